From an optimization exercise on the open Yosys and OpenROAD flow, aimed at small area; shortcuts taken in it are not production practice. In this exercise RTL edits were held to simulation tests only and were not proved equivalent to the original. Runs are listed by start time; runs that overlapped did not see each other's results, and the first one shown may already differ from the original design. The series may have gaps, and a smaller design here may also do less where the tests do not look.

==> design/flow/design.v <==
`default_nettype none
package lcm_pkg;
	typedef logic [133:0] flit_t;
	typedef logic [1:0]   tag_t;
	typedef logic [47:0]  mac_t;
	typedef logic [47:0]  time_t;
	typedef logic [63:0]  cnt_t;
	typedef logic [5:0]   qcnt_t;
	typedef logic [31:0]  tbpara_t;
	localparam tag_t TAG_HEAD = 2'b01;
	localparam tag_t TAG_MID  = 2'b11;
	localparam tag_t TAG_TAIL = 2'b10;
	localparam logic [15:0] ETH_TYPE_SYNC = 16'h88f7;
	localparam logic [3:0]  MSG_REPORT    = 4'he;
	localparam logic [3:0]  MSG_UPDATE    = 4'hf;
	localparam mac_t        CNC_MAC       = 48'h0102_0304_0506;
	localparam int REPORT_PERIOD_BITS = 20;
	localparam int REPORT_FLITS       = 6;
	localparam int FIFO_DEPTH         = 8;
	localparam int OUT_CREDITS        = 4;
	localparam logic    CFG_DIRECTION_RST  = 1'b0;
	localparam tbpara_t CFG_TBPARA_RST     = 32'h0000_0000;
	localparam mac_t    CFG_DIRECT_MAC_RST = 48'h0000_0000_0000;
	function automatic logic [1:0] flit_tag(input logic [133:0] f);
		flit_tag = f[133:132];
	endfunction
	function automatic logic [133:0] make_flit(input logic [1:0] tag, input logic [127:0] payload);
		make_flit = {tag, 4'h0, payload};
	endfunction
endpackage
`default_nettype wire
`timescale 1ns/1ps
`default_nettype none
module lcm_top (
	input  wire                   clk,
	input  wire                   rst_n,
	input  wire lcm_pkg::flit_t   in_flit,
	input  wire                   in_flit_wr,
	output wire                   in_credit,
	output wire lcm_pkg::flit_t   out_flit,
	output wire                   out_flit_wr,
	input  wire                   out_credit,
	input  wire lcm_pkg::time_t   precision_time,
	input  wire lcm_pkg::mac_t    local_mac,
	input  wire lcm_pkg::cnt_t    esw_pktin_cnt,
	input  wire lcm_pkg::cnt_t    esw_pktout_cnt,
	input  wire lcm_pkg::qcnt_t   eos_q0_used_cnt,
	input  wire lcm_pkg::qcnt_t   eos_q1_used_cnt,
	input  wire lcm_pkg::qcnt_t   eos_q2_used_cnt,
	input  wire lcm_pkg::qcnt_t   eos_q3_used_cnt,
	input  wire lcm_pkg::cnt_t    goe_pktin_cnt,
	input  wire lcm_pkg::cnt_t    goe_discard_cnt,
	output logic                  cfg_direction,
	output lcm_pkg::tbpara_t      cfg_tbpara,
	output lcm_pkg::mac_t         cfg_direct_mac
);
	localparam int DEPTH = lcm_pkg::FIFO_DEPTH;
	lcm_pkg::flit_t mem [DEPTH];
	logic [3:0] wr_ptr;
	logic [3:0] rd_ptr;
	logic valid;
	logic pop;
	assign valid = (wr_ptr != rd_ptr);
	for (genvar i = 0; i < DEPTH; i++) begin : g_slot
		always_ff @(posedge clk) begin
			if (in_flit_wr && wr_ptr[2:0] == i) begin
				mem[i] <= in_flit;
			end
		end
	end
	always_ff @(posedge clk or negedge rst_n) begin
		if (!rst_n) begin
			wr_ptr <= '0;
			rd_ptr <= '0;
		end else begin
			if (in_flit_wr) begin
				wr_ptr <= wr_ptr + 1'b1;
			end
			if (pop) begin
				rd_ptr <= rd_ptr + 1'b1;
			end
		end
	end
	assign in_credit = pop;
	logic prev_nz;
	logic low_nz;
	logic rollover;
	logic owed;
	logic [2:0] rep_idx;
	logic [47:lcm_pkg::REPORT_PERIOD_BITS] ts;
	logic in_pkt;
	logic rep_on;
	logic [2:0] credit_cnt;
	logic credit_ok;
	logic rep_send;
	logic fwd;
	assign low_nz = |precision_time[lcm_pkg::REPORT_PERIOD_BITS-1:0];
	assign rollover = prev_nz && !low_nz;
	assign rep_on = owed && !in_pkt;
	assign credit_ok = (credit_cnt != '0);
	assign rep_send = rep_on && credit_ok;
	always_ff @(posedge clk or negedge rst_n) begin
		if (!rst_n) begin
			prev_nz <= 1'b0;
		end else begin
			prev_nz <= low_nz;
		end
	end
	always_ff @(posedge clk) begin
		if (rollover) begin
			ts <= precision_time[47:lcm_pkg::REPORT_PERIOD_BITS];
		end
	end
	always_ff @(posedge clk or negedge rst_n) begin
		if (!rst_n) begin
			owed <= 1'b0;
			rep_idx <= '0;
		end else begin
			if (rollover) begin
				owed <= 1'b1;
			end else if (rep_send && rep_idx == 3'd5) begin
				owed <= 1'b0;
			end
			if (rep_send) begin
				rep_idx <= (rep_idx == 3'd5) ? 3'd0 : rep_idx + 1'b1;
			end
		end
	end
	lcm_pkg::flit_t rf [lcm_pkg::REPORT_FLITS];
	lcm_pkg::flit_t bus;
	always_comb begin
		rf[0] = lcm_pkg::make_flit(lcm_pkg::TAG_HEAD, {lcm_pkg::CNC_MAC, local_mac,
			lcm_pkg::ETH_TYPE_SYNC, 4'h0, lcm_pkg::MSG_REPORT, 8'h00});
		rf[1] = lcm_pkg::make_flit(lcm_pkg::TAG_MID, {ts, 100'h0});
		rf[2] = lcm_pkg::make_flit(lcm_pkg::TAG_MID, {cfg_direct_mac, cfg_direction,
			15'h0, cfg_tbpara, 32'h0});
		rf[3] = lcm_pkg::make_flit(lcm_pkg::TAG_MID, {esw_pktin_cnt, esw_pktout_cnt});
		rf[4] = lcm_pkg::make_flit(lcm_pkg::TAG_MID, {eos_q0_used_cnt, eos_q1_used_cnt,
			eos_q2_used_cnt, eos_q3_used_cnt, 104'h0});
		rf[5] = lcm_pkg::make_flit(lcm_pkg::TAG_TAIL, {goe_pktin_cnt, goe_discard_cnt});
		bus = '0;
		for (int i = 0; i < DEPTH; i++) begin
			bus = bus | ({$bits(bus){!rep_on && rd_ptr[2:0] == i}} & mem[i]);
		end
		for (int k = 0; k < lcm_pkg::REPORT_FLITS; k++) begin
			bus = bus | ({$bits(bus){rep_on && rep_idx == k}} & rf[k]);
		end
	end
	assign out_flit = bus;
	logic is_upd_head;
	logic drop_act;
	logic cfg_next;
	logic drop;
	assign is_upd_head = (lcm_pkg::flit_tag(bus) == lcm_pkg::TAG_HEAD) &&
		(bus[127:80] == local_mac) &&
		(bus[31:16] == lcm_pkg::ETH_TYPE_SYNC) &&
		(bus[11:8] == lcm_pkg::MSG_UPDATE);
	assign drop = valid && !rep_on && (drop_act || is_upd_head);
	assign fwd = valid && !rep_on && !(drop_act || is_upd_head) && credit_ok;
	assign pop = drop || fwd;
	assign out_flit_wr = fwd || rep_send;
	always_ff @(posedge clk or negedge rst_n) begin
		if (!rst_n) begin
			drop_act <= 1'b0;
			cfg_next <= 1'b0;
			in_pkt <= 1'b0;
		end else begin
			if (drop) begin
				drop_act <= bus[132];
				cfg_next <= !drop_act;
			end
			if (fwd) begin
				in_pkt <= bus[132];
			end
		end
	end
	always_ff @(posedge clk or negedge rst_n) begin
		if (!rst_n) begin
			cfg_direction <= lcm_pkg::CFG_DIRECTION_RST;
			cfg_tbpara <= lcm_pkg::CFG_TBPARA_RST;
			cfg_direct_mac <= lcm_pkg::CFG_DIRECT_MAC_RST;
		end else if (drop && cfg_next) begin
			cfg_direction <= bus[79];
			cfg_tbpara <= bus[63:32];
			cfg_direct_mac <= bus[127:80];
		end
	end
	always_ff @(posedge clk or negedge rst_n) begin
		if (!rst_n) begin
			credit_cnt <= 3'(lcm_pkg::OUT_CREDITS);
		end else begin
			case ({out_flit_wr, out_credit})
				2'b10: credit_cnt <= credit_cnt - 1'b1;
				2'b01: credit_cnt <= credit_cnt + 1'b1;
				default: credit_cnt <= credit_cnt;
			endcase
		end
	end
endmodule
`default_nettype wire
==> design/flow/run.sh <==
#!/bin/bash
# synth_recipe.tcl (not shown) runs the flow's synth.tcl, then flattens the netlist and writes it again
# the make line also repeats each setting of config.mk as NAME=value (left out here)
make -C /OpenROAD-flow-scripts/flow DESIGN_CONFIG=/design/flow/config.mk WORK_HOME=/design/flow/orfs CLKGATE_MAP_FILE= SYNTH_SCRIPT=/design/flow/synth_recipe.tcl finish
==> design/flow/config.mk <==
export PLATFORM = sky130hd
export DESIGN_NAME = lcm_top
export DESIGN_NICKNAME = lcm_top
export VERILOG_FILES = /design/flow/design.v
export SDC_FILE = /design/flow/constraint.sdc
export NUM_CORES = 4
export LEC_CHECK = 0
export CAP_MARGIN = 20
export CORE_MARGIN = 2
export CORE_UTILIZATION = 45
export PLACE_DENSITY = 0.6
export SLEW_MARGIN = 20
==> design/flow/constraint.sdc <==
create_clock -name core_clock -period 10.0 [get_ports {clk}]
set_input_delay 2.0000 -clock core_clock [delete_from_list [all_inputs] [get_ports {clk}]]
set_output_delay 2.0000 -clock core_clock [all_outputs]
set_load 0.01 [all_outputs]
==> flow_summary.ini, run 1 <==
[status]
status = complete, no violations

[synth]
netlist_instances = 2934
yosys_warnings = 3
synth_ff_type = edfxtp_1
synth_cell_types = 85
netlist_area_sq_um = 48000
synth_area_leaders = edfxtp_1 69%, dfrtp_1 5.2%, mux2i_1 2.3%
synth-seq-cells = 1200
yosysSeqAreaShare_pct = 74.0
postSynthAreaPerCell_sq_um = 16.4
synth_nets = 3463
synth_edf_count = 1100
yosysTopAreaCell = edfxtp_1
yosysTopAreaCellShare_pct = 68.8
async_flop_share_pct = 8.33

[worst_hold_path]
hp-class = reg -> reg

[floorplanning]
die_w_microns = 331
fp-row-count = 119
io_pins = 731
fp.dieH_microns = 331
initial_core_util_pct = 45.5
core_area_sq_um = 106000
dieArea_sq_um = 109000

[placement]
gp_congestion = 0.947
dp_hpwl_microns = 126000
numPortBuffers = 730

[route]
ant_nets = 0
viasPerCell = 6.49
drtIter0Drc = 4713
dr_total_vias = 33693
wl_microns = 192000
post_drt_wl_per_cell_microns = 37.0
drc = 0
dr.pass1.iters = 8

[worst_setup_path]
cpPeakStageDelay_ns = 0.97
critPathBufInv = 3
critPathTopFamily = compound AO/OA/AOI/OAI gates
cp.required_ns = 8.00
crit_path_start_kind = flip-flop
end_kind = output port
arrival_ns = 7.40
cp_cell_sequence = clkinv_1, ha_4, buf_4, a222oi_1, o211ai_1, a2111o_1, xnor2_1, nand4_1, nor4_1, a41oi_1, a21oi_1, clkdlybuf4s50_1
critPathKind = reg -> out
crit_slowest_cell = dfrtp_4
crit_fanout = 45

[flow_run]
max-cap-violations = 0

[sta]
period_needed_ns = 9.40
fin_tns_setup_ns = 0
fmax_ghz = 0.106
drv_slew = 0
worstMarginPinSlew_ns = 1.16
hold_violations = 0
max-slew-margin-rel_pct = 22.4
final.period_utilization_pct = 94.0
finClkSkew_ns = 0.0280
rsz0062_at_grt = no
setup_violations = 0

[clock_network]
cts.path.max_buffers = 3
cts_buffers = 121
clk_latency_ns = 0.74
postCtsResizedCells = 0
cts_sinks = 1200
cts_setup_buffers = 0
cts_hold_buf = 0
clk_pin_slew_worst_paths_ns = 0.06
cts-root-buf = clkbuf_16
h-tree-depth = 3
cts_tree = built

[final_layout]
syn2layout_area_growth_pct = 27.6
final_cell_mix = 1100 x edfxtp_1, 729 x clkdlybuf4s50_1, 139 x nand3_1
drive_gt1_share_pct = 11.2
mostFrequentLayoutCell = edfxtp_1
fin_nets = 4206

[global_route]
grt_pass1_vias = 32890
gr-total-overflow = 0
grt_max_degree = 92
grtUsageTotal_pct = 34.5
grt_pass1_wl_microns = 261000
antenna_found_initial = 38
## cell usage after synthesis, types with 29 or more instances
cell type and n:
nand3_1 139, inv_1 39, nor2_1 52, a21oi_1 55, a221oi_1 122, a22o_1 56
dfrtp_1 99, and3_1 29, mux2i_1 112, nand2_1 126, edfxtp_1 1100, mux2_1 41
clkbuf_1 108, xor2_1 31, buf_2 37, a222oi_1 111, buf_1 39, o21ai_0 37
a22oi_1 136, mux2_2 91
## sequential cells by signal (all words and copies together) (netlist names), 3 cells and up
name            cells
mem              1072
credit_cnt          3
ts                 28
cfg_direct_mac     48
cfg_tbpara         32
rep_idx             3
rd_ptr              4
wr_ptr              4
## through the flow
step | setup slack [ns] | std cells | cell area, sq um | utilization [%] | hold slack (ns)
floorplan | 3.33 | 2934 | 48000 | - | 0.461
detailed placement | 1.50 | 4945 | 57100 | 54.1 | 0.488
CTS | 0.796 | 5173 | 61200 | 57.9 | 0.497
global route | 0.464 | 5185 | 61200 | 58.0 | 0.531
finish | 0.600 | 5190 | 61200 | 58.0 | 0.501
global placement | 1.54 | 4944 | 57100 | 54.1 | 0.485
## cell type report
type | count | area, sq um
Tap cell | 1391 | 1740
Clock buffer | 160 | 3280
Inverter | 40 | 150
Antenna cell | 17 | 42.5
Multi-Input combinational cell | 1494 | 11700
Sequential cell | 1200 | 35500
Clock inverter | 68 | 744
Fill cell | 8180 | 44300
Timing Repair Buffer | 820 | 8060
## routing by layer
layer | part of all wire [%] | vias to the layer above | routed length, microns | track usage, %
li1 | - | 13705 | - | -
met1 | 38 | 17247 | 72300 | 46.2
met2 | 46 | 2332 | 87600 | 52.7
met3 | 12 | 379 | 22900 | 9.80
met4 | 4.8 | 30 | 9130 | 15.1
met5 | 0.11 | - | 203 | 0
## cell families after synthesis
| family | share of synthesized area [%] |
|---|---|
| and+or+nand+nor | 5.49 |
| buffers and inverters | 2.11 |
| xor gates and xnor gates | 0.912 |
| AOI/OAI and AO/OA | 11.6 |
| adders and majority gates | 0.407 |
| DFF | 74.0 |
| muxes | 5.43 |
## final timing paths
path / from / end / slack, ns / depth (start not counted)
setup / recovery: rd_ptr[2]$_DFFE_PN0P_ / in_credit / 0.60 / 12
hold / removal: wr_ptr[3]$_DFFE_PN0P_ / wr_ptr[3]$_DFFE_PN0P_ / 0.50 / 1
setup reg to reg: rd_ptr[2]$_DFFE_PN0P_ / credit_cnt[2]$_DFFE_PN1P_ / 2.98 / 18
hold reg to reg: wr_ptr[3]$_DFFE_PN0P_ / wr_ptr[3]$_DFFE_PN0P_ / 0.50 / 1
max in group asynchronous: rst_n / rd_ptr[2]$_DFFE_PN0P_ / 7.22 / 2
min in group asynchronous: rst_n / cfg_tbpara[24]$_DFFE_PN0P_ / 1.25 / 1
Power of run 1 is not shown: the default activity estimate is doubtful for this run.
==> inputs of run 2 (changes only) <==
--- a/design/flow/design.v
+++ b/design/flow/design.v
@@ -58,6 +58,7 @@
 	lcm_pkg::flit_t mem [DEPTH];
 	logic [3:0] wr_ptr;
 	logic [3:0] rd_ptr;
+	logic [DEPTH-1:0] rd_oh;
 	logic valid;
 	logic pop;
 	assign valid = (wr_ptr != rd_ptr);
@@ -72,12 +73,14 @@
 		if (!rst_n) begin
 			wr_ptr <= '0;
 			rd_ptr <= '0;
+			rd_oh <= DEPTH'(1);
 		end else begin
 			if (in_flit_wr) begin
 				wr_ptr <= wr_ptr + 1'b1;
 			end
 			if (pop) begin
 				rd_ptr <= rd_ptr + 1'b1;
+				rd_oh <= {rd_oh[DEPTH-2:0], rd_oh[DEPTH-1]};
 			end
 		end
 	end
@@ -140,7 +143,7 @@
 		rf[5] = lcm_pkg::make_flit(lcm_pkg::TAG_TAIL, {goe_pktin_cnt, goe_discard_cnt});
 		bus = '0;
 		for (int i = 0; i < DEPTH; i++) begin
-			bus = bus | ({$bits(bus){!rep_on && rd_ptr[2:0] == i}} & mem[i]);
+			bus = bus | ({$bits(bus){!rep_on && rd_oh[i]}} & mem[i]);
 		end
 		for (int k = 0; k < lcm_pkg::REPORT_FLITS; k++) begin
 			bus = bus | ({$bits(bus){rep_on && rep_idx == k}} & rf[k]);
==> design/flow/flow/run.sh (new file) <==
#!/bin/bash
# Standard ORFS layout (standard.sh, standard synthesis unchanged) with two changes:
#  - port buffers are the smallest buffer, sky130_fd_sc_hd__buf_1
#  - the clock tree uses clkbuf_4 with small sink clusters and no dummy loads
# make's full output goes to standard.log; ORFS keeps each step's log under orfs/logs.
set -euo pipefail
export BUFFER_PORTS_ARGS="-buffer_cell sky130_fd_sc_hd__buf_1"
export CTS_ARGS="-sink_clustering_enable -repair_clock_nets -dont_use_dummy_load -buf_list sky130_fd_sc_hd__clkbuf_4 -sink_clustering_size 8 -sink_clustering_max_diameter 45"
bash standard.sh > standard.log 2>&1
==> design/flow/standard.sh (new file) <==
#!/bin/bash
# synth_recipe.tcl (not shown) runs the flow's synth.tcl, then flattens the netlist and writes it again
# the make line also repeats each setting of config.mk as NAME=value (left out here)
make -C /OpenROAD-flow-scripts/flow DESIGN_CONFIG=/design/flow/config.mk WORK_HOME=/design/flow/orfs CLKGATE_MAP_FILE= SYNTH_SCRIPT=/design/flow/synth_recipe.tcl "${@:-finish}"
--- a/design/flow/config.mk
+++ b/design/flow/config.mk
@@ -7,6 +7,6 @@
 export LEC_CHECK = 0
 export CAP_MARGIN = 20
 export CORE_MARGIN = 2
-export CORE_UTILIZATION = 45
-export PLACE_DENSITY = 0.6
+export CORE_UTILIZATION = 65
+export PLACE_DENSITY = 0.72
 export SLEW_MARGIN = 20
removed: design/flow/run.sh
==> run 2 against run 1 <==
Still clean on timing, DRC and antenna; non-clock buffer count fell by 34; setup slack improved by 0.061 ns; synthesized area fell by 1.4%; clock skew rose by 0.097 ns; hold slack got worse by 0.016 ns; clock-buffer cell count rose by 11; cell count fell by 13%; sequential share of layout area rose by 10 points; global-route usage rose by 9.6 points; utilization rose by 15 points; critical path depth did not move; wire length fell by 13%.
==> flow_summary.ini, run 2 <==
[clock_network]
cts_setup_buffers = 0
cts_tree = built
cts_hold_buf = 0
clk_latency_ns = 1.08
cts_buffers = 171
cts_sinks = 1208
clk_pin_slew_worst_paths_ns = 0.09
postCtsResizedCells = 0
cts.path.max_buffers = 3
cts-root-buf = clkbuf_4
h-tree-depth = 4

[synth]
yosysSeqAreaShare_pct = 75.5
yosys_warnings = 3
yosysTopAreaCell = edfxtp_1
yosysTopAreaCellShare_pct = 69.8
postSynthAreaPerCell_sq_um = 17.1
synth_common_cells = 1100 x edfxtp_1, 336 x a22oi_1, 129 x a222oi_1, 125 x clkbuf_1, 106 x dfrtp_1
synth_cell_types = 72
synth_edf_count = 1100
synth-seq-cells = 1208
netlist_area_sq_um = 47300
async_flop_share_pct = 8.94
yosysMostFrequentCell = edfxtp_1
synth_nets = 3294
synth_area_leaders = edfxtp_1 70%, dfrtp_1 5.6%, a22oi_1 5.3%
netlist_instances = 2770
synth_ff_type = edfxtp_1

[global_route]
antenna_found_initial = 40
grtUsageTotal_pct = 44.0
grt_pass1_vias = 31322
grt_pass1_wl_microns = 229000
gr-total-overflow = 0
grt_max_degree = 109

[final_layout]
fin_nets = 4047
num-fill-cells = 4699
largest_reg_flops = 1072
syn2layout_area_growth_pct = 10.4
final_cell_mix = 1100 x edfxtp_1, 729 x buf_1, 336 x a22oi_1
top_register = mem
fin_cells = 4504
mostFrequentLayoutCell = edfxtp_1
drive_gt1_share_pct = 10.6
largestRegisters = mem: 1072 flops, cfg_direct_mac: 48 flops, cfg_tbpara: 32 flops
fin_util_pct = 72.8

[route]
dr_total_vias = 33160
drtIter0Drc = 6246
wl_microns = 167000
viasPerCell = 7.36
dr.pass1.iters = 9
ant_nets = 0
drc = 0
post_drt_wl_per_cell_microns = 37.1

[placement]
numPortBuffers = 730
gp_congestion = 0.979
place_inst = 4300
place_ws_ns = 2.21
dp_hpwl_microns = 105000

[sta]
fin_ws_ns = 0.662
period_needed_ns = 9.34
rsz0062_at_grt = no
setup_violations = 0
worstMarginPinSlew_ns = 1.18
max-slew-margin-rel_pct = 20.9
fin_tns_setup_ns = 0
hold_violations = 0
fmax_ghz = 0.107
finClkSkew_ns = 0.125
drv_slew = 0
final.period_utilization_pct = 93.4

[flow_run]
max-cap-violations = 0

[worst_setup_path]
cp.required_ns = 8.00
arrival_ns = 7.34
crit_fanout = 56
crit_path_start_kind = flip-flop
ff2ff_path_depth = 11
critPathKind = reg -> out
end_kind = output port

[floorplanning]
initial_core_util_pct = 65.9
core_area_sq_um = 71700
fp-row-count = 98
fp.dieH_microns = 274
die_w_microns = 274
dieArea_sq_um = 74900
io_pins = 731

[worst_hold_path]
holdPathStages = 1
hp-class = reg -> reg

[status]
status = complete, no violations
[run 2: cell types whose count changed after synthesis, moves of 41 or more]
cell	before	now
mux2i_1	112	14
mux2_4	0	80
mux2_1	41	0
a22oi_1	136	336
nand3_1	139	70
a221oi_1	122	56
mux2_2	91	19
[run 2: worst paths after layout]
path / start / endpoint / slack [ns]
setup reg to reg: in_pkt$_DFFE_PN0P_ / cfg_direct_mac[25]$_DFFE_PN0P_ / 2.30
hold reg to reg: drop_act$_DFFE_PN0P_ / cfg_next$_DFFE_PN0P_ / 0.48
hold / removal: drop_act$_DFFE_PN0P_ / cfg_next$_DFFE_PN0P_ / 0.48
min in group asynchronous: rst_n / cfg_tbpara[8]$_DFFE_PN0P_ / 1.13
setup / recovery: in_pkt$_DFFE_PN0P_ / in_credit / 0.66
max in group asynchronous: rst_n / rd_oh[2]$_DFFE_PN0P_ / 7.14
[run 2: layout make-up]
cell class              instances  area [sq um]  area share, %
well taps                     950          1190           2.28
multi-input cells            1339         10600           20.4
clock buffers                 171          1280           2.46
diodes                         33          82.6          0.158
flip-flops and latches       1208         35800           68.5
repair buffers                786          3190           6.10
inverters                      17          63.8          0.122
[run 2: kinds of logic after synthesis]
family                     count (synthesis)  share of synthesized area (%)
muxes                                    113                           3.29
DFF                                     1208                           75.5
buffers and inverters                    223                           2.18
and+or+nand+nor                          386                           4.45
AOI/OAI and AO/OA                        777                           13.3
xor gates and xnor gates                  53                          0.981
adders and majority gates                 10                          0.280
[run 2: critical path: stages (launching register included)]
cell and delay, ns:
dfrtp_1 0.54, and3b_1 0.74, and2_4 0.90, a2111oi_0 0.41, nor4b_1 0.94, nand3_1 0.20, nor4_1 1.00, nand4_1 0.26
o41ai_2 0.53, o21ai_0 0.14, buf_4 0.24, inv_1 0.16, buf_1 0.19
[run 2: metal layers]
metal | wire length [microns] | up-vias | global-route usage, %
li1 | - | 13147 | -
met1 | 54500 | 16292 | 58.2
met2 | 76500 | 3196 | 65.7
met3 | 26600 | 499 | 14.9
met4 | 9530 | 26 | 22.6
met5 | 165 | - | 0
[run 2: per-stage QoR]
stage | cell area [sq um] | hold WS [ns]
final | 52200 | 0.484
after global routing | 52200 | 0.512
after CTS | 52100 | 0.475
after detailed placement | 50800 | 0.460
after global placement | 50800 | 0.455
after floorplan | 47300 | 0.441
Power of run 2 is not shown: the default activity estimate is doubtful for this run.
==> inputs of run 3 (changes only) <==
--- a/design/flow/design.v
+++ b/design/flow/design.v
@@ -55,33 +55,45 @@
 	output lcm_pkg::mac_t         cfg_direct_mac
 );
 	localparam int DEPTH = lcm_pkg::FIFO_DEPTH;
-	lcm_pkg::flit_t mem [DEPTH];
-	logic [3:0] wr_ptr;
-	logic [3:0] rd_ptr;
-	logic [DEPTH-1:0] rd_oh;
+	localparam int TAP = 0;
+	lcm_pkg::flit_t ring [DEPTH];
+	logic [2:0] wpos;
+	logic [2:0] rpos;
+	logic [3:0] count;
 	logic valid;
+	logic at_tap;
 	logic pop;
-	assign valid = (wr_ptr != rd_ptr);
-	for (genvar i = 0; i < DEPTH; i++) begin : g_slot
+	lcm_pkg::flit_t tap;
+	assign valid = (count != '0);
+	assign at_tap = (rpos == 3'(TAP));
+	assign tap = ring[TAP];
+	for (genvar p = 0; p < DEPTH; p++) begin : g_slot
+		localparam int Q = (p + DEPTH - 1) % DEPTH;
+		lcm_pkg::flit_t prev_val;
+		lcm_pkg::flit_t next_val;
+		assign prev_val = (Q % 2 == 1) ? ~ring[Q] : ring[Q];
+		assign next_val = (in_flit_wr && wpos == 3'(p)) ? in_flit : prev_val;
 		always_ff @(posedge clk) begin
-			if (in_flit_wr && wr_ptr[2:0] == i) begin
-				mem[i] <= in_flit;
-			end
-		end
-	end
-	always_ff @(posedge clk or negedge rst_n) begin
-		if (!rst_n) begin
-			wr_ptr <= '0;
-			rd_ptr <= '0;
-			rd_oh <= DEPTH'(1);
-		end else begin
-			if (in_flit_wr) begin
-				wr_ptr <= wr_ptr + 1'b1;
-			end
-			if (pop) begin
-				rd_ptr <= rd_ptr + 1'b1;
-				rd_oh <= {rd_oh[DEPTH-2:0], rd_oh[DEPTH-1]};
-			end
+			ring[p] <= (p % 2 == 1) ? ~next_val : next_val;
+		end
+	end
+	always_ff @(posedge clk or negedge rst_n) begin
+		if (!rst_n) begin
+			wpos <= 3'd1;
+			rpos <= '0;
+			count <= '0;
+		end else begin
+			if (!in_flit_wr) begin
+				wpos <= wpos + 1'b1;
+			end
+			if (!pop) begin
+				rpos <= rpos + 1'b1;
+			end
+			case ({in_flit_wr, pop})
+				2'b10: count <= count + 1'b1;
+				2'b01: count <= count - 1'b1;
+				default: count <= count;
+			endcase
 		end
 	end
 	assign in_credit = pop;
@@ -141,10 +153,7 @@
 		rf[4] = lcm_pkg::make_flit(lcm_pkg::TAG_MID, {eos_q0_used_cnt, eos_q1_used_cnt,
 			eos_q2_used_cnt, eos_q3_used_cnt, 104'h0});
 		rf[5] = lcm_pkg::make_flit(lcm_pkg::TAG_TAIL, {goe_pktin_cnt, goe_discard_cnt});
-		bus = '0;
-		for (int i = 0; i < DEPTH; i++) begin
-			bus = bus | ({$bits(bus){!rep_on && rd_oh[i]}} & mem[i]);
-		end
+		bus = {$bits(bus){!rep_on}} & tap;
 		for (int k = 0; k < lcm_pkg::REPORT_FLITS; k++) begin
 			bus = bus | ({$bits(bus){rep_on && rep_idx == k}} & rf[k]);
 		end
@@ -154,12 +163,12 @@
 	logic drop_act;
 	logic cfg_next;
 	logic drop;
-	assign is_upd_head = (lcm_pkg::flit_tag(bus) == lcm_pkg::TAG_HEAD) &&
-		(bus[127:80] == local_mac) &&
-		(bus[31:16] == lcm_pkg::ETH_TYPE_SYNC) &&
-		(bus[11:8] == lcm_pkg::MSG_UPDATE);
-	assign drop = valid && !rep_on && (drop_act || is_upd_head);
-	assign fwd = valid && !rep_on && !(drop_act || is_upd_head) && credit_ok;
+	assign is_upd_head = (lcm_pkg::flit_tag(tap) == lcm_pkg::TAG_HEAD) &&
+		(tap[127:80] == local_mac) &&
+		(tap[31:16] == lcm_pkg::ETH_TYPE_SYNC) &&
+		(tap[11:8] == lcm_pkg::MSG_UPDATE);
+	assign drop = valid && at_tap && (drop_act || is_upd_head);
+	assign fwd = valid && at_tap && !rep_on && !(drop_act || is_upd_head) && credit_ok;
 	assign pop = drop || fwd;
 	assign out_flit_wr = fwd || rep_send;
 	always_ff @(posedge clk or negedge rst_n) begin
@@ -169,11 +178,11 @@
 			in_pkt <= 1'b0;
 		end else begin
 			if (drop) begin
-				drop_act <= bus[132];
+				drop_act <= tap[132];
 				cfg_next <= !drop_act;
 			end
 			if (fwd) begin
-				in_pkt <= bus[132];
+				in_pkt <= tap[132];
 			end
 		end
 	end
@@ -183,9 +192,9 @@
 			cfg_tbpara <= lcm_pkg::CFG_TBPARA_RST;
 			cfg_direct_mac <= lcm_pkg::CFG_DIRECT_MAC_RST;
 		end else if (drop && cfg_next) begin
-			cfg_direction <= bus[79];
-			cfg_tbpara <= bus[63:32];
-			cfg_direct_mac <= bus[127:80];
+			cfg_direction <= tap[79];
+			cfg_tbpara <= tap[63:32];
+			cfg_direct_mac <= tap[127:80];
 		end
 	end
 	always_ff @(posedge clk or negedge rst_n) begin
==> run 3 against run 2 <==
Fmax is 46% higher; register-to-register slack better by 3.1 ns; cell count is 20% higher; synthesized cell count is 45% higher; via count is 4.1% lower; global-route usage is 7.7 points lower; first-iteration DRC count is 56% lower; critical path depth is 4 lower; non-clock buffer count is 23 lower; final area is 11% lower; clock skew is 0.036 ns lower.
==> flow_summary.ini, run 3 <==
[worst_setup_path]
critPathKind = in -> out
arrival_ns = 4.41
crit_fanout = 3
regToRegSetupSlack_ns = 5.43
crit_path_start_kind = primary input
cp_cell_sequence = buf_1, xor2_1, nor4_2, nand4_1, nor4_2, or3_2, o21ai_0, buf_1
cp.required_ns = 8.00
crit_slowest_cell = nor4_2
end_kind = output port
cpPeakStageDelay_ns = 0.70

[flow_run]
max-cap-violations = 0

[synth]
postSynthAreaPerCell_sq_um = 10.6
yosysTopAreaCell = dfxtp_1
synth_edf_count = 28
synth_cell_types = 52
synth_common_cells = 1072 x dfxtp_1, 605 x nor2_1, 574 x a21oi_1, 537 x mux2i_1, 209 x clkbuf_1
synth-seq-cells = 1202
yosysTopAreaCellShare_pct = 50.7
netlist_area_sq_um = 42300
yosys_warnings = 3
async_flop_share_pct = 8.49
yosysSeqAreaShare_pct = 58.7
yosysMostFrequentCell = dfxtp_1
synth_nets = 4538
netlist_instances = 4009
synth_area_leaders = dfxtp_1 51%, mux2i_1 13%, a21oi_1 6.8%
synth_ff_type = dfxtp_1

[final_layout]
num-fill-cells = 5075
drive_gt1_share_pct = 6.96
mostFrequentLayoutCell = dfxtp_1
final_cell_mix = 1072 x dfxtp_1, 729 x buf_1, 604 x nor2_1
largest_reg_flops = 1072
largestRegisters = ring: 1072 flops, cfg_direct_mac: 48 flops, cfg_tbpara: 32 flops
syn2layout_area_growth_pct = 9.39
top_register = ring
fin_nets = 5074

[route]
wl_microns = 126000
dr_total_vias = 31801
drc = 0
ant_nets = 0
viasPerCell = 5.86
drtIter0Drc = 2745
post_drt_wl_per_cell_microns = 23.1
dr.pass1.iters = 10

[clock_network]
cts_buffers = 170
cts_setup_buffers = 0
h-tree-depth = 4
cts_hold_buf = 0
clk_pin_slew_worst_paths_ns = 0.10
cts_sinks = 1202
clk_latency_ns = 1.03
cts-root-buf = clkbuf_4
cts.path.max_buffers = 3
cts_tree = built
postCtsResizedCells = 0

[floorplanning]
initial_core_util_pct = 65.6
fp-row-count = 93
fp.dieH_microns = 259
dieArea_sq_um = 67200
io_pins = 731
die_w_microns = 259
core_area_sq_um = 64500

[global_route]
grt_pass1_vias = 29029
gr-total-overflow = 0
antenna_found_initial = 38
grtUsageTotal_pct = 36.4
grt_max_degree = 187
grt_pass1_wl_microns = 183000

[placement]
gp_congestion = 1.02
numPortBuffers = 730
dp_hpwl_microns = 84000

[sta]
hold_violations = 0
drv_slew = 0
max-slew-margin-rel_pct = 24.5
fmax_ghz = 0.156
period_needed_ns = 6.41
finClkSkew_ns = 0.0891
fin_tns_setup_ns = 0
worstMarginPinSlew_ns = 1.13
rsz0062_at_grt = no
setup_violations = 0
final.period_utilization_pct = 64.1

[worst_hold_path]
hp-class = reg -> reg

[status]
status = complete, no violations
[run 3: changes by cell type after synthesis, moves of 84 or more]
cell	change
a222oi_1	-105
mux2i_1	+523
buf_1	+116
nor2_1	+587
edfxtp_1	-1072
a22oi_1	-299
clkbuf_1	+84
dfxtp_1	+1072
a21oi_1	+527
[run 3: cells by family after synthesis]
family / Yosys count / synth area share, %
XOR/XNOR: 58 / 1.20
AND/OR/NAND/NOR: 973 / 9.86
buffers and inverters: 412 / 4.05
multiplexers: 622 / 15.7
AO/OA/AOI/OAI: 727 / 9.99
adder cells (fa/ha/maj): 15 / 0.479
flip-flops: 1202 / 58.7
[run 3: worst max-delay path, delay by kind of cell]
family | cells | cell delay [ns]
XOR/XNOR | 1 | 0.24
AO/OA/AOI/OAI | 1 | 0.26
AND/OR/NAND/NOR | 4 | 1.56
buffers and inverters | 2 | 0.33
[run 3: cell type report]
type / instances / area [sq um] / share of cell area [%]
diodes: 29 / 72.6 / 0.157
repair buffers: 763 / 3080 / 6.65
multi-input cells: 2395 / 15900 / 34.3
inverters: 13 / 48.8 / 0.105
well taps: 855 / 1070 / 2.31
flip-flops and latches: 1202 / 24900 / 53.7
clock buffers: 170 / 1280 / 2.76
[run 3: per-stage QoR]
| stage | setup slack [ns] | area [sq um] | std cells | utilization, % | hold slack (ns) |
|---|---|---|---|---|---|
| floorplan | 4.77 | 42300 | 4009 | - | 0.383 |
| finish | 3.59 | 46300 | 5427 | 71.8 | 0.369 |
| global placement | 3.60 | 44900 | 5226 | 69.6 | 0.384 |
| detailed placement | 3.61 | 44900 | 5227 | 69.7 | 0.388 |
| CTS | 3.61 | 46200 | 5397 | 71.6 | 0.345 |
| global route | 3.53 | 46300 | 5414 | 71.8 | 0.364 |
[run 3: final timing paths]
path                       cells past startpoint                start                              to
max reg2reg                                    7  ring[0][89]$_DFF_P_      cfg_tbpara[31]$_DFFE_PN0P_
min reg2reg                                    1   ring[5][1]$_DFF_P_              ring[6][1]$_DFF_P_
max                                            8        local_mac[29]                     out_flit_wr
min in group asynchronous                      1                rst_n  cfg_direct_mac[31]$_DFFE_PN0P_
max in group asynchronous                      2                rst_n       credit_cnt[0]$_DFFE_PN0P_
min                                            1   ring[5][1]$_DFF_P_              ring[6][1]$_DFF_P_
[run 3: per-layer routing]
metal	wire length [microns]	GRT usage [%]	share of wire (%)	vias up
li1	-	-	-	14816
met1	51800	48.7	41	15215
met2	56700	55.4	45	1455
met3	11400	9.21	9.1	297
met4	5510	17.3	4.4	18
met5	127	1.07	0.10	-
Power of run 3 is not shown: the default activity estimate is doubtful for this run.
==> inputs of run 4 (changes only) <==
--- a/design/flow/design.v
+++ b/design/flow/design.v
@@ -186,17 +186,27 @@
 			end
 		end
 	end
-	always_ff @(posedge clk or negedge rst_n) begin
-		if (!rst_n) begin
-			cfg_direction <= lcm_pkg::CFG_DIRECTION_RST;
-			cfg_tbpara <= lcm_pkg::CFG_TBPARA_RST;
-			cfg_direct_mac <= lcm_pkg::CFG_DIRECT_MAC_RST;
+	logic cfg_set;
+	logic cfg_dir_q;
+	lcm_pkg::tbpara_t cfg_tb_q;
+	lcm_pkg::mac_t cfg_mac_q;
+	always_ff @(posedge clk or negedge rst_n) begin
+		if (!rst_n) begin
+			cfg_set <= 1'b0;
 		end else if (drop && cfg_next) begin
-			cfg_direction <= tap[79];
-			cfg_tbpara <= tap[63:32];
-			cfg_direct_mac <= tap[127:80];
-		end
-	end
+			cfg_set <= 1'b1;
+		end
+	end
+	always_ff @(posedge clk) begin
+		if (drop && cfg_next) begin
+			cfg_dir_q <= tap[79];
+			cfg_tb_q <= tap[63:32];
+			cfg_mac_q <= tap[127:80];
+		end
+	end
+	assign cfg_direction = cfg_set & cfg_dir_q;
+	assign cfg_tbpara = {$bits(cfg_tbpara){cfg_set}} & cfg_tb_q;
+	assign cfg_direct_mac = {$bits(cfg_direct_mac){cfg_set}} & cfg_mac_q;
 	always_ff @(posedge clk or negedge rst_n) begin
 		if (!rst_n) begin
 			credit_cnt <= 3'(lcm_pkg::OUT_CREDITS);
==> run 4 against run 3 <==
Still clean on timing, DRC and antenna; flip-flop and latch count grew 1; synthesized cell count is 1.1% lower; fmax decreased by 6.9%; non-clock buffer count rose by 5; sequential share of layout area grew 1.3 points; register-to-register slack better by 0.28 ns; final area fell by 0.71%; global-route usage grew 1.5 points.
==> flow_summary.ini, run 4 <==
[status]
status = complete, no violations

[synth]
netlist_instances = 3964
synth_cell_types = 54
synth_simple_gate_area_share_pct = 10.2
synth-seq-cells = 1203
synth_ff_type = dfxtp_1
synthAdderAreaFrac_pct = 0.483
synth_comb_area_leader = multiplexers
yosysSeqAreaShare_pct = 60.3
yosysTopAreaCell = dfxtp_1
synth_nets = 4493
synth_common_cells = 1072 x dfxtp_1, 607 x nor2_1, 591 x a21oi_1, 537 x mux2i_1, 200 x clkbuf_1
synth-compound-area-share_pct = 11.2
synth_area_leaders = dfxtp_1 51%, mux2i_1 13%, edfxtp_1 7.8%
yosysMostFrequentCell = dfxtp_1
netlist_area_sq_um = 41900
async_flop_share_pct = 1.83
synth_xor_area_share_pct = 1.02
synthMuxAreaShare_pct = 12.9
synth_edf_count = 109
yosys_warnings = 3
yosysTopAreaCellShare_pct = 51.2
postSynthAreaPerCell_sq_um = 10.6

[sta]
fin_tns_setup_ns = 0
max-slew-margin-rel_pct = 23.1
drv_slew = 0
worstMarginPinSlew_ns = 1.15
setup_violations = 0
period_needed_ns = 6.89
rsz0062_at_grt = no
fmax_ghz = 0.145
hold_ws_ns = 0.355
finClkSkew_ns = 0.0926
final.period_utilization_pct = 68.9
hold_violations = 0

[final_layout]
largestRegisters = ring: 1072 flops, cfg_mac_q: 48 flops, cfg_tb_q: 32 flops
fin_nets = 5037
largest_reg_flops = 1072
num-fill-cells = 5065
final_cell_mix = 1072 x dfxtp_1, 730 x buf_1, 607 x nor2_1
top_register = ring
mostFrequentLayoutCell = dfxtp_1
drive_gt1_share_pct = 5.24
syn2layout_area_growth_pct = 9.56

[clock_network]
cts_hold_buf = 0
cts_setup_buffers = 0
cts_buffers = 171
h-tree-depth = 4
cts_tree = built
cts-root-buf = clkbuf_4
cts_sinks = 1203
clk_latency_ns = 1.06
clk_pin_slew_worst_paths_ns = 0.09
postCtsResizedCells = 0
cts.path.max_buffers = 3

[route]
dr_total_vias = 32034
drtIter0Drc = 3231
post_drt_wl_per_cell_microns = 24.3
viasPerCell = 5.96
ant_nets = 0
wl_microns = 131000
dr.pass1.iters = 8
drc = 0

[global_route]
grtUsageTotal_pct = 37.9
grt_max_degree = 95
antenna_found_initial = 23
grt_pass1_wl_microns = 187000
grt_pass1_vias = 29024
gr-total-overflow = 0

[worst_setup_path]
crit_slowest_cell = nor2b_4
crit_fanout = 80
regToRegSetupSlack_ns = 5.71
endpoint = out_flit[93]
reg2reg_from = ring[0][100]$_DFF_P_
arrival_ns = 4.89
cp.depth = 5
crit_path_start_kind = flip-flop
critPathKind = reg -> out
cp_cell_sequence = nor2b_4, and3_4, buf_4, a221o_1, buf_1
r2r-end = cfg_mac_q[25]$_DFFE_PP_
cp.required_ns = 8.00
ff2ff_path_depth = 7
critPathLaunch = owed$_DFFE_PN0P_
cpPeakStageDelay_ns = 0.91
end_kind = output port
critPathBufInv = 2
critPathTopFamily = simple AND/OR/NAND/NOR gates

[floorplanning]
io_pins = 731
dieArea_sq_um = 66600
fp.dieH_microns = 258
initial_core_util_pct = 65.4
core_area_sq_um = 64100
die_w_microns = 258
fp-row-count = 93

[placement]
gp_congestion = 0.986
numPortBuffers = 730
dp_hpwl_microns = 88100

[worst_hold_path]
hp-class = reg -> reg

[flow_run]
max-cap-violations = 0
## run 4: cell count changes after synthesis, moves of 67 or more
cell and delta:
mux2_4 -80, a221o_1 +67, edfxtp_1 +81, dfrtp_1 -80, nand2_1 -69, and2_1 +81
## run 4: routing by layer
metal | GRT usage, % | share of wire (%) | routed length [microns] | vias up
met1 | 52.4 | 42 | 55200 | 15403
met2 | 58.0 | 45 | 58600 | 1662
li1 | - | - | - | 14695
met3 | 8.39 | 8.8 | 11500 | 262
met4 | 15.9 | 3.9 | 5150 | 12
met5 | 0 | 0.054 | 71 | -
## run 4: area by class of cell
| class | count | area (sq um) | share of cell area (%) |
|---|---|---|---|
| antenna | 17 | 42.5 | 0.0926 |
| clock buffer | 171 | 1280 | 2.79 |
| inverter | 21 | 78.8 | 0.172 |
| multi-input combinational | 2343 | 15200 | 33.0 |
| sequential | 1203 | 25300 | 55.0 |
| tap | 855 | 1070 | 2.33 |
| timing repair buffer | 768 | 3030 | 6.58 |
## run 4: logic make-up (layout without fill, tap and decap cells)
group / after synthesis / after routing
multiplexers: 541 / 541
buffers and inverters: 418 / 960
other: 0 / 17
adder cells (fa/ha/maj): 15 / 15
XOR/XNOR: 49 / 49
AND/OR/NAND/NOR: 962 / 962
AO/OA/AOI/OAI: 776 / 776
flip-flops: 1203 / 1203
## run 4: worst min-delay path by stage
| stage | start | end | slack (ns) | depth (start not counted) |
|---|---|---|---|---|
| 2_1_floorplan | ring[7][0]$_DFF_P_ | ring[0][0]$_DFF_P_ | 0.38 | 1 |
| 3_3_place_gp | ring[3][72]$_DFF_P_ | ring[4][72]$_DFF_P_ | 0.38 | 1 |
| 3_5_place_dp | ring[1][96]$_DFF_P_ | ring[2][96]$_DFF_P_ | 0.39 | 1 |
| 4_1_cts | ring[7][17]$_DFF_P_ | ring[0][17]$_DFF_P_ | 0.35 | 1 |
| 5_1_grt | ring[1][54]$_DFF_P_ | ring[2][54]$_DFF_P_ | 0.35 | 1 |
| 6_report | ring[1][54]$_DFF_P_ | ring[2][54]$_DFF_P_ | 0.35 | 1 |
## run 4: per-stage QoR
| step | utilization [%] | cells | area (sq um) | setup slack, ns |
|---|---|---|---|---|
| 2_1_floorplan | - | 3964 | 41900 | 4.42 |
| 3_3_place_gp | 69.6 | 5190 | 44600 | 3.49 |
| 3_5_place_dp | 69.6 | 5190 | 44600 | 3.51 |
| 4_1_cts | 71.6 | 5361 | 45900 | 3.17 |
| 5_1_grt | 71.7 | 5376 | 46000 | 2.87 |
| 6_report | 71.7 | 5378 | 46000 | 3.11 |
## run 4: worst register-to-register path, cell delays in order, from the launching register on
cell      delay [ns]
dfxtp_1         0.78
xnor2_1         0.20
nand4_1         0.24
nor4_1          0.71
nand4_4         0.32
o21bai_1        0.28
and3_4          0.61
buf_4           0.69
Power of run 4 is not shown: the default activity estimate is doubtful for this run.
==> inputs of run 5 (changes only) <==
==> design/flow/flow/run.sh (replaced) <==
#!/bin/bash
# Standard ORFS layout (standard.sh, standard synthesis unchanged) with two changes:
#  - port buffers are the smallest buffer, sky130_fd_sc_hd__buf_1
#  - the clock tree uses clkbuf_4 with small sink clusters and no dummy loads
# make's full output goes to standard.log; ORFS keeps each step's log under orfs/logs.
set -euo pipefail
export BUFFER_PORTS_ARGS="-buffer_cell sky130_fd_sc_hd__buf_1"
export CTS_ARGS="-sink_clustering_enable -repair_clock_nets -dont_use_dummy_load -buf_list sky130_fd_sc_hd__clkbuf_4 -sink_clustering_size 10 -sink_clustering_max_diameter 50"
bash standard.sh > standard.log 2>&1
==> run 5 against run 4 <==
Still clean; register-to-register slack gained 0.09 ns; clock skew fell by 0.019 ns; sequential share of layout area is 0.27 points higher; non-clock buffer count is the same; synthesized area did not move; global-route usage down 0.066 points; hold slack got worse by 0.0088 ns; critical path depth unchanged; setup slack worse by 0.053 ns; wire length decreased by 0.35%.
==> flow_summary.ini, run 5 <==
[clock_network]
clk_latency_ns = 1.03
cts_hold_buf = 0
cts_setup_buffers = 0
h-tree-depth = 4
clk_pin_slew_worst_paths_ns = 0.10
cts_buffers = 140
cts_tree = built
cts.path.max_buffers = 3
cts-root-buf = clkbuf_4
postCtsResizedCells = 0
cts_sinks = 1203

[sta]
fin_ws_ns = 3.06
hold_violations = 0
final.period_utilization_pct = 69.4
rsz0062_at_grt = no
worstMarginPinSlew_ns = 1.16
period_needed_ns = 6.94
fin_tns_setup_ns = 0
max-slew-margin-rel_pct = 22.4
fmax_ghz = 0.144
finClkSkew_ns = 0.0732
drv_slew = 0
setup_violations = 0

[global_route]
grtUsageTotal_pct = 37.8
gr-total-overflow = 0
grt_pass1_wl_microns = 187000
grt_max_degree = 95
grt_pass1_vias = 28657
antenna_found_initial = 24

[route]
drtIter0Drc = 3282
wl_microns = 130000
dr_total_vias = 31630
ant_nets = 0
drc = 0
viasPerCell = 5.91
dr.pass1.iters = 8
post_drt_wl_per_cell_microns = 24.3

[synth]
async_flop_share_pct = 1.83
yosys_warnings = 3
netlist_area_sq_um = 41900
yosysTopAreaCellShare_pct = 51.2
synth_common_cells = 1072 x dfxtp_1, 607 x nor2_1, 591 x a21oi_1, 537 x mux2i_1, 200 x clkbuf_1
netlist_instances = 3964
yosysSeqAreaShare_pct = 60.3
synth_ff_type = dfxtp_1
synth-seq-cells = 1203
yosysMostFrequentCell = dfxtp_1
postSynthAreaPerCell_sq_um = 10.6
synth_nets = 4493
synth_area_leaders = dfxtp_1 51%, mux2i_1 13%, edfxtp_1 7.8%
synth_edf_count = 109
synth_cell_types = 54
yosysTopAreaCell = dfxtp_1

[placement]
gp_congestion = 0.986
numPortBuffers = 730
place_inst = 5190
dp_hpwl_microns = 88100
place_ws_ns = 3.51

[final_layout]
fin_cells = 5349
mostFrequentLayoutCell = dfxtp_1
largestRegisters = ring: 1072 flops, cfg_mac_q: 48 flops, cfg_tb_q: 32 flops
multi_input_area_sq_um = 15200
regArea_sq_um = 25300
fin_nets = 5006
final_cell_mix = 1072 x dfxtp_1, 730 x buf_1, 607 x nor2_1
top_register = ring
drive_gt1_share_pct = 4.58
syn2layout_area_growth_pct = 9.02
largest_reg_flops = 1072
num-fill-cells = 5063
fin_util_pct = 71.3

[worst_setup_path]
crit_fanout = 80
critPathTopFamily = simple AND/OR/NAND/NOR gates
critPathBufInv = 2
cpPeakStageDelay_ns = 0.91
crit_slowest_cell = nor2b_4
end_kind = output port
cp.required_ns = 8.00
critPathKind = reg -> out
cp_cell_sequence = nor2b_4, and3_4, buf_4, a221o_1, buf_1
arrival_ns = 4.94
cp.depth = 5
ff2ff_path_depth = 7
crit_path_start_kind = flip-flop

[floorplanning]
initial_core_util_pct = 65.4
dieArea_sq_um = 66600
fp-row-count = 93
core_area_sq_um = 64100
die_w_microns = 258
fp.dieH_microns = 258
io_pins = 731

[worst_hold_path]
holdPathStages = 1
hp-class = reg -> reg

[flow_run]
max-cap-violations = 0

[status]
status = complete, no violations
==> run 5: final cells by class <==
class | instances | area share [%]
diodes | 19 | 0.104
inverters | 21 | 0.172
multi-input cells | 2343 | 33.2
clock buffers | 140 | 2.30
repair buffers | 768 | 6.62
well taps | 855 | 2.34
flip-flops and latches | 1203 | 55.3
==> run 5: per-layer routing <==
metal | up-vias | GRT usage, % | part of all wire (%)
met1 | 15227 | 52.5 | 43
met4 | 14 | 14.6 | 3.8
met5 | - | 0 | 0.070
met3 | 244 | 8.44 | 8.6
li1 | 14625 | - | -
met2 | 1520 | 58.2 | 45
==> run 5: cells by family (layout without fill, tap and decap cells) <==
group	after synthesis	in the layout	share of synthesized area, %
mux	541	541	12.9
simple gates	962	962	10.2
compound gates	776	776	11.2
flops	1203	1203	60.3
fa+ha+maj	15	15	0.483
xor+xnor	49	49	1.02
buf+inv	418	929	3.87
other cells	0	19	0
==> run 5: worst paths after layout <==
| kind | from | to | slack, ns |
|---|---|---|---|
| max | owed$_DFFE_PN0P_ | out_flit[79] | 3.06 |
| min | ring[1][54]$_DFF_P_ | ring[2][54]$_DFF_P_ | 0.35 |
| max reg2reg | ring[0][100]$_DFF_P_ | cfg_mac_q[20]$_DFFE_PP_ | 5.80 |
| min reg2reg | ring[1][54]$_DFF_P_ | ring[2][54]$_DFF_P_ | 0.35 |
| max in group asynchronous | rst_n | credit_cnt[2]$_DFFE_PN1P_ | 8.72 |
| min in group asynchronous | rst_n | count[2]$_DFFE_PN0P_ | 0.98 |
==> run 5: metrics by stage <==
stage / hold slack (ns) / instance area [sq um]
2_1_floorplan: 0.383 / 41900
3_3_place_gp: 0.384 / 44600
3_5_place_dp: 0.388 / 44600
4_1_cts: 0.340 / 45700
5_1_grt: 0.342 / 45700
6_report: 0.346 / 45700
Power of run 5 is not shown: the default activity estimate is doubtful for this run.
==> inputs of run 6 (changes only) <==
--- a/design/flow/design.v
+++ b/design/flow/design.v
@@ -100,8 +100,9 @@
 	logic prev_nz;
 	logic low_nz;
 	logic rollover;
+	logic [lcm_pkg::REPORT_FLITS-1:0] rep_st;
 	logic owed;
-	logic [2:0] rep_idx;
+	logic [lcm_pkg::REPORT_FLITS-1:0] rep_sel;
 	logic [47:lcm_pkg::REPORT_PERIOD_BITS] ts;
 	logic in_pkt;
 	logic rep_on;
@@ -111,7 +112,9 @@
 	logic fwd;
 	assign low_nz = |precision_time[lcm_pkg::REPORT_PERIOD_BITS-1:0];
 	assign rollover = prev_nz && !low_nz;
-	assign rep_on = owed && !in_pkt;
+	assign owed = |rep_st;
+	assign rep_sel = {rep_st[lcm_pkg::REPORT_FLITS-1:1], rep_st[0] && !in_pkt};
+	assign rep_on = |rep_sel;
 	assign credit_ok = (credit_cnt != '0);
 	assign rep_send = rep_on && credit_ok;
 	always_ff @(posedge clk or negedge rst_n) begin
@@ -128,17 +131,11 @@
 	end
 	always_ff @(posedge clk or negedge rst_n) begin
 		if (!rst_n) begin
-			owed <= 1'b0;
-			rep_idx <= '0;
-		end else begin
-			if (rollover) begin
-				owed <= 1'b1;
-			end else if (rep_send && rep_idx == 3'd5) begin
-				owed <= 1'b0;
-			end
-			if (rep_send) begin
-				rep_idx <= (rep_idx == 3'd5) ? 3'd0 : rep_idx + 1'b1;
-			end
+			rep_st <= '0;
+		end else if (rollover) begin
+			rep_st <= lcm_pkg::REPORT_FLITS'(1);
+		end else if (rep_send) begin
+			rep_st <= {rep_st[lcm_pkg::REPORT_FLITS-2:0], 1'b0};
 		end
 	end
 	lcm_pkg::flit_t rf [lcm_pkg::REPORT_FLITS];
@@ -155,7 +152,7 @@
 		rf[5] = lcm_pkg::make_flit(lcm_pkg::TAG_TAIL, {goe_pktin_cnt, goe_discard_cnt});
 		bus = {$bits(bus){!rep_on}} & tap;
 		for (int k = 0; k < lcm_pkg::REPORT_FLITS; k++) begin
-			bus = bus | ({$bits(bus){rep_on && rep_idx == k}} & rf[k]);
+			bus = bus | ({$bits(bus){rep_sel[k]}} & rf[k]);
 		end
 	end
 	assign out_flit = bus;
==> design/flow/flow/run.sh (replaced) <==
#!/bin/bash
# Standard ORFS layout (standard.sh, standard synthesis unchanged) with two changes:
#  - port buffers are the smallest buffer, sky130_fd_sc_hd__buf_1
#  - the clock tree uses clkbuf_4 with small sink clusters and no dummy loads
# make's full output goes to standard.log; ORFS keeps each step's log under orfs/logs.
set -euo pipefail
export BUFFER_PORTS_ARGS="-buffer_cell sky130_fd_sc_hd__buf_1"
export CTS_ARGS="-sink_clustering_enable -repair_clock_nets -dont_use_dummy_load -buf_list sky130_fd_sc_hd__clkbuf_4 -sink_clustering_size 8 -sink_clustering_max_diameter 45"
bash standard.sh > standard.log 2>&1
==> run 6 against run 5 <==
Synthesized cell count is 1.8% lower; first-iteration DRC count rose by 3.3%; via count down 0.64%; global-route usage grew 0.11 points; wire length fell by 0.88%; fmax shrank 9.6%; clock-buffer cell count increased by 29; clock skew up 0.019 ns; die area is 0.96% lower; utilization up 0.94 points; cell count decreased by 0.71%; non-clock buffer count shrank 5; largest cell class unchanged; highest routed layer unchanged.
==> flow_summary.ini, run 6 <==
[final_layout]
largestRegisters = ring: 1072 flops, cfg_mac_q: 48 flops, cfg_tb_q: 32 flops
syn2layout_area_growth_pct = 9.74
largest_reg_flops = 1072
final_cell_mix = 1072 x dfxtp_1, 730 x buf_1, 548 x nor2_1
drive_gt1_share_pct = 5.39
fin_nets = 4966
top_register = ring
fin_cells = 5311
num-fill-cells = 4869
mostFrequentLayoutCell = dfxtp_1

[sta]
max-slew-margin-rel_pct = 24.2
fmax_ghz = 0.130
period_needed_ns = 7.68
fin_tns_setup_ns = 0
setup_violations = 0
final.period_utilization_pct = 76.8
drv_slew = 0
hold_violations = 0
finClkSkew_ns = 0.0920
rsz0062_at_grt = no
worstMarginPinSlew_ns = 1.14

[route]
post_drt_wl_per_cell_microns = 24.3
ant_nets = 0
drc = 0
wl_microns = 129000
dr.pass1.iters = 11
dr_total_vias = 31427
drtIter0Drc = 3391
viasPerCell = 5.92

[placement]
gp_congestion = 1.07
dp_hpwl_microns = 87500
place_inst = 5110
numPortBuffers = 730

[flow_run]
max-cap-violations = 0

[worst_setup_path]
cp.required_ns = 8.00
end_kind = output port
crit_path_start_kind = flip-flop
arrival_ns = 5.68
crit_fanout = 51
critPathKind = reg -> out

[clock_network]
cts.path.max_buffers = 3
h-tree-depth = 4
cts_tree = built
cts_hold_buf = 0
cts_sinks = 1205
clk_pin_slew_worst_paths_ns = 0.09
cts_setup_buffers = 0
cts-root-buf = clkbuf_4
cts_buffers = 169
postCtsResizedCells = 0
clk_latency_ns = 1.04

[synth]
synth_common_cells = 1072 x dfxtp_1, 550 x nor2_1, 543 x a21oi_1, 541 x mux2i_1, 261 x clkbuf_1
synth_nets = 4420
synth_ff_type = dfxtp_1
synth-seq-cells = 1205
yosysTopAreaCellShare_pct = 51.7
synth_area_leaders = dfxtp_1 52%, mux2i_1 13%, edfxtp_1 7.9%
postSynthAreaPerCell_sq_um = 10.7
yosysSeqAreaShare_pct = 61.0
async_flop_share_pct = 1.99
yosysMostFrequentCell = dfxtp_1
yosysTopAreaCell = dfxtp_1
netlist_instances = 3892
netlist_area_sq_um = 41500
yosys_warnings = 3
synth_cell_types = 53
synth_edf_count = 109

[floorplanning]
die_w_microns = 257
initial_core_util_pct = 65.9
fp-row-count = 92
core_area_sq_um = 63100
dieArea_sq_um = 65900
io_pins = 731
fp.dieH_microns = 257

[global_route]
gr-total-overflow = 0
grt_pass1_vias = 28594
grtUsageTotal_pct = 38.0
grt_max_degree = 187
grt_pass1_wl_microns = 186000
antenna_found_initial = 42

[status]
status = complete, no violations

[worst_hold_path]
hp-class = reg -> reg
-- run 6: area by class of cell --
cell class,instances,area (sq um),area share (%)
repair buffers,763,3040,6.67
well taps,846,1060,2.32
diodes,29,72.6,0.159
flip-flops and latches,1205,25400,55.6
multi-input cells,2261,14700,32.1
clock buffers,169,1270,2.78
inverters,38,143,0.313
-- run 6: worst max-delay path, stage by stage (launching register included) --
cell,delay (ns)
dfrtp_2,0.76
nor4_4,0.84
nor2b_4,0.99
and2_4,0.68
buf_4,0.71
or2_1,0.38
nand2_1,0.08
buf_1,0.21
-- run 6: stage by stage --
step                      cell area, sq um  util [%]  setup slack [ns]  hold slack [ns]
final                                45600      72.3              2.32            0.329
after global routing                 45600      72.2              2.11            0.341
after CTS                            45500      72.1              2.35            0.318
after detailed placement             44200      70.1              3.46            0.389
after global placement               44200      70.1              3.52            0.384
after floorplan                      41500         -              2.99            0.383
-- run 6: final timing paths --
path / start / endpoint / slack, ns / cells after the start
max in group asynchronous: rst_n / wpos[0]$_DFFE_PN1N_ / 8.66 / 2
max reg2reg: rep_st[1]$_DFFE_PN0P_ / credit_cnt[2]$_DFFE_PN1P_ / 4.29 / 12
min reg2reg: ring[7][59]$_DFF_P_ / ring[0][59]$_DFF_P_ / 0.33 / 1
min: ring[7][59]$_DFF_P_ / ring[0][59]$_DFF_P_ / 0.33 / 1
max: rep_st[1]$_DFFE_PN0P_ / out_flit_wr / 2.32 / 7
min in group asynchronous: rst_n / prev_nz$_DFF_PN0_ / 0.98 / 2
-- run 6: layer usage --
layer	track usage [%]	share of wire (%)	vias up	wire length, microns
met5	0	0.16	-	208
li1	-	-	14436	-
met2	58.3	45	1514	58500
met3	9.74	9.5	281	12200
met4	18.5	4.5	30	5840
met1	50.2	40	15166	52200
-- run 6: cells by family (layout without fill, tap and decap cells) --
kind of cell	count (synthesis)	after routing	synth area share [%]
DFF	1205	1205	61.0
adders and majority gates	14	14	0.458
AOI/OAI and AO/OA	749	749	11.0
xor gates and xnor gates	51	51	1.08
other	0	29	0
muxes	545	545	13.2
buffers and inverters	426	970	4.00
and+or+nand+nor	902	902	9.32
Power of run 6 is not shown: the default activity estimate is doubtful for this run.
==> inputs of run 7 (changes only) <==
--- a/design/flow/design.v
+++ b/design/flow/design.v
@@ -56,7 +56,7 @@
 );
 	localparam int DEPTH = lcm_pkg::FIFO_DEPTH;
 	localparam int TAP = 0;
-	lcm_pkg::flit_t ring [DEPTH];
+	lcm_pkg::flit_t ring_n [DEPTH];
 	logic [2:0] wpos;
 	logic [2:0] rpos;
 	logic [3:0] count;
@@ -66,15 +66,11 @@
 	lcm_pkg::flit_t tap;
 	assign valid = (count != '0);
 	assign at_tap = (rpos == 3'(TAP));
-	assign tap = ring[TAP];
+	assign tap = ~ring_n[TAP];
 	for (genvar p = 0; p < DEPTH; p++) begin : g_slot
 		localparam int Q = (p + DEPTH - 1) % DEPTH;
-		lcm_pkg::flit_t prev_val;
-		lcm_pkg::flit_t next_val;
-		assign prev_val = (Q % 2 == 1) ? ~ring[Q] : ring[Q];
-		assign next_val = (in_flit_wr && wpos == 3'(p)) ? in_flit : prev_val;
 		always_ff @(posedge clk) begin
-			ring[p] <= (p % 2 == 1) ? ~next_val : next_val;
+			ring_n[p] <= ~((in_flit_wr && wpos == 3'(p)) ? in_flit : ~ring_n[Q]);
 		end
 	end
 	always_ff @(posedge clk or negedge rst_n) begin
@@ -183,27 +179,27 @@
 			end
 		end
 	end
-	logic cfg_set;
-	logic cfg_dir_q;
-	lcm_pkg::tbpara_t cfg_tb_q;
-	lcm_pkg::mac_t cfg_mac_q;
-	always_ff @(posedge clk or negedge rst_n) begin
-		if (!rst_n) begin
-			cfg_set <= 1'b0;
+	logic cfg_clr;
+	logic cfg_dir_qn;
+	lcm_pkg::tbpara_t cfg_tb_qn;
+	lcm_pkg::mac_t cfg_mac_qn;
+	always_ff @(posedge clk or negedge rst_n) begin
+		if (!rst_n) begin
+			cfg_clr <= 1'b1;
 		end else if (drop && cfg_next) begin
-			cfg_set <= 1'b1;
+			cfg_clr <= 1'b0;
 		end
 	end
 	always_ff @(posedge clk) begin
 		if (drop && cfg_next) begin
-			cfg_dir_q <= tap[79];
-			cfg_tb_q <= tap[63:32];
-			cfg_mac_q <= tap[127:80];
-		end
-	end
-	assign cfg_direction = cfg_set & cfg_dir_q;
-	assign cfg_tbpara = {$bits(cfg_tbpara){cfg_set}} & cfg_tb_q;
-	assign cfg_direct_mac = {$bits(cfg_direct_mac){cfg_set}} & cfg_mac_q;
+			cfg_dir_qn <= ring_n[TAP][79];
+			cfg_tb_qn <= ring_n[TAP][63:32];
+			cfg_mac_qn <= ring_n[TAP][127:80];
+		end
+	end
+	assign cfg_direction = ~(cfg_clr | cfg_dir_qn);
+	assign cfg_tbpara = ~({$bits(cfg_tbpara){cfg_clr}} | cfg_tb_qn);
+	assign cfg_direct_mac = ~({$bits(cfg_direct_mac){cfg_clr}} | cfg_mac_qn);
 	always_ff @(posedge clk or negedge rst_n) begin
 		if (!rst_n) begin
 			credit_cnt <= 3'(lcm_pkg::OUT_CREDITS);
==> run 7 against run 6 <==
Still clean; clock skew is 0.036 ns lower; cell count up 7.5%; global-route usage grew 0.29 points; first-iteration DRC count barely moved; die area shrank 3.4%; setup slack better by 0.94 ns; hold slack improved by 0.057 ns; critical path type is now in -> out.
==> flow_summary.ini, run 7 <==
[status]
status = complete, no violations

[final_layout]
mostFrequentLayoutCell = nand2_1
drive_gt1_share_pct = 4.80
final_cell_mix = 1140 x nand2_1, 1111 x o21ai_0, 1072 x dfxtp_1
largestRegisters = ring_n: 1072 flops, cfg_mac_qn: 48 flops, cfg_tb_qn: 32 flops
fin_nets = 5422
syn2layout_area_growth_pct = 10.8
top_register = ring_n
num-fill-cells = 4949
largest_reg_flops = 1072

[worst_setup_path]
cp_common_cell = buf_1
critPathBufInv = 2
crit_slowest_cell = nor4_4
arrival_ns = 4.74
crit_fanout = 4
critPathTopFamily = simple AND/OR/NAND/NOR gates
cpPeakStageDelay_ns = 0.60
critPathKind = in -> out
cp_cell_sequence = buf_1, xor2_1, o2111ai_1, or4_4, nor4_4, or2_2, o21ai_0, buf_1
end_kind = output port
ff2ff_path_depth = 12
cp.depth = 8
cp.required_ns = 8.00
crit_path_start_kind = primary input

[route]
drtIter0Drc = 3389
post_drt_wl_per_cell_microns = 22.0
ant_nets = 0
drc = 0
dr.pass1.iters = 10
viasPerCell = 5.90
dr_total_vias = 33647
wl_microns = 125000

[clock_network]
cts_sinks = 1205
postCtsResizedCells = 0
cts.path.max_buffers = 3
cts_buffers = 170
cts_tree = built
clk_latency_ns = 1.04
cts_hold_buf = 0
clk_pin_slew_worst_paths_ns = 0.08
cts_setup_buffers = 0
cts-root-buf = clkbuf_4
h-tree-depth = 4

[synth]
yosysSeqAreaShare_pct = 63.2
synth_nets = 4800
netlist_instances = 4272
synth-seq-cells = 1205
async_flop_share_pct = 1.99
yosysMostFrequentCell = nand2_1
yosys_warnings = 3
synth_common_cells = 1145 x nand2_1, 1111 x o21ai_0, 1072 x dfxtp_1, 285 x clkbuf_1, 109 x edfxtp_1
netlist_area_sq_um = 40100
synth_area_leaders = dfxtp_1 54%, o21ai_0 14%, nand2_1 11%
yosysTopAreaCell = dfxtp_1
synth_ff_type = dfxtp_1
yosysTopAreaCellShare_pct = 53.5
synth_cell_types = 56
postSynthAreaPerCell_sq_um = 9.38
synth_edf_count = 109

[sta]
setup_violations = 0
drv_slew = 0
rsz0062_at_grt = no
final.period_utilization_pct = 67.4
period_needed_ns = 6.74
finClkSkew_ns = 0.0558
max-slew-margin-rel_pct = 23.9
worstMarginPinSlew_ns = 1.14
hold_violations = 0
fmax_ghz = 0.148
fin_tns_setup_ns = 0

[placement]
gp_congestion = 0.994
numPortBuffers = 730
dp_hpwl_microns = 83100

[floorplanning]
fp.dieH_microns = 252
die_w_microns = 252
io_pins = 731
fp-row-count = 91
core_area_sq_um = 61400
initial_core_util_pct = 65.3
dieArea_sq_um = 63700

[global_route]
grtUsageTotal_pct = 38.2
grt_max_degree = 177
gr-total-overflow = 0
grt_pass1_vias = 29487
antenna_found_initial = 35
grt_pass1_wl_microns = 182000

[worst_hold_path]
hp-class = reg -> reg
holdPathStages = 2

[flow_run]
max-cap-violations = 0
[run 7: cell types whose count changed after synthesis, moves of 28 or more]
cell	previous run	this run
mux2i_1	541	1
and2_1	83	0
o211ai_1	0	41
nor2_1	550	92
o21ai_0	19	1111
a21oi_1	543	12
a221o_1	33	5
buf_2	36	7
nand2_1	165	1145
nand3_1	55	8
buf_1	88	21
[run 7: metrics by stage]
stage                     instance area [sq um]  hold slack (ns)  cells  setup WS, ns  utilization [%]
after detailed placement                  43000            0.410   5508          3.48             70.0
after global placement                    43000            0.401   5508          3.51             70.0
after CTS                                 44200            0.389   5678          3.21             72.1
after floorplan                           40100            0.401   4272          4.29                -
after global routing                      44400            0.405   5696          3.10             72.3
final                                     44400            0.387   5707          3.26             72.4
[run 7: worst min-delay path, cell delays in order, from the launching register on]
cell and delay (ns):
dfxtp_1 0.30, nand2_1 0.04, o21ai_0 0.06
[run 7: worst paths after layout]
check | start | to | slack, ns
worst max-delay path | local_mac[40] | out_flit_wr | 3.26
worst min-delay path | ring_n[1][62]$_DFF_P_ | ring_n[2][62]$_DFF_P_ | 0.39
worst max register to register | rep_st[2]$_DFFE_PN0P_ | count[3]$_DFFE_PN0P_ | 5.18
worst min register to register | ring_n[1][62]$_DFF_P_ | ring_n[2][62]$_DFF_P_ | 0.39
max in group asynchronous | rst_n | rep_st[3]$_DFFE_PN0P_ | 8.70
min in group asynchronous | rst_n | prev_nz$_DFF_PN0_ | 0.97
[run 7: area by class of cell]
cell class / instances / area [sq um] / area share [%]
well taps: 790 / 988 / 2.23
multi-input cells: 2739 / 13600 / 30.6
inverters: 13 / 48.8 / 0.110
flip-flops and latches: 1205 / 25400 / 57.1
diodes: 25 / 62.6 / 0.141
clock buffers: 170 / 1280 / 2.87
repair buffers: 765 / 3080 / 6.94
[run 7: logic make-up (layout without fill, tap and decap cells)]
logic type	count (synthesis)	in the layout	synth area share, %
compound gates	1386	1386	19.5
other cells	0	25	0
fa+ha+maj	14	14	0.474
simple gates	1288	1288	12.5
xor+xnor	47	47	1.03
mux	4	4	0.119
buf+inv	328	948	3.13
flops	1205	1205	63.2
[run 7: metal layers]
metal / share of wire (%) / vias to the layer above / global-route usage, %
met5: 0.10 / - / 0
met4: 4.5 / 20 / 19.2
met3: 10 / 304 / 10.8
met2: 45 / 1670 / 58.9
met1: 40 / 15754 / 49.6
li1: - / 15899 / -
Power of run 7 is not shown: the default activity estimate is doubtful for this run.
==> inputs of run 8 (changes only) <==
--- a/design/flow/design.v
+++ b/design/flow/design.v
@@ -59,12 +59,12 @@
 	lcm_pkg::flit_t ring_n [DEPTH];
 	logic [2:0] wpos;
 	logic [2:0] rpos;
-	logic [3:0] count;
+	logic empty;
 	logic valid;
 	logic at_tap;
 	logic pop;
 	lcm_pkg::flit_t tap;
-	assign valid = (count != '0);
+	assign valid = !empty;
 	assign at_tap = (rpos == 3'(TAP));
 	assign tap = ~ring_n[TAP];
 	for (genvar p = 0; p < DEPTH; p++) begin : g_slot
@@ -77,7 +77,7 @@
 		if (!rst_n) begin
 			wpos <= 3'd1;
 			rpos <= '0;
-			count <= '0;
+			empty <= 1'b1;
 		end else begin
 			if (!in_flit_wr) begin
 				wpos <= wpos + 1'b1;
@@ -85,11 +85,11 @@
 			if (!pop) begin
 				rpos <= rpos + 1'b1;
 			end
-			case ({in_flit_wr, pop})
-				2'b10: count <= count + 1'b1;
-				2'b01: count <= count - 1'b1;
-				default: count <= count;
-			endcase
+			if (in_flit_wr && !pop) begin
+				empty <= 1'b0;
+			end else if (pop && !in_flit_wr && rpos == wpos) begin
+				empty <= 1'b1;
+			end
 		end
 	end
 	assign in_credit = pop;
==> run 8 against run 7 <==
Critical path depth decreased by 2; clock-buffer cell count decreased by 1; flip-flop and latch count decreased by 3; sequential share of layout area about the same; cell count about the same; first-iteration DRC count increased by 7.8%; non-clock buffer count increased by 3; register-to-register slack improved by 0.09 ns; fmax decreased by 3.8%; clock skew increased by 0.019 ns; still clean; global-route usage increased by 1.9 points; synthesized cell count about the same.
==> flow_summary.ini, run 8 <==
[status]
status = complete, no violations

[synth]
synth_common_cells = 1147 x nand2_1, 1112 x o21ai_0, 1072 x dfxtp_1, 289 x clkbuf_1, 109 x edfxtp_1
async_flop_share_pct = 1.75
synth_cell_types = 51
yosysMostFrequentCell = nand2_1
synth_edf_count = 109
synth-seq-cells = 1202
yosysTopAreaCell = dfxtp_1
synth_ff_type = dfxtp_1
synth_area_leaders = dfxtp_1 54%, o21ai_0 14%, nand2_1 11%
postSynthAreaPerCell_sq_um = 9.34
yosysSeqAreaShare_pct = 63.3
yosysTopAreaCellShare_pct = 53.7
netlist_instances = 4273
synth_nets = 4797
netlist_area_sq_um = 39900
yosys_warnings = 3

[clock_network]
postCtsResizedCells = 0
cts-root-buf = clkbuf_4
cts_buffers = 169
clk_pin_slew_worst_paths_ns = 0.09
cts_sinks = 1202
cts_setup_buffers = 0
clk_latency_ns = 1.03
cts.path.max_buffers = 3
h-tree-depth = 4
cts_tree = built
cts_hold_buf = 0

[sta]
final.period_utilization_pct = 70.0
period_needed_ns = 7.00
worstMarginPinSlew_ns = 1.15
drv_slew = 0
hold_violations = 0
finClkSkew_ns = 0.0748
fin_tns_setup_ns = 0
rsz0062_at_grt = no
max-slew-margin-rel_pct = 23.6
fmax_ghz = 0.143
setup_violations = 0

[worst_setup_path]
reg2reg_from = rep_st[3]$_DFFE_PN0P_
cp.required_ns = 8.00
regToRegSetupSlack_ns = 5.27
arrival_ns = 5.00
ff2ff_path_depth = 9
crit_fanout = 62
critPathKind = reg -> out
r2r-end = credit_cnt[1]$_DFFE_PN0P_
crit_path_start_kind = flip-flop
end_kind = output port

[flow_run]
max-cap-violations = 0

[floorplanning]
fp-row-count = 90
initial_core_util_pct = 65.9
io_pins = 731
core_area_sq_um = 60600
dieArea_sq_um = 63400
die_w_microns = 252
fp.dieH_microns = 252

[route]
drtIter0Drc = 3653
dr.pass1.iters = 10
wl_microns = 129000
viasPerCell = 5.97
drc = 0
dr_total_vias = 34057
post_drt_wl_per_cell_microns = 22.7
ant_nets = 0

[worst_hold_path]
holdPathStages = 2
hp-class = reg -> reg
hold_start = ring_n[4][94]$_DFF_P_
whs_endpoint = ring_n[5][94]$_DFF_P_

[final_layout]
multi_input_area_sq_um = 13600
top_register = ring_n
mostFrequentLayoutCell = nand2_1
drive_gt1_share_pct = 4.82
syn2layout_area_growth_pct = 10.8
largestRegisters = ring_n: 1072 flops, cfg_mac_qn: 48 flops, cfg_tb_qn: 32 flops
num-fill-cells = 4809
fin_nets = 5420
regArea_sq_um = 25300
final_cell_mix = 1142 x nand2_1, 1112 x o21ai_0, 1072 x dfxtp_1
largest_reg_flops = 1072

[placement]
dp_hpwl_microns = 88000
gp_congestion = 0.980
numPortBuffers = 730

[global_route]
grt_max_degree = 173
grt_pass1_wl_microns = 189000
grt_pass1_vias = 30709
antenna_found_initial = 32
gr-total-overflow = 0
grtUsageTotal_pct = 40.2
run 8: cell count changes in the layout (fill, tap and decap cells not counted), sizes merged, moves of 3 or more:
cell / before / now
ha: 12 / 9
xor2: 10 / 3
inv: 13 / 9
xnor2: 37 / 40
buf: 765 / 768
a21oi: 12 / 15
diode: 25 / 28
nor2: 92 / 99
dfrtp: 21 / 17
run 8: worst max path at each step:
stage / endpoint / start / slack, ns
2_1_floorplan: cfg_dir_qn$_DFFE_PP_ / local_mac[2] / 2.63
3_3_place_gp: in_credit / local_mac[7] / 3.61
4_1_cts: out_flit_wr / rep_st[3]$_DFFE_PN0P_ / 3.01
5_1_grt: out_flit_wr / rep_st[3]$_DFFE_PN0P_ / 2.87
3_5_place_dp: in_credit / local_mac[7] / 3.59
6_report: out_flit_wr / rep_st[3]$_DFFE_PN0P_ / 3.00
run 8: stage by stage:
| stage | instance area, sq um | std cells | hold slack [ns] | setup slack [ns] | util, % |
|---|---|---|---|---|---|
| floorplan | 39900 | 4273 | 0.401 | 2.63 | - |
| finish | 44300 | 5704 | 0.380 | 3.00 | 73.1 |
| detailed placement | 42900 | 5506 | 0.409 | 3.59 | 70.8 |
| global placement | 42900 | 5506 | 0.402 | 3.61 | 70.8 |
| CTS | 44100 | 5675 | 0.386 | 3.01 | 72.9 |
| global route | 44200 | 5695 | 0.406 | 2.87 | 73.0 |
run 8: area by class of cell:
type | instances | area share, %
inverter | 9 | 0.0763
tap | 782 | 2.21
timing repair buffer | 768 | 6.94
sequential | 1202 | 57.1
multi-input combinational | 2746 | 30.6
antenna | 28 | 0.158
clock buffer | 169 | 2.87
run 8: worst max-delay path: stages, from the launching register on:
cell and delay [ns]:
dfrtp_4 0.88, or4_1 0.75, or3_4 0.61, buf_4 0.82, nand2_1 0.35, o31ai_1 0.18
buf_1 0.32
run 8: layer usage:
layer / global-route usage, % / up-vias / share of wire (%)
li1: - / 15905 / -
met1: 51.4 / 16044 / 39
met2: 61.5 / 1751 / 45
met3: 12.2 / 337 / 11
met4: 21.4 / 20 / 5.5
met5: 0 / - / 0.10
run 8: cells by family after synthesis:
group / share of synthesized area (%)
DFF: 63.3
muxes: 0.113
and+or+nand+nor: 12.6
buffers and inverters: 3.06
AOI/OAI and AO/OA: 19.6
xor gates and xnor gates: 0.943
adders and majority gates: 0.332
Power of run 8 is not shown: the default activity estimate is doubtful for this run.
==> inputs of run 9 (changes only) <==
--- a/design/flow/design.v
+++ b/design/flow/design.v
@@ -55,22 +55,31 @@
 	output lcm_pkg::mac_t         cfg_direct_mac
 );
 	localparam int DEPTH = lcm_pkg::FIFO_DEPTH;
-	localparam int TAP = 0;
-	lcm_pkg::flit_t ring_n [DEPTH];
+	localparam int TAP = 1;
+	lcm_pkg::flit_t ring [DEPTH];
 	logic [2:0] wpos;
 	logic [2:0] rpos;
 	logic empty;
 	logic valid;
 	logic at_tap;
 	logic pop;
+	lcm_pkg::flit_t tap_n;
 	lcm_pkg::flit_t tap;
+	lcm_pkg::flit_t in_flit_n;
 	assign valid = !empty;
 	assign at_tap = (rpos == 3'(TAP));
-	assign tap = ~ring_n[TAP];
+	assign tap_n = ring[TAP];
+	assign tap = ~tap_n;
+	lcm_not_flit u_in_flit_n (.a(in_flit), .y(in_flit_n));
 	for (genvar p = 0; p < DEPTH; p++) begin : g_slot
 		localparam int Q = (p + DEPTH - 1) % DEPTH;
+		logic we;
+		logic we_n;
+		assign we = in_flit_wr && wpos == 3'(p);
+		lcm_not u_we_n (.a(we), .y(we_n));
 		always_ff @(posedge clk) begin
-			ring_n[p] <= ~((in_flit_wr && wpos == 3'(p)) ? in_flit : ~ring_n[Q]);
+			ring[p] <= ~(({134{we}} & ((p % 2 == 1) ? in_flit : in_flit_n)) |
+				({134{we_n}} & ring[Q]));
 		end
 	end
 	always_ff @(posedge clk or negedge rst_n) begin
@@ -120,10 +129,11 @@
 			prev_nz <= low_nz;
 		end
 	end
+	logic rollover_n;
+	lcm_not u_rollover_n (.a(rollover), .y(rollover_n));
 	always_ff @(posedge clk) begin
-		if (rollover) begin
-			ts <= precision_time[47:lcm_pkg::REPORT_PERIOD_BITS];
-		end
+		ts <= ({$bits(ts){rollover}} & precision_time[47:lcm_pkg::REPORT_PERIOD_BITS]) |
+			({$bits(ts){rollover_n}} & ts);
 	end
 	always_ff @(posedge clk or negedge rst_n) begin
 		if (!rst_n) begin
@@ -183,19 +193,23 @@
 	logic cfg_dir_qn;
 	lcm_pkg::tbpara_t cfg_tb_qn;
 	lcm_pkg::mac_t cfg_mac_qn;
+	logic cfg_ld;
+	logic cfg_ld_n;
+	assign cfg_ld = drop && cfg_next;
+	lcm_pkg::flit_t cfg_flit_n;
+	assign cfg_flit_n = tap_n;
+	lcm_not u_cfg_ld_n (.a(cfg_ld), .y(cfg_ld_n));
 	always_ff @(posedge clk or negedge rst_n) begin
 		if (!rst_n) begin
 			cfg_clr <= 1'b1;
-		end else if (drop && cfg_next) begin
+		end else if (cfg_ld) begin
 			cfg_clr <= 1'b0;
 		end
 	end
 	always_ff @(posedge clk) begin
-		if (drop && cfg_next) begin
-			cfg_dir_qn <= ring_n[TAP][79];
-			cfg_tb_qn <= ring_n[TAP][63:32];
-			cfg_mac_qn <= ring_n[TAP][127:80];
-		end
+		cfg_dir_qn <= (cfg_ld & cfg_flit_n[79]) | (cfg_ld_n & cfg_dir_qn);
+		cfg_tb_qn <= ({32{cfg_ld}} & cfg_flit_n[63:32]) | ({32{cfg_ld_n}} & cfg_tb_qn);
+		cfg_mac_qn <= ({48{cfg_ld}} & cfg_flit_n[127:80]) | ({48{cfg_ld_n}} & cfg_mac_qn);
 	end
 	assign cfg_direction = ~(cfg_clr | cfg_dir_qn);
 	assign cfg_tbpara = ~({$bits(cfg_tbpara){cfg_clr}} | cfg_tb_qn);
@@ -212,4 +226,16 @@
 		end
 	end
 endmodule
+module lcm_not (
+	input  wire a,
+	output wire y
+);
+	assign y = !a;
+endmodule
+module lcm_not_flit (
+	input  wire [133:0] a,
+	output wire [133:0] y
+);
+	assign y = ~a;
+endmodule
 `default_nettype wire
--- a/design/flow/config.mk
+++ b/design/flow/config.mk
@@ -10,3 +10,4 @@
 export CORE_UTILIZATION = 65
 export PLACE_DENSITY = 0.72
 export SLEW_MARGIN = 20
+export SYNTH_HIERARCHICAL = 1
==> run 9 against run 8 <==
Still clean; clock-buffer cell count up 1; via count up 5.6%; first-iteration DRC count up 77%; fmax down 4.2%; hold slack worse by 0.0071 ns; critical path type unchanged; largest cell class unchanged.
==> flow_summary.ini, run 9 <==
[route]
dr.pass1.iters = 19
post_drt_wl_per_cell_microns = 33.5
wl_microns = 162000
dr_total_vias = 35965
drc = 0
ant_nets = 0
viasPerCell = 7.42
drtIter0Drc = 6448

[clock_network]
cts_tree = built
h-tree-depth = 4
cts_sinks = 1202
cts_buffers = 170
cts_hold_buf = 0
cts_setup_buffers = 0
clk_latency_ns = 1.16
postCtsResizedCells = 0
cts.path.max_buffers = 3
clk_pin_slew_worst_paths_ns = 0.09
cts-root-buf = clkbuf_4

[worst_setup_path]
cp.depth = 5
cp.required_ns = 8.00
cp_cell_sequence = or4_1, or3_4, buf_4, o221ai_1, buf_1
crit_path_start_kind = flip-flop
cpPeakStageDelay_ns = 0.88
critPathTopFamily = simple AND/OR/NAND/NOR gates
crit_slowest_cell = or4_1
end_kind = output port
critPathKind = reg -> out
crit_fanout = 75
arrival_ns = 5.31
ff2ff_path_depth = 8
regToRegSetupSlack_ns = 5.52
critPathBufInv = 2

[synth]
netlist_instances = 3412
async_flop_share_pct = 1.75
synth_ff_type = dfxtp_1
yosysTopAreaCell = dfxtp_1
synth_area_leaders = dfxtp_1 61%, a22oi_1 21%, a22o_1 2.9%
synth_edf_count = 0
yosysTopAreaCellShare_pct = 60.7
synth_nets = 3936
postSynthAreaPerCell_sq_um = 11.4
synth_cell_types = 51
netlist_area_sq_um = 39000
synth-seq-cells = 1202
yosysSeqAreaShare_pct = 62.0
synth_common_cells = 1181 x dfxtp_1, 1109 x a22oi_1, 292 x clkbuf_1, 151 x inv_1, 130 x a22o_1
yosys_warnings = 9
yosysMostFrequentCell = dfxtp_1

[floorplanning]
io_pins = 731
core_area_sq_um = 59100
dieArea_sq_um = 61900
initial_core_util_pct = 65.9
fp-row-count = 89
fp.dieH_microns = 249
die_w_microns = 249

[flow_run]
max-cap-violations = 0

[placement]
dp_hpwl_microns = 102000
gp_congestion = 1.17
place_inst = 4617
numPortBuffers = 730

[final_layout]
fin_nets = 4540
drive_gt1_share_pct = 6.18
syn2layout_area_growth_pct = 10.9
multi_input_area_sq_um = 13000
mostFrequentLayoutCell = dfxtp_1
fin_cells = 4844
largest_reg_flops = 1072
num-fill-cells = 4106
regArea_sq_um = 24200
final_cell_mix = 1181 x dfxtp_1, 1109 x a22oi_1, 730 x buf_1
top_register = ring
largestRegisters = ring: 1072 flops, cfg_mac_qn: 48 flops, cfg_tb_qn: 32 flops

[sta]
setup_violations = 0
finClkSkew_ns = 0.107
fin_tns_setup_ns = 0
drv_slew = 0
max-slew-margin-rel_pct = 9.03
period_needed_ns = 7.31
fmax_ghz = 0.137
rsz0062_at_grt = no
hold_violations = 0
worstMarginPinSlew_ns = 1.36
final.period_utilization_pct = 73.1

[worst_hold_path]
holdPathStages = 1
hp-class = reg -> reg

[status]
status = complete, no violations

[global_route]
antenna_found_initial = 54
grt_pass1_vias = 34252
grt_pass1_wl_microns = 232000
grt_max_degree = 95
gr-total-overflow = 0
grtUsageTotal_pct = 50.1
-- run 9: cell types whose count changed after synthesis, moves of 33 or more --
cell,change
edfxtp_1,-109
inv_1,+142
nand2_1,-1140
o211ai_1,-33
o221ai_1,+77
dfxtp_1,+109
a22oi_1,+1048
a22o_1,+129
o21ai_0,-1072
-- run 9: final cells by class --
| class | count | area share, % |
|---|---|---|
| diodes | 57 | 0.330 |
| repair buffers | 776 | 7.15 |
| well taps | 773 | 2.24 |
| multi-input cells | 1715 | 30.0 |
| flip-flops and latches | 1202 | 55.9 |
| inverters | 151 | 1.41 |
| clock buffers | 170 | 2.95 |
-- run 9: routing by layer --
layer / track usage (%) / share of wire [%] / vias to the layer above / wire [microns]
met2: 73.0 / 43 / 3510 / 69400
met3: 17.4 / 15 / 622 / 24400
met5: 0 / 0.070 / - / 114
li1: - / - / 14403 / -
met1: 63.6 / 35 / 17412 / 56600
met4: 32.1 / 7.1 / 18 / 11600
-- run 9: worst paths after layout --
kind,from,endpoint
setup / recovery,rep_st[3]$_DFFE_PN0P_,out_flit[82]
hold / removal,ring[2][75]$_DFF_P_,ring[3][75]$_DFF_P_
setup reg to reg,ring[1][132]$_DFF_P_,cfg_tb_qn[12]$_DFF_P_
hold reg to reg,ring[2][75]$_DFF_P_,ring[3][75]$_DFF_P_
max in group asynchronous,rst_n,credit_cnt[2]$_DFFE_PN1P_
min in group asynchronous,rst_n,wpos[2]$_DFFE_PN0N_
-- run 9: per-module statistics from Yosys, one instance, submodules excluded --
module        area (sq um)  cells  copies in the design  flip-flops and latches
lcm_not               3.75      1                    10                       0
lcm_not_flit           503    134                     1                       0
lcm_top              38400   3268                     1                    1202
-- run 9: kinds of logic after synthesis --
kind of cell             share of synthesized area, %
flip-flops                                       62.0
buffers and inverters                            4.92
AO/OA/AOI/OAI                                    29.7
AND/OR/NAND/NOR                                  1.91
multiplexers                                    0.263
XOR/XNOR                                        0.854
adder cells (fa/ha/maj)                         0.340
-- run 9: per-stage QoR --
| stage | util (%) | instance area [sq um] | setup WS, ns | hold slack, ns |
|---|---|---|---|---|
| after detailed placement | 70.7 | 41800 | 3.52 | 0.418 |
| final | 73.1 | 43200 | 2.69 | 0.373 |
| after CTS | 72.9 | 43100 | 2.91 | 0.367 |
| after floorplan | - | 39000 | 4.77 | 0.406 |
| after global placement | 70.7 | 41800 | 3.60 | 0.413 |
| after global routing | 73.1 | 43200 | 2.68 | 0.380 |
Power of run 9 is not shown: the default activity estimate is doubtful for this run.
==> inputs of run 10 (changes only) <==
--- a/design/flow/design.v
+++ b/design/flow/design.v
@@ -78,8 +78,8 @@
 		assign we = in_flit_wr && wpos == 3'(p);
 		lcm_not u_we_n (.a(we), .y(we_n));
 		always_ff @(posedge clk) begin
-			ring[p] <= ~(({134{we}} & ((p % 2 == 1) ? in_flit : in_flit_n)) |
-				({134{we_n}} & ring[Q]));
+			ring[p] <= ~(({134{we_n}} | ((p % 2 == 1) ? in_flit : in_flit_n)) &
+				({134{we}} | ring[Q]));
 		end
 	end
 	always_ff @(posedge clk or negedge rst_n) begin
==> run 10 against run 9 <==
Fmax up 1.1%; via count up 4.4%; final area down 2.6%; sequential share of layout area up 1.5 points; critical endpoint is now out_flit[79]; highest routed layer unchanged.
==> flow_summary.ini, run 10 <==
[status]
status = complete, no violations

[sta]
rsz0062_at_grt = no
fmax_ghz = 0.138
finClkSkew_ns = 0.109
fin_tns_setup_ns = 0
period_needed_ns = 7.23
hold_ws_ns = 0.350
setup_violations = 0
max-slew-margin-rel_pct = 15.0
drv_slew = 0
final.period_utilization_pct = 72.3
worstMarginPinSlew_ns = 1.28
hold_violations = 0

[global_route]
grt_max_degree = 91
antenna_found_initial = 88
grtUsageTotal_pct = 55.8
grt_pass1_wl_microns = 243000
grt_pass1_vias = 34502
gr-total-overflow = 0

[clock_network]
cts_sinks = 1202
clk_latency_ns = 1.11
h-tree-depth = 4
cts.path.max_buffers = 3
clk_pin_slew_worst_paths_ns = 0.10
cts_hold_buf = 0
cts_tree = built
cts_setup_buffers = 0
cts_buffers = 171
cts-root-buf = clkbuf_4
postCtsResizedCells = 0

[synth]
netlist_area_sq_um = 37800
yosys_warnings = 9
yosysMostFrequentCell = dfxtp_1
synth-seq-cells = 1202
async_flop_share_pct = 1.75
synth_common_cells = 1181 x dfxtp_1, 1077 x o22ai_1, 299 x clkbuf_1, 153 x inv_1, 131 x a22o_1
yosysSeqAreaShare_pct = 63.9
netlist_instances = 3435
synth_nets = 3959
yosysTopAreaCell = dfxtp_1
synth_ff_type = dfxtp_1
yosysTopAreaCellShare_pct = 62.5
synth_edf_count = 0
postSynthAreaPerCell_sq_um = 11.0
synth_cell_types = 54
synth_area_leaders = dfxtp_1 62%, o22ai_1 18%, a22o_1 3.0%

[worst_setup_path]
critPathKind = reg -> out
cp.required_ns = 8.00
crit_path_start_kind = flip-flop
end_kind = output port
r2r-end = cfg_mac_qn[1]$_DFF_P_
regToRegSetupSlack_ns = 5.43
ff2ff_path_depth = 8
arrival_ns = 5.23
reg2reg_from = ring[1][132]$_DFF_P_
crit_fanout = 72

[route]
ant_nets = 0
viasPerCell = 7.69
dr_total_vias = 37534
post_drt_wl_per_cell_microns = 35.8
wl_microns = 175000
drc = 0
drtIter0Drc = 7784
dr.pass1.iters = 12

[final_layout]
largest_reg_flops = 1072
top_register = ring
final_cell_mix = 1181 x dfxtp_1, 1077 x o22ai_1, 730 x buf_1
mostFrequentLayoutCell = dfxtp_1
syn2layout_area_growth_pct = 11.3
largestRegisters = ring: 1072 flops, cfg_mac_qn: 48 flops, cfg_tb_qn: 32 flops
drive_gt1_share_pct = 6.00
num-fill-cells = 3861
fin_nets = 4558

[placement]
numPortBuffers = 730
gp_congestion = 1.04
dp_hpwl_microns = 112000

[floorplanning]
initial_core_util_pct = 65.7
fp-row-count = 88
core_area_sq_um = 57600
dieArea_sq_um = 60100
fp.dieH_microns = 245
die_w_microns = 245
io_pins = 731

[worst_hold_path]
hold_start = ring[3][98]$_DFF_P_
hp-class = reg -> reg
holdPathStages = 1
whs_endpoint = ring[4][98]$_DFF_P_

[flow_run]
max-cap-violations = 0
run 10: cell types whose count changed after synthesis, sizes merged, moves of 7 or more:
cell    change
nand4       +9
o31ai      -13
buf        -10
a22oi    -1072
nor2        -9
clkbuf      +7
o21ai       +8
xor2       +13
o22ai    +1074
run 10: logic make-up after synthesis:
logic type               after synthesis  synth area share (%)
multiplexers                          10                 0.271
XOR/XNOR                              48                  1.11
flip-flops                          1202                  63.9
AO/OA/AOI/OAI                       1496                  27.0
AND/OR/NAND/NOR                      175                  2.31
adder cells (fa/ha/maj)               10                 0.351
buffers and inverters                494                  5.05
run 10: metal layers:
| metal | track usage (%) | wire length, microns | vias up |
|---|---|---|---|
| met2 | 77.7 | 71500 | 4328 |
| li1 | - | - | 14556 |
| met3 | 27.1 | 30700 | 1112 |
| met5 | 4.49 | 260 | - |
| met1 | 67.6 | 56700 | 17510 |
| met4 | 37.6 | 15500 | 28 |
run 10: through the flow:
| step | instances | utilization, % | cell area, sq um | worst slack, ns |
|---|---|---|---|---|
| after floorplan | 3435 | - | 37800 | 4.52 |
| after global placement | 4623 | 70.5 | 40600 | 3.61 |
| after detailed placement | 4623 | 70.5 | 40600 | 3.57 |
| after CTS | 4794 | 72.7 | 41900 | 3.05 |
| after global routing | 4864 | 73.0 | 42100 | 2.81 |
| final | 4882 | 73.1 | 42100 | 2.77 |
run 10: layout make-up:
| type | instances | area, sq um | share of cell area [%] |
|---|---|---|---|
| inverters | 153 | 616 | 1.46 |
| multi-input cells | 1739 | 11800 | 28.1 |
| repair buffers | 767 | 3020 | 7.17 |
| clock buffers | 171 | 1280 | 3.05 |
| diodes | 85 | 213 | 0.505 |
| well taps | 765 | 957 | 2.27 |
| flip-flops and latches | 1202 | 24200 | 57.5 |
run 10: worst max path at each step:
stage | startpoint | depth (start not counted) | slack, ns | end
final | in_pkt$_DFFE_PN0P_ | 6 | 2.77 | out_flit[79]
after global routing | rep_st[4]$_DFFE_PN0P_ | 5 | 2.81 | out_flit[79]
after CTS | rep_st[1]$_DFFE_PN0P_ | 5 | 3.05 | out_flit[2]
after detailed placement | local_mac[9] | 7 | 3.57 | in_credit
after global placement | local_mac[9] | 7 | 3.61 | in_credit
after floorplan | local_mac[15] | 5 | 4.52 | in_credit
run 10: critical path: stages (launching register included):
cell      delay, ns
dfrtp_1        0.42
nor2b_4        0.11
buf_4          0.91
or3_4          0.88
buf_4          0.86
o221ai_1       0.64
buf_1          0.29
run 10: Yosys stat by module (local to each module, per instance):
module / flip-flops and latches / times used
lcm_not: 0 / 10
lcm_top: 1202 / 1
lcm_not_flit: 0 / 1
Power of run 10 is not shown: the default activity estimate is doubtful for this run.

## port drivers added, routing unchanged
The results above use ideal ports. As a check the final layouts listed here were re-extracted and re-timed, cells and wires unchanged. Step 1 (the two cells are an assumption about what drives the block):
set clk [get_ports {clk}]
set_driving_cell -lib_cell sky130_fd_sc_hd__clkbuf_16 $clk
set_driving_cell -lib_cell sky130_fd_sc_hd__buf_2 [delete_from_list [all_inputs] $clk]
Step 2 also shifts input and output timing later by t, the mid clock arrival at the registers, as if the neighbouring blocks saw the same clock. Slacks: ideal ports / drivers / drivers and shift; pairs: ideal ports / drivers.
run | shift t [ns] | setup WS [ns] | hold WS [ns] | latest minus earliest clock arrival (ns) | worst slew at a driven data input, ns
run 1 | 0.792 | 0.600 / 0.532 / 1.251 | 0.501 / 0.501 / 0.501 | 0.028 / 0.028 | 0.19
run 2 | 1.093 | 0.662 / 0.591 / 1.684 | 0.484 / 0.484 / 0.484 | 0.134 / 0.133 | 0.24
run 3 | 1.052 | 3.590 / 3.563 / 3.563 | 0.369 / 0.369 / 0.369 | 0.100 / 0.100 | 0.16
run 4 | 1.079 | 3.113 / 3.048 / 3.421 | 0.355 / 0.355 / 0.355 | 0.092 / 0.093 | 0.20
run 5 | 1.056 | 3.060 / 2.998 / 3.434 | 0.346 / 0.346 / 0.346 | 0.081 / 0.081 | 0.20
run 6 | 1.058 | 2.323 / 2.258 / 3.316 | 0.329 / 0.329 / 0.329 | 0.092 / 0.092 | 0.19
run 7 | 1.078 | 3.263 / 3.224 / 3.240 | 0.387 / 0.387 / 0.387 | 0.057 / 0.057 | 0.15
run 8 | 1.062 | 2.999 / 2.935 / 3.430 | 0.380 / 0.380 / 0.380 | 0.079 / 0.079 | 0.25
run 9 | 1.163 | 2.694 / 2.629 / 3.197 | 0.373 / 0.373 / 0.373 | 0.121 / 0.121 | 0.21
run 10 | 1.117 | 2.772 / 2.706 / 3.197 | 0.350 / 0.350 / 0.350 | 0.117 / 0.117 | 0.38
After both steps setup and hold are still met in every run listed. For run 3, which loses most, drivers alone change the setup slack by -0.027 ns; drivers and shift together by -0.027 ns.
